Context: an optimization exercise on an open-source flow, tuned for small area and a short achievable clock period. The choices shown serve that exercise and are no tape-out recipe.
RTL that was checked went through simulation tests only; none was proved equivalent to the original.
Order is by start time. A run may have started before the one above it ended, and the first run may already hold edits.
Some runs may be left out. An edit can pass the tests and still lose a function that they never use.
The RTL of runs 2 to 4 and 6 was laid out without a check of its function.
Power figures rest on the tool's default switching activity, not on a simulated workload.

## design.v

```verilog
package core_pkg;
  localparam int DATA_W     = 32;
  localparam int REG_ADDR_W = 4;
  localparam int NUM_REGS   = 16;
  localparam int IMM_W      = 8;
  typedef enum logic [3:0] {
    OP_EOR = 4'b0001,
    OP_SUB = 4'b0010,
    OP_ADD = 4'b0100,
    OP_TST = 4'b1000,
    OP_TEQ = 4'b1001,
    OP_CMP = 4'b1010,
    OP_ORR = 4'b1100,
    OP_MOV = 4'b1101,
    OP_BIC = 4'b1110,
    OP_MVN = 4'b1111
  } alu_op_e;
  typedef enum logic [3:0] {
    COND_EQ, COND_NE, COND_CS, COND_CC,
    COND_MI, COND_PL, COND_VS, COND_VC,
    COND_HI, COND_LS, COND_GE, COND_LT,
    COND_GT, COND_LE, COND_AL, COND_NV
  } cond_e;
  typedef struct packed {
    logic n;
    logic z;
    logic c;
    logic v;
  } flags_t;
  typedef struct packed {
    logic                  valid;
    cond_e                 cond;
    alu_op_e               op;
    logic                  imm_sel;
    logic                  set_flags;
    logic                  writes_rd;
    logic [REG_ADDR_W-1:0] rn;
    logic [REG_ADDR_W-1:0] rd;
    logic [REG_ADDR_W-1:0] rm;
    logic [IMM_W-1:0]      imm;
  } decoded_t;
  typedef struct packed {
    logic                  valid;
    logic [REG_ADDR_W-1:0] addr;
    logic [DATA_W-1:0]     data;
  } wb_t;
endpackage
`timescale 1ns/1ps
module reg_file (
  input  logic                            clk,
  input  logic [core_pkg::REG_ADDR_W-1:0] rd_addr1_i,
  input  logic [core_pkg::REG_ADDR_W-1:0] rd_addr2_i,
  output logic [core_pkg::DATA_W-1:0]     rd_data1_o,
  output logic [core_pkg::DATA_W-1:0]     rd_data2_o,
  input  core_pkg::wb_t                   wb_i
);
  logic [core_pkg::DATA_W-1:0] regs [core_pkg::NUM_REGS];
  always_ff @(posedge clk) begin
    if (wb_i.valid) begin
      regs[wb_i.addr] <= wb_i.data;
    end
  end
  assign rd_data1_o = regs[rd_addr1_i];
  assign rd_data2_o = regs[rd_addr2_i];
endmodule
`timescale 1ns/1ps
module alu (
  input  core_pkg::alu_op_e           op_i,
  input  logic [core_pkg::DATA_W-1:0] op1_i,
  input  logic [core_pkg::DATA_W-1:0] op2_i,
  input  core_pkg::flags_t            flags_i,
  output logic [core_pkg::DATA_W-1:0] result_o,
  output core_pkg::flags_t            flags_o
);
  logic [core_pkg::DATA_W:0]   sum;
  logic [core_pkg::DATA_W:0]   diff;
  logic                        add_ovf;
  logic                        sub_ovf;
  assign sum     = {1'b0, op1_i} + {1'b0, op2_i};
  assign diff    = {1'b0, op1_i} + {1'b0, ~op2_i} + 1'b1;
  assign add_ovf = (op1_i[core_pkg::DATA_W-1] == op2_i[core_pkg::DATA_W-1]) &&
                   (sum[core_pkg::DATA_W-1] != op1_i[core_pkg::DATA_W-1]);
  assign sub_ovf = (op1_i[core_pkg::DATA_W-1] != op2_i[core_pkg::DATA_W-1]) &&
                   (diff[core_pkg::DATA_W-1] != op1_i[core_pkg::DATA_W-1]);
  always_comb begin
    flags_o.c = flags_i.c;
    flags_o.v = flags_i.v;
    case (op_i)
      core_pkg::OP_ADD: begin
        result_o  = sum[core_pkg::DATA_W-1:0];
        flags_o.c = sum[core_pkg::DATA_W];
        flags_o.v = add_ovf;
      end
      core_pkg::OP_SUB, core_pkg::OP_CMP: begin
        result_o  = diff[core_pkg::DATA_W-1:0];
        flags_o.c = diff[core_pkg::DATA_W];
        flags_o.v = sub_ovf;
      end
      core_pkg::OP_EOR, core_pkg::OP_TEQ: result_o = op1_i ^ op2_i;
      core_pkg::OP_TST: result_o = op1_i & op2_i;
      core_pkg::OP_ORR: result_o = op1_i | op2_i;
      core_pkg::OP_BIC: result_o = op1_i & ~op2_i;
      core_pkg::OP_MVN: result_o = ~op2_i;
      core_pkg::OP_MOV: result_o = op2_i;
      default: result_o = '0;
    endcase
    flags_o.n = result_o[core_pkg::DATA_W-1];
    flags_o.z = (result_o == '0);
  end
endmodule
`timescale 1ns/1ps
module flag_unit (
  input  logic             clk,
  input  logic             nreset,
  input  core_pkg::cond_e  cond_i,
  input  logic             update_i,
  input  core_pkg::flags_t flags_next_i,
  output core_pkg::flags_t flags_o,
  output logic             cond_pass_o
);
  core_pkg::flags_t flags_q;
  always_ff @(posedge clk) begin
    if (!nreset) begin
      flags_q <= '0;
    end else if (update_i) begin
      flags_q <= flags_next_i;
    end
  end
  assign flags_o = flags_q;
  always_comb begin
    case (cond_i)
      core_pkg::COND_EQ: cond_pass_o = flags_q.z;
      core_pkg::COND_NE: cond_pass_o = !flags_q.z;
      core_pkg::COND_CS: cond_pass_o = flags_q.c;
      core_pkg::COND_CC: cond_pass_o = !flags_q.c;
      core_pkg::COND_MI: cond_pass_o = flags_q.n;
      core_pkg::COND_PL: cond_pass_o = !flags_q.n;
      core_pkg::COND_VS: cond_pass_o = flags_q.v;
      core_pkg::COND_VC: cond_pass_o = !flags_q.v;
      core_pkg::COND_HI: cond_pass_o = flags_q.c && !flags_q.z;
      core_pkg::COND_LS: cond_pass_o = !flags_q.c || flags_q.z;
      core_pkg::COND_GE: cond_pass_o = (flags_q.n == flags_q.v);
      core_pkg::COND_LT: cond_pass_o = (flags_q.n != flags_q.v);
      core_pkg::COND_GT: cond_pass_o = !flags_q.z && (flags_q.n == flags_q.v);
      core_pkg::COND_LE: cond_pass_o = flags_q.z || (flags_q.n != flags_q.v);
      core_pkg::COND_AL: cond_pass_o = 1'b1;
      default: cond_pass_o = 1'b0;
    endcase
  end
endmodule
`timescale 1ns/1ps
module decode_stage (
  input  logic                            clk,
  input  logic                            nreset,
  input  logic                            instr_valid_i,
  input  logic [core_pkg::DATA_W-1:0]     instr_i,
  output core_pkg::decoded_t              dec_o,
  output logic [core_pkg::REG_ADDR_W-1:0] rd_addr1_o,
  output logic [core_pkg::REG_ADDR_W-1:0] rd_addr2_o
);
  core_pkg::decoded_t dec_d;
  core_pkg::decoded_t dec_q;
  logic               s_bit;
  assign s_bit = instr_i[20];
  always_comb begin
    dec_d.valid   = instr_valid_i;
    dec_d.cond    = core_pkg::cond_e'(instr_i[31:28]);
    dec_d.op      = core_pkg::alu_op_e'(instr_i[24:21]);
    dec_d.imm_sel = instr_i[25];
    dec_d.rn      = instr_i[19:16];
    dec_d.rd      = instr_i[15:12];
    dec_d.rm      = instr_i[3:0];
    dec_d.imm     = instr_i[core_pkg::IMM_W-1:0];
    case (dec_d.op)
      core_pkg::OP_TST, core_pkg::OP_TEQ, core_pkg::OP_CMP: begin
        dec_d.writes_rd = 1'b0;
        dec_d.set_flags = 1'b1;
      end
      core_pkg::OP_EOR, core_pkg::OP_SUB, core_pkg::OP_ADD, core_pkg::OP_ORR,
      core_pkg::OP_MOV, core_pkg::OP_BIC, core_pkg::OP_MVN: begin
        dec_d.writes_rd = 1'b1;
        dec_d.set_flags = s_bit;
      end
      default: begin
        dec_d.writes_rd = 1'b0;
        dec_d.set_flags = 1'b0;
      end
    endcase
  end
  always_ff @(posedge clk) begin
    if (instr_valid_i) begin
      dec_q <= dec_d;
    end
    if (!nreset) begin
      dec_q.valid <= 1'b0;
    end else begin
      dec_q.valid <= instr_valid_i;
    end
  end
  assign dec_o      = dec_q;
  assign rd_addr1_o = dec_q.rn;
  assign rd_addr2_o = dec_q.rm;
endmodule
`timescale 1ns/1ps
module execute_stage (
  input  logic                        clk,
  input  logic                        nreset,
  input  core_pkg::decoded_t          dec_i,
  input  logic [core_pkg::DATA_W-1:0] rd_data1_i,
  input  logic [core_pkg::DATA_W-1:0] rd_data2_i,
  input  core_pkg::flags_t            flags_i,
  input  logic                        cond_pass_i,
  output logic                        flag_update_o,
  output core_pkg::flags_t            flags_next_o,
  output core_pkg::cond_e             cond_o,
  output core_pkg::wb_t               wb_o
);
  logic [core_pkg::DATA_W-1:0] op1;
  logic [core_pkg::DATA_W-1:0] rm_val;
  logic [core_pkg::DATA_W-1:0] op2;
  logic [core_pkg::DATA_W-1:0] imm_ext;
  logic [core_pkg::DATA_W-1:0] alu_result;
  logic                        fwd1;
  logic                        fwd2;
  logic                        commit;
  core_pkg::wb_t               wb_q;
  assign fwd1    = wb_q.valid && (wb_q.addr == dec_i.rn);
  assign fwd2    = wb_q.valid && (wb_q.addr == dec_i.rm);
  assign op1     = fwd1 ? wb_q.data : rd_data1_i;
  assign rm_val  = fwd2 ? wb_q.data : rd_data2_i;
  assign imm_ext = {{(core_pkg::DATA_W-core_pkg::IMM_W){1'b0}}, dec_i.imm};
  assign op2     = dec_i.imm_sel ? imm_ext : rm_val;
  alu u_alu (
    .op_i     (dec_i.op),
    .op1_i    (op1),
    .op2_i    (op2),
    .flags_i  (flags_i),
    .result_o (alu_result),
    .flags_o  (flags_next_o)
  );
  assign cond_o        = dec_i.cond;
  assign commit        = dec_i.valid && cond_pass_i;
  assign flag_update_o = commit && dec_i.set_flags;
  always_ff @(posedge clk) begin
    wb_q.addr <= dec_i.rd;
    wb_q.data <= alu_result;
    if (!nreset) begin
      wb_q.valid <= 1'b0;
    end else begin
      wb_q.valid <= commit && dec_i.writes_rd;
    end
  end
  assign wb_o = wb_q;
endmodule
`timescale 1ns/1ps
module core_top (
  input  logic                        clk,
  input  logic                        nreset,
  input  logic                        instr_valid_i,
  input  logic [core_pkg::DATA_W-1:0] instr_i,
  output core_pkg::wb_t               wb_o,
  output core_pkg::flags_t            flags_o
);
  core_pkg::decoded_t                  dec;
  logic [core_pkg::REG_ADDR_W-1:0]     rd_addr1;
  logic [core_pkg::REG_ADDR_W-1:0]     rd_addr2;
  logic [core_pkg::DATA_W-1:0]         rd_data1;
  logic [core_pkg::DATA_W-1:0]         rd_data2;
  logic                                flag_update;
  core_pkg::flags_t                    flags_next;
  core_pkg::cond_e                     cond;
  logic                                cond_pass;
  decode_stage u_decode (
    .clk           (clk),
    .nreset        (nreset),
    .instr_valid_i (instr_valid_i),
    .instr_i       (instr_i),
    .dec_o         (dec),
    .rd_addr1_o    (rd_addr1),
    .rd_addr2_o    (rd_addr2)
  );
  reg_file u_reg_file (
    .clk        (clk),
    .rd_addr1_i (rd_addr1),
    .rd_addr2_i (rd_addr2),
    .rd_data1_o (rd_data1),
    .rd_data2_o (rd_data2),
    .wb_i       (wb_o)
  );
  execute_stage u_execute (
    .clk           (clk),
    .nreset        (nreset),
    .dec_i         (dec),
    .rd_data1_i    (rd_data1),
    .rd_data2_i    (rd_data2),
    .flags_i       (flags_o),
    .cond_pass_i   (cond_pass),
    .flag_update_o (flag_update),
    .flags_next_o  (flags_next),
    .cond_o        (cond),
    .wb_o          (wb_o)
  );
  flag_unit u_flag_unit (
    .clk          (clk),
    .nreset       (nreset),
    .cond_i       (cond),
    .update_i     (flag_update),
    .flags_next_i (flags_next),
    .flags_o      (flags_o),
    .cond_pass_o  (cond_pass)
  );
endmodule
`timescale 1ns/1ps
module dp_core (
  input  logic        clk,
  input  logic        nreset,
  input  logic        instr_valid_i,
  input  logic [31:0] instr_i,
  output logic        wb_valid_o,
  output logic [3:0]  wb_addr_o,
  output logic [31:0] wb_data_o,
  output logic [3:0]  flags_o
);
  core_pkg::wb_t    wb;
  core_pkg::flags_t flags;
  core_top u_core (
    .clk           (clk),
    .nreset        (nreset),
    .instr_valid_i (instr_valid_i),
    .instr_i       (instr_i),
    .wb_o          (wb),
    .flags_o       (flags)
  );
  assign wb_valid_o = wb.valid;
  assign wb_addr_o  = wb.addr;
  assign wb_data_o  = wb.data;
  assign flags_o    = {flags.n, flags.z, flags.c, flags.v};
endmodule
```

## constraint.sdc

```tcl
create_clock -name core_clock -period 6.5 [get_ports {clk}]
set_input_delay 1.3000 -clock core_clock [delete_from_list [all_inputs] [get_ports {clk}]]
set_output_delay 1.3000 -clock core_clock [all_outputs]
set_load 0.01 [all_outputs]
```

## config.mk

```make
export PLATFORM = sky130hd
export DESIGN_NAME = dp_core
export DESIGN_NICKNAME = dp_core
export VERILOG_FILES = /design/flow/design.v
export SDC_FILE = /design/flow/constraint.sdc
export NUM_CORES = 4
export LEC_CHECK = 0
export CAP_MARGIN = 20
export CORE_MARGIN = 2
export CORE_UTILIZATION = 40
export SLEW_MARGIN = 20
```

## run.sh

```bash
#!/bin/bash
# synth_recipe.tcl (not shown) runs the flow's synth.tcl, then flattens the netlist and writes it again
# the make line also repeats each setting of config.mk as NAME=value (left out here)
make -C /OpenROAD-flow-scripts/flow DESIGN_CONFIG=/design/flow/config.mk WORK_HOME=/design/flow/orfs CLKGATE_MAP_FILE= SYNTH_SCRIPT=/design/flow/synth_recipe.tcl finish
```

==> metrics.md, run 1 <==
| Metric | Value |
|---|---|
| Number of cells on the worst hold path | 0 |
| Max-Cap Viols | 0 |
| Crit-path slowest cell | or4b_1 |
| Die X | 292 µm |
| Crit path buf inv count | 3 |
| Initial antenna violation count | 3 |
| R2R depth | 20 |
| Synth Register Bits | 589 |
| Clock latency on the worst-skew pair | 0.62 ns |
| RSZ-0062 raised after global routing | false |
| Most used DFF post-synth | edfxtp_1 |
| Element type at the critical path start | register |
| CTS clock-pin slew for the worst setup and hold paths | 0.06 ns |
| Final setup vio count | 0 |
| Commonest cells in the netlist | 539 x edfxtp_1, 285 x mux4_2, 156 x nand2_1 |
| Setup TNS Final | 0 ns |
| Post-synth EDFFs | 539 |
| Clock Skews | 0.0388 ns |
| Area Growth Syn to Fin | 16.2% |
| Critical Path AT | 6.81 ns |
| Avg Inst Size Synth | 14.0 µm² |
| Final Hold Viols | 0 |
| FFs w/ async S/R, synth | 0% |
| Nets@finish | 2697 |
| Vias | 23700 |
| Largest net degree at the start of global routing | 45 |
| Fillers | 7090 |
| Tmin final | 6.25 ns |
| Max VDD drop | 224 µV |
| FMAX | 0.160 GHz |
| DIE HEIGHT | 292 µm |
| Final WL | 111 mm |
| H-tree levels | 3 |
| DR WL/cell | 30.3 µm |
| Root Buffer | clkbuf_16 |
| Worst reg2reg setup slack | 0.25 ns |
| Sequential cell area fraction in the yosys report | 51.8% |
| Routability Congestion | 1.02 |
| Ys Warns | 5 |
| Placed cell count | 3557 |
| Seq. cell area | 17200 µm² |
| CTS Sinks | 589 |
| Residual DRC | 0 |
| Worst Hold End | u_core.u_execute.wb_q[33] |
| Initial DRC Count | 3003 |
| Crit path max fanout | 29 |
| Final Max Tran Viols | 0 |
| Global-route wire length before repair | 161 mm |
| Final setup margin | 0.249 ns |
| Vias in the first global route | 23700 |
| Setup bufs post-CTS | 0 |
| TritonCTS buffer count | 66 |
| CP Data Required Time | 7.06 ns |
| CTS max path bufs | 3 |
| Class of the worst hold path | register to register |
| IO Port Bufs | 69 |
| Leading area contributor after synthesis | edfxtp_1 |
| CP endpoint kind | register |
| Outcome | complete, no violations |
| Num ports | 76 |
| Leakage power | 13.4 nW |
| Post-synth top area share | 48.8% |
| Tcrit/Tclk final | 96.2% |
| Setup Slack @ Placement | -0.00556 ns |
| Area of the multi-input gates | 15100 µm² |
| Die ar. | 85300 µm² |
| Crit-path max cell delay | 0.55 ns |
| Total track usage | 25.8% |
| Worst path top cell family by delay | compound AO/OA/AOI/OAI gates |
| Relative slew slack | 28.5% |
| Starting Density | 40.4% |
| CTS Hold Buffers Added | 0 |
| Post-synthesis cell count | 2378 |
| Count leader, synth | edfxtp_1 |
| Hold path start | u_core.u_decode.dec_q[13] |
| Netlist Area Pre-Place | 33200 µm² |
| CTS tree | built |
| Final ANT Viol Nets | 0 |
| Worst reg2reg path endpoint | u_core.u_flag_unit.flags_q[2] |
| Power density over cell area | 312 nW/µm² |
| Critical path cell sequence | buf_4 > mux4_2 > a22o_1 > nor2_1 > o21ai_0 > buf_4 > nand2_1 > ha_1 > a21oi_1 > o21ai_0 > nor2_1 > a2111o_1 > a31oi_1 > and3_1 > a211o_1 > a221o_1 > or4b_1 > nor4_2 > buf_4 > a31o_1 |
| Total grt overflow | 0 |
| Initial DRT Pass Iterations | 6 |
| Non-Filler Instances | 3679 |
| Drt via density | 6.44 |
| WS Path Type | register to register |
| Actual slew at the worst max-slew pin | 1.07 ns |
| Share of layout cells above drive strength 1 | 25.8% |
| # rows | 105 |
| DP Wirelength | 75.1 mm |
| Synth area leaders | edfxtp_1 49%, mux4_2 19%, ha_1 3.9% |
| Core Region | 82100 µm² |
| Syn nets | 2518 |
| CP most frequent cell | buf_4 |
| Synth unique cells | 92 |
repair_timing:
action / 4_1_cts / 5_1_grt
setup endpoints to repair: 1 / 2
resized for setup: 1 / 23
cloned: 0 / 2
sequential cells by signal, indices dropped and copies added (netlist names), named ones only:
register                    flops
u_core.u_reg_file.regs        512
u_core.u_execute.wb_q          37
u_core.u_flag_unit.flags_q      4
u_core.u_decode.dec_q          28
stage by stage:
step                utilization [%]  hold slack [ns]  total power, W  cell area (µm²)
global placement               44.1            0.326         0.00811            36200
global route                   46.9            0.360          0.0124            38500
finish                         46.9            0.342          0.0120            38500
CTS                            46.8            0.346          0.0120            38400
floorplan                         -            0.323         0.00672            33200
detailed placement             44.1            0.331         0.00817            36200
layout make-up:
type	instances	area share [%]
well taps	1070	3.47
inverters	105	1.02
clock inverters	39	1.16
diodes	2	0.0130
multi-input cells	1521	39.1
repair buffers	274	6.17
flip-flops and latches	589	44.6
clock buffers	79	4.47
per-layer routing:
| metal | part of all wire [%] | vias up | global-route usage [%] |
|---|---|---|---|
| met5 | 0 | - | 0 |
| met4 | 3.8 | 0 | 9.82 |
| met3 | 9.6 | 207 | 4.73 |
| met2 | 47 | 1335 | 41.8 |
| met1 | 39 | 12200 | 34.6 |
| li1 | - | 9971 | - |
cells in the final DEF, fill, tap and decap left out, types with 10 or more instances in the layout:
cell type / count
a211oi_1: 21
a21o_1: 16
a21oi_1: 117
a221o_1: 12
a221oi_1: 22
a22oi_1: 55
a31oi_1: 16
and2_1: 12
and3_1: 20
buf_4: 192
clkbuf_1: 12
clkbuf_16: 69
clkdlybuf4s50_1: 68
clkinv_1: 13
dfxtp_1: 44
edfxtp_1: 539
ha_1: 102
inv_1: 101
mux2_2: 18
mux2i_1: 40
mux4_2: 285
nand2_1: 156
nand2b_1: 14
nand3_1: 23
nand4_1: 16
nor2_1: 106
nor2_4: 12
nor2b_1: 28
nor3_1: 37
nor4_1: 13
o211ai_1: 20
o21ai_0: 81
o221ai_1: 14
o22ai_1: 23
o31ai_1: 13
or3_1: 10
xnor2_1: 31
where the power goes:
part           switching [W]  leakage [nW]  internal (W)
Clock                0.00156          1.04       0.00223
Sequential          0.000396          5.32       0.00458
Combinational        0.00193          7.06       0.00131
logic make-up (layout without fill, tap and decap cells):
group,after synthesis,in the layout,share of synthesized area [%]
adder cells (fa/ha/maj),105,105,4.01
other,0,2,0
AND/OR/NAND/NOR,503,503,7.38
AO/OA/AOI/OAI,534,534,11.2
XOR/XNOR,33,33,0.871
buffers and inverters,268,497,3.47
flip-flops,589,589,51.8
multiplexers,346,346,21.3
worst max path at each step:
stage	startpoint	endpoint	slack, ns	depth (start not counted)
CTS	register	u_core.u_flag_unit.flags_q[2]	0.007	20
finish	register	u_core.u_flag_unit.flags_q[2]	0.25	20
global route	register	u_core.u_flag_unit.flags_q[2]	0.04	21
global placement	register	u_core.u_flag_unit.flags_q[2]	0.04	20
detailed placement	register	u_core.u_flag_unit.flags_q[2]	-0.006	20
floorplan	register	u_core.u_flag_unit.flags_q[2]	0.58	21
==> inputs of run 2 (changes only) <==
==> design.v (replaced) <==
package core_pkg;
  localparam int DATA_W     = 32;
  localparam int REG_ADDR_W = 4;
  localparam int NUM_REGS   = 16;
  localparam int IMM_W      = 8;
  typedef enum logic [3:0] {
    OP_EOR = 4'b0001,
    OP_SUB = 4'b0010,
    OP_ADD = 4'b0100,
    OP_TST = 4'b1000,
    OP_TEQ = 4'b1001,
    OP_CMP = 4'b1010,
    OP_ORR = 4'b1100,
    OP_MOV = 4'b1101,
    OP_BIC = 4'b1110,
    OP_MVN = 4'b1111
  } alu_op_e;
  typedef enum logic [3:0] {
    COND_EQ, COND_NE, COND_CS, COND_CC,
    COND_MI, COND_PL, COND_VS, COND_VC,
    COND_HI, COND_LS, COND_GE, COND_LT,
    COND_GT, COND_LE, COND_AL, COND_NV
  } cond_e;
  typedef struct packed {
    logic n;
    logic z;
    logic c;
    logic v;
  } flags_t;
  typedef struct packed {
    logic                  valid;
    cond_e                 cond;
    alu_op_e               op;
    logic                  imm_sel;
    logic                  set_flags;
    logic                  writes_rd;
    logic [REG_ADDR_W-1:0] rn;
    logic [REG_ADDR_W-1:0] rd;
    logic [REG_ADDR_W-1:0] rm;
    logic [IMM_W-1:0]      imm;
  } decoded_t;
  typedef struct packed {
    logic                  valid;
    logic [REG_ADDR_W-1:0] addr;
    logic [DATA_W-1:0]     data;
  } wb_t;
endpackage
`timescale 1ns/1ps
module dp_core (
  input  logic        clk,
  input  logic        nreset,
  input  logic        instr_valid_i,
  input  logic [31:0] instr_i,
  output logic        wb_valid_o,
  output logic [3:0]  wb_addr_o,
  output logic [31:0] wb_data_o,
  output logic [3:0]  flags_o
);
  logic [3:0]  opc, rn, rm, rd;
  logic        imm_sel;
  assign opc     = instr_i[24:21];
  assign rn      = instr_i[19:16];
  assign rd      = instr_i[15:12];
  assign rm      = instr_i[3:0];
  assign imm_sel = instr_i[25];
  logic d_wr, d_setf, d_arith, d_cin, d_inv, d_and, d_or, d_xor;
  always_comb begin
    d_wr = 1'b0; d_setf = 1'b0; d_arith = 1'b0; d_cin = 1'b0; d_inv = 1'b0;
    d_and = 1'b0; d_or = 1'b0; d_xor = 1'b0;
    case (opc)
      4'b0001: begin d_wr = 1'b1; d_setf = instr_i[20]; d_xor = 1'b1; end             
      4'b0010: begin d_wr = 1'b1; d_setf = instr_i[20]; d_arith = 1'b1;               
                     d_cin = 1'b1; d_inv = 1'b1; end
      4'b0100: begin d_wr = 1'b1; d_setf = instr_i[20]; d_arith = 1'b1; end           
      4'b1000: begin d_setf = 1'b1; d_and = 1'b1; end                                 
      4'b1001: begin d_setf = 1'b1; d_xor = 1'b1; end                                 
      4'b1010: begin d_setf = 1'b1; d_arith = 1'b1; d_cin = 1'b1; d_inv = 1'b1; end   
      4'b1100: begin d_wr = 1'b1; d_setf = instr_i[20]; d_or = 1'b1; end              
      4'b1101: begin d_wr = 1'b1; d_setf = instr_i[20]; end                           
      4'b1110: begin d_wr = 1'b1; d_setf = instr_i[20]; d_and = 1'b1; d_inv = 1'b1; end  
      4'b1111: begin d_wr = 1'b1; d_setf = instr_i[20]; d_inv = 1'b1; end             
      default: ;
    endcase
  end
  logic [31:0] regs [16];
  logic        wb_v;
  logic [3:0]  wb_a;
  logic [31:0] wb_d;
  always_ff @(posedge clk) begin
    if (wb_v) regs[wb_a] <= wb_d;
  end
  logic [31:0] op1_d, op2_d;
  assign op1_d = (wb_v && wb_a == rn) ? wb_d : regs[rn];
  assign op2_d = (imm_sel ? {24'b0, instr_i[7:0]}
                          : ((wb_v && wb_a == rm) ? wb_d : regs[rm])) ^ {32{d_inv}};
  logic        ex_v;
  logic [3:0]  ex_cond, ex_rd;
  logic        ex_wr, ex_setf, ex_arith, ex_cin, ex_inv, ex_and, ex_or, ex_xor;
  logic        ex_f1, ex_f2;
  logic [31:0] ex_a, ex_b;
  always_ff @(posedge clk) begin
    ex_v     <= nreset & instr_valid_i;
    ex_cond  <= instr_i[31:28];
    ex_rd    <= rd;
    ex_wr    <= d_wr;
    ex_setf  <= d_setf;
    ex_arith <= d_arith;
    ex_cin   <= d_cin;
    ex_inv   <= d_inv;
    ex_and   <= d_and;
    ex_or    <= d_or;
    ex_xor   <= d_xor;
    ex_f1    <= (ex_rd == rn);
    ex_f2    <= (ex_rd == rm) & ~imm_sel;
    ex_a     <= op1_d;
    ex_b     <= op2_d;
  end
  logic [3:0]  fl;    
  logic [31:0] a, b;
  assign a = (wb_v & ex_f1) ? wb_d : ex_a;
  assign b = (wb_v & ex_f2) ? (wb_d ^ {32{ex_inv}}) : ex_b;
  logic [32:0] sum;
  logic [31:0] lres, res;
  assign sum = {1'b0, a} + {1'b0, b} + {32'b0, ex_cin};
  always_comb begin
    if (ex_and)      lres = a & b;
    else if (ex_or)  lres = a | b;
    else if (ex_xor) lres = a ^ b;
    else             lres = b;
  end
  assign res = ex_arith ? sum[31:0] : lres;
  logic [3:0] fl_next;
  assign fl_next[3] = res[31];
  assign fl_next[2] = (res == 32'b0);
  assign fl_next[1] = ex_arith ? sum[32] : fl[1];
  assign fl_next[0] = ex_arith ? ((a[31] == b[31]) & (sum[31] != a[31])) : fl[0];
  logic pass;
  always_comb begin
    case (ex_cond)
      4'd0:  pass = fl[2];
      4'd1:  pass = ~fl[2];
      4'd2:  pass = fl[1];
      4'd3:  pass = ~fl[1];
      4'd4:  pass = fl[3];
      4'd5:  pass = ~fl[3];
      4'd6:  pass = fl[0];
      4'd7:  pass = ~fl[0];
      4'd8:  pass = fl[1] & ~fl[2];
      4'd9:  pass = ~fl[1] | fl[2];
      4'd10: pass = (fl[3] == fl[0]);
      4'd11: pass = (fl[3] != fl[0]);
      4'd12: pass = ~fl[2] & (fl[3] == fl[0]);
      4'd13: pass = fl[2] | (fl[3] != fl[0]);
      4'd14: pass = 1'b1;
      default: pass = 1'b0;
    endcase
  end
  logic commit;
  assign commit = ex_v & pass;
  always_ff @(posedge clk) begin
    if (!nreset)               fl <= 4'b0;
    else if (commit & ex_setf) fl <= fl_next;
    wb_v <= nreset & commit & ex_wr;
    wb_a <= ex_rd;
    wb_d <= res;
  end
  assign wb_valid_o = wb_v;
  assign wb_addr_o  = wb_a;
  assign wb_data_o  = wb_d;
  assign flags_o    = fl;
endmodule
==> run 2 against run 1 <==
  * First-iteration DRC count decreased by 35%
  * Via count decreased by 23%
  * Sequential power decreased by 4.8%
  * Combinational power decreased by 52%
  * Fmax increased by 7.5%
  * Global-route usage decreased by 4.2 points
  * Cell count decreased by 15%
  * Setup slack improved by 0.43 ns
  * Clock skew decreased by 0.0078 ns
  * Clock power increased by 4%
  * Die area decreased by 6.2%
  * Critical endpoint is now fl[2]
  * Largest cell class unchanged
  * Largest power group unchanged
  * Highest routed layer unchanged
==> metrics.md, run 2 <==
| Metric | Value |
|---|---|
| Setup bufs post-CTS | 0 |
| Most used DFF post-synth | edfxtp_1 |
| Post-CTS Resized | 0 |
| Num ports | 76 |
| Sequential cell area fraction in the yosys report | 55.7% |
| CTS Hold Buffers Added | 0 |
| Leading cell type in the layout, fill and taps excluded | edfxtp_1 |
| Fillers | 6604 |
| CTS clock-pin slew for the worst setup and hold paths | 0.06 ns |
| Final ANT Viol Nets | 0 |
| Area Growth Syn to Fin | 14.4% |
| H-tree levels | 3 |
| CTS tree | built |
| Netlist Area Pre-Place | 31100 µm² |
| # rows | 102 |
| Initial DRT Pass Iterations | 5 |
| Largest net degree at the start of global routing | 65 |
| Drt via density | 5.87 |
| Vias in the first global route | 19500 |
| Crit path buf inv count | 2 |
| Final Max Tran Viols | 0 |
| Initial DRC Count | 1947 |
| Leading area contributor after synthesis | edfxtp_1 |
| Clock Skews | 0.0310 ns |
| Final Hold Viols | 0 |
| Post-synth top area share | 49.5% |
| Placed cell count | 3000 |
| CP most frequent cell | mux4_2 |
| DR WL/cell | 26.9 µm |
| Routability Congestion | 0.882 |
| CTS max path bufs | 3 |
| Max-Cap Viols | 0 |
| Leakage power | 12.0 nW |
| Relative slew slack | 29.1% |
| Commonest cells in the netlist | 512 x edfxtp_1, 320 x mux4_2, 109 x nor2_1 |
| Power density over cell area | 288 nW/µm² |
| Post-synthesis cell count | 1962 |
| Tcrit/Tclk final | 89.5% |
| Critical path cell sequence | buf_12 > mux4_2 > mux4_2 > mux2i_1 > ha_1 > a21oi_1 > nand2_1 > a221oi_1 > o41ai_2 > xnor2_1 > a22oi_1 > nor4_1 > buf_4 > nor4b_2 > nand4_1 > or4b_1 > o21ai_1 |
| Synth Register Bits | 608 |
| Avg Inst Size Synth | 15.8 µm² |
| Class of the worst hold path | register to register |
| Share of layout cells above drive strength 1 | 26.4% |
| Synth area leaders | edfxtp_1 49%, mux4_2 23%, dfxtp_1 6.2% |
| CP endpoint kind | register |
| Root Buffer | clkbuf_16 |
| Outcome | complete, no violations |
| RSZ-0062 raised after global routing | false |
| Max VDD drop | 171 µV |
| Hold slack | 0.398 ns |
| CP Data Required Time | 7.05 ns |
| Max FFs per register | 512 |
| Total track usage | 21.6% |
| Syn nets | 2063 |
| DIE HEIGHT | 283 µm |
| DP Wirelength | 52.0 mm |
| Element type at the critical path start | register |
| Initial antenna violation count | 0 |
| TritonCTS buffer count | 67 |
| Tmin final | 5.82 ns |
| Final setup vio count | 0 |
| Post-synth EDFFs | 512 |
| Global-route wire length before repair | 127 mm |
| Setup TNS Final | 0 ns |
| Count leader, synth | edfxtp_1 |
| Synth unique cells | 76 |
| Die X | 283 µm |
| Final WL | 84.2 mm |
| Biggest regs | regs: 512 flops, ex_b: 32 flops, wb_d: 32 flops |
| FFs w/ async S/R, synth | 0% |
| FMAX | 0.172 GHz |
| Core Region | 77200 µm² |
| Total grt overflow | 0 |
| Crit path max fanout | 40 |
| WS Path Type | register to register |
| Ys Warns | 1 |
| Hold path start | ex_rd[1] |
| Commonest cells after routing, fill and taps aside | 512 x edfxtp_1, 320 x mux4_2, 97 x nor2_1 |
| IO Port Bufs | 69 |
| Area of the multi-input gates | 13000 µm² |
| Final setup margin | 0.683 ns |
| Die ar. | 79900 µm² |
| Nets@finish | 2131 |
| Crit-path slowest cell | or4b_1 |
| Seq. cell area | 17300 µm² |
| Crit-path max cell delay | 0.60 ns |
| Starting Density | 40.2% |
| CTS Sinks | 608 |
| Actual slew at the worst max-slew pin | 1.06 ns |
| Overall Power | 0.0103 W |
| Setup Slack @ Placement | 0.753 ns |
| Critical Path AT | 6.37 ns |
| Largest reg by FF count | regs |
| Vias | 18400 |
| Residual DRC | 0 |
| Clock latency on the worst-skew pair | 0.62 ns |
| ANT cells | 0 |
| Worst path top cell family by delay | simple AND/OR/NAND/NOR gates |
| Non-Filler Instances | 3125 |
run 2: cell count changes in the layout (fill, tap and decap cells not counted), sizes merged, moves of 28 or more:
cell   delta
a22oi    -54
buf     -133
dfxtp    +46
ha       -39
inv      -28
mux2i    +28
mux4     +35
nand2    -74
nor3     -30
xnor2    +50
run 2: cells by family (layout without fill, tap and decap cells):
kind of cell / count (synthesis) / after routing / share of synthesized area, %
flops: 608 / 608 / 55.7
compound gates: 291 / 291 / 6.08
fa+ha+maj: 66 / 66 / 2.71
simple gates: 279 / 279 / 4.12
buf+inv: 216 / 339 / 2.78
xor+xnor: 106 / 106 / 2.99
mux: 396 / 396 / 25.7
run 2: path summary, 6_finish.rpt:
path | to | slack [ns] | cells past startpoint
setup reg to reg | fl[2] | 0.68 | 17
hold reg to reg | wb_a[1] | 0.40 | 0
hold / removal | wb_a[1] | 0.40 | 0
setup / recovery | fl[2] | 0.68 | 17
run 2: area by class of cell:
cell class / instances / share of cell area, %
Inverter: 79 / 0.834
Tap cell: 1040 / 3.66
Sequential cell: 608 / 48.7
Multi-Input combinational cell: 1138 / 36.7
Clock buffer: 85 / 5.20
Timing Repair Buffer: 136 / 3.65
Clock inverter: 39 / 1.26
run 2: layer usage:
metal  vias to the layer above  share of wire, %  global-route usage (%)  wire, µm
met1                      9604                41                    28.2     34200
met5                         -                 0                       0         0
met4                         0               2.0                    5.86      1690
li1                       8005                 -                       -         -
met3                       116               5.9                    2.95      4970
met2                       625                51                    37.8     43300
run 2: power breakdown:
| part | internal, W | leakage, nW | switching, W |
|---|---|---|---|
| combinational | 0.000696 | 5.46 | 0.000864 |
| sequential | 0.00451 | 5.43 | 0.000229 |
| clock | 0.00235 | 1.12 | 0.00160 |
run 2: per-stage QoR:
step                      cell area (µm²)  utilization (%)
after floorplan                     31100                -
after detailed placement            33200             43.0
after global routing                35500             46.0
final                               35500             46.0
after global placement              33200             43.0
after CTS                           35500             46.0
==> inputs of run 3 (changes only) <==
--- a/design.v
+++ b/design.v
@@ -84,3 +84,3 @@
   end
-  logic [31:0] regs [16];
+  logic [15:0][31:0] regs;
   logic        wb_v;
@@ -89,8 +89,21 @@
   always_ff @(posedge clk) begin
-    if (wb_v) regs[wb_a] <= wb_d;
+    for (int i = 0; i < 16; i++)
+      if (wb_v && wb_a == i) regs[i] <= wb_d;
+  end
+  logic [15:0] sel1, sel2;
+  logic [31:0] rd1, rd2;
+  always_comb begin
+    rd1 = '0;
+    rd2 = '0;
+    for (int i = 0; i < 16; i++) begin
+      sel1[i] = (rn == i);
+      sel2[i] = (rm == i);
+      rd1 = rd1 | (regs[i] & {32{sel1[i]}});
+      rd2 = rd2 | (regs[i] & {32{sel2[i]}});
+    end
   end
   logic [31:0] op1_d, op2_d;
-  assign op1_d = (wb_v && wb_a == rn) ? wb_d : regs[rn];
+  assign op1_d = (wb_v && wb_a == rn) ? wb_d : rd1;
   assign op2_d = (imm_sel ? {24'b0, instr_i[7:0]}
-                          : ((wb_v && wb_a == rm) ? wb_d : regs[rm])) ^ {32{d_inv}};
+                          : ((wb_v && wb_a == rm) ? wb_d : rd2)) ^ {32{d_inv}};
   logic        ex_v;
@@ -133,3 +146,7 @@
   assign fl_next[3] = res[31];
-  assign fl_next[2] = (res == 32'b0);
+  logic [31:0] zc;
+  logic        z_add;
+  assign zc     = {a[30:0] | b[30:0], ex_cin};
+  assign z_add  = ((a ^ b) == zc);
+  assign fl_next[2] = ex_arith ? z_add : (lres == 32'b0);
   assign fl_next[1] = ex_arith ? sum[32] : fl[1];
==> run 3 against run 2 <==
  * Still clean on timing, DRC and antenna
  * Critical path depth fell by 1
  * Clock skew fell by 0.0028 ns
  * Setup slack gained 0.68 ns
==> metrics.md, run 3 <==
| Metric | Value |
|---|---|
| Post-CTS Resized | 0 |
| Post-synthesis cell count | 2552 |
| Routability Congestion | 0.931 |
| Final Max Tran Viols | 0 |
| Commonest cells in the netlist | 512 x edfxtp_1, 309 x a22oi_1, 208 x nor2_1 |
| Top Layer Used | met4 |
| Sw Share | 28.4% |
| Initial antenna violation count | 0 |
| Die ar. | 78700 µm² |
| CTS Sinks | 636 |
| Share of layout cells above drive strength 1 | 11.0% |
| Final ANT Viol Nets | 0 |
| Tcrit/Tclk final | 79.0% |
| CTS tree | built |
| Flop pwr share | 45.9% |
| Outcome | complete, no violations |
| Count leader, synth | edfxtp_1 |
| Syn nets | 2653 |
| Relative slew slack | 24.2% |
| Largest reg by FF count | regs |
| FMAX | 0.195 GHz |
| Residual DRC | 0 |
| Clock latency on the worst-skew pair | 0.63 ns |
| Starting Density | 40.4% |
| Setup TNS Final | 0 ns |
| Post-synth top area share | 50.2% |
| Hold slack | 0.396 ns |
| Critical path cell sequence | and2_1 > buf_4 > nor2_1 > a21oi_1 > inv_1 > fa_1 > fa_1 > and2b_1 > o21ai_2 > a21oi_1 > o21ai_1 > nor3b_1 > o21ai_0 > a21boi_0 > o21a_1 > nor3_1 |
| CP endpoint kind | register |
| Synth Register Bits | 636 |
| Element type at the critical path start | register |
| # rows | 101 |
| Met3 routed WL | 16.1 mm |
| H-tree levels | 3 |
| Met1 Wirelength | 45.0 mm |
| Nets@finish | 2691 |
| Post-synth EDFFs | 512 |
| Crit path max fanout | 26 |
| Crit-path max cell delay | 0.81 ns |
| Final Hold Viols | 0 |
| Ys Warns | 1 |
| Total track usage | 29.7% |
| DP Wirelength | 67.0 mm |
| Global-route wire length before repair | 168 mm |
| Setup bufs post-CTS | 0 |
| Root Buffer | clkbuf_16 |
| Area Growth Syn to Fin | 14.4% |
| Sequential cell area fraction in the yosys report | 58.3% |
| Crit path buf inv count | 2 |
| Clock Skews | 0.0283 ns |
| Initial DRT Pass Iterations | 9 |
| CTS max path bufs | 3 |
| Synth area leaders | edfxtp_1 50%, dfxtp_1 8.1%, a22oi_1 7.6% |
| IO Port Bufs | 69 |
| CTS Hold Buffers Added | 0 |
| Netlist Area Pre-Place | 30600 µm² |
| Max VDD drop | 176 µV |
| WS Path Type | register to register |
| Max FFs per register | 512 |
| Clock network power share | 37.5% |
| CP Data Required Time | 7.04 ns |
| Total grt overflow | 0 |
| DR WL/cell | 32.8 µm |
| Drt via density | 6.79 |
| RSZ-0062 raised after global routing | false |
| Commonest cells after routing, fill and taps aside | 512 x edfxtp_1, 309 x a22oi_1, 186 x nor2_1 |
| Vias in the first global route | 23700 |
| Worst path top cell family by delay | compound AO/OA/AOI/OAI gates |
| Synth unique cells | 75 |
| Switching power | 0.00309 W |
| ANT cells | 0 |
| Met2 Routed Length | 51.0 mm |
| FFs w/ async S/R, synth | 0% |
| Class of the worst hold path | register to register |
| Max-Cap Viols | 0 |
| DIE HEIGHT | 281 µm |
| Largest net degree at the start of global routing | 66 |
| Critical Path AT | 5.67 ns |
| Power share of the combinational group | 16.5% |
| Final setup vio count | 0 |
| Actual slew at the worst max-slew pin | 1.13 ns |
| Die X | 281 µm |
| Most used DFF post-synth | edfxtp_1 |
| Num ports | 76 |
| Leakage power | 12.2 nW |
| Final setup margin | 1.37 ns |
| Leading cell type in the layout, fill and taps excluded | edfxtp_1 |
| Power density over cell area | 311 nW/µm² |
| Internal power | 0.00780 W |
| Final WL | 119 mm |
| Tmin final | 5.13 ns |
| Crit-path slowest cell | o21ai_0 |
| Leading area contributor after synthesis | edfxtp_1 |
| Avg Inst Size Synth | 12.0 µm² |
| CTS clock-pin slew for the worst setup and hold paths | 0.06 ns |
| Core Region | 75800 µm² |
| TritonCTS buffer count | 68 |
| Setup Slack @ Placement | 1.46 ns |
| Initial DRC Count | 4483 |
| Fillers | 6711 |
| Vias | 24600 |
## run 3: kinds of logic (layout without fill, tap and decap cells)
| family | count (synthesis) | count (layout) | share of synthesized area [%] |
|---|---|---|---|
| compound gates | 861 | 861 | 20.8 |
| xor+xnor | 137 | 137 | 3.92 |
| simple gates | 528 | 528 | 8.63 |
| buf+inv | 270 | 364 | 3.76 |
| fa+ha+maj | 66 | 66 | 2.75 |
| mux | 54 | 54 | 1.77 |
| flops | 636 | 636 | 58.3 |
## run 3: metal layers
metal,vias up,track usage (%)
met2,2130,44.4
li1,10100,-
met3,427,6.96
met4,0,14.8
met5,-,0
met1,12000,40.5
## run 3: area by class of cell
cell class	instances	area, µm²	area share (%)
clock buffers	91	1920	5.49
clock inverters	35	413	1.18
inverters	79	297	0.847
multi-input cells	1646	11900	34.0
flip-flops and latches	636	17900	51.0
well taps	978	1220	3.49
repair buffers	159	1400	3.99
## run 3: through the flow
stage / instance area, µm² / cells / utilization [%] / power, W
after floorplan: 30600 / 2552 / - / 0.00605
after global placement: 32700 / 3498 / 43.1 / 0.00680
after detailed placement: 32700 / 3498 / 43.1 / 0.00683
after CTS: 35000 / 3624 / 46.2 / 0.0109
after global routing: 35000 / 3624 / 46.2 / 0.0112
final: 35000 / 3624 / 46.2 / 0.0109
## run 3: path summary, 6_finish.rpt
kind / endpoint / from / slack (ns) / cells past startpoint
hold reg to reg: wb_a[0] / ex_rd[0] / 0.40 / 0
setup / recovery: fl[1] / ex_f2 / 1.37 / 16
setup reg to reg: fl[1] / ex_f2 / 1.37 / 16
hold / removal: wb_a[0] / ex_rd[0] / 0.40 / 0
## run 3: power groups by stage
stage                     Combinational, W  Clock [W]  Sequential (W)
after floorplan                    0.00102          0         0.00503
after global placement             0.00173          0         0.00507
after detailed placement           0.00174          0         0.00509
after CTS                          0.00176    0.00412         0.00500
after global routing               0.00192    0.00427         0.00502
final                              0.00180    0.00409         0.00501
==> inputs of run 4 (changes only) <==
--- a/config.mk
+++ b/config.mk
@@ -10,2 +10,3 @@
 export CORE_UTILIZATION = 40
+export SETUP_SLACK_MARGIN = 2.5
 export SLEW_MARGIN = 20
==> run 4 against run 3 <==
  * Clock skew about the same
  * Count of clock-buffer cells in the layout unchanged
  * Via count up 0.24%
  * Synthesized cell count unchanged
  * Area after synthesis unchanged
  * Register-to-register slack better by 1.3 ns
  * Sequential cell count unchanged
==> metrics.md, run 4 <==
| Metric | Value |
|---|---|
| Outcome | complete, no violations |
| IO Port Bufs | 69 |
| Global-route wire length before repair | 169 mm |
| Actual slew at the worst max-slew pin | 1.04 ns |
| Starting Density | 40.4% |
| TritonCTS buffer count | 68 |
| # rows | 101 |
| Final setup margin | 2.48 ns |
| Internal power | 0.00783 W |
| Fillers | 6687 |
| Share of layout cells above drive strength 1 | 12.4% |
| Netlist Area Pre-Place | 30600 µm² |
| Compound-cell area share of the yosys netlist | 20.8% |
| Synth Register Bits | 636 |
| Die ar. | 78700 µm² |
| Leading area contributor after synthesis | edfxtp_1 |
| Clock latency on the worst-skew pair | 0.63 ns |
| CTS max path bufs | 3 |
| Relative slew slack | 30.3% |
| GRT met3 Usage | 7.27% |
| Initial DRT Pass Iterations | 9 |
| Post-synthesis cell count | 2552 |
| Critical Path AT | 4.48 ns |
| CP Data Required Time | 6.95 ns |
| Leakage power | 12.3 nW |
| DIE HEIGHT | 281 µm |
| WS Path Type | primary input to register |
| Max VDD drop | 178 µV |
| Hold path start | ex_rd[0] |
| RSZ-0062 raised after global routing | true |
| Switching power | 0.00310 W |
| Routability Congestion | 0.931 |
| Sequential cell area fraction in the yosys report | 58.3% |
| Area Growth Syn to Fin | 15.4% |
| Post-synth EDFFs | 512 |
| Largest net degree at the start of global routing | 66 |
| Initial DRC Count | 4598 |
| Worst reg2reg setup slack | 2.62 ns |
| Class of the worst hold path | register to register |
| Largest reg by FF count | regs |
| Post-synth top area share | 50.2% |
| Core Region | 75800 µm² |
| Multiplexer share of the synthesized area | 1.77% |
| Final setup vio count | 0 |
| Root Buffer | clkbuf_16 |
| FFs w/ async S/R, synth | 0% |
| R2R depth | 17 |
| Ys Warns | 1 |
| Count leader, synth | edfxtp_1 |
| Crit-path slowest cell | clkdlybuf4s50_1 |
| Crit-path max cell delay | 0.77 ns |
| Final Max Tran Viols | 0 |
| Drt via density | 6.79 |
| Final Hold Viols | 0 |
| CP endpoint kind | register |
| Max-Cap Viols | 0 |
| Max FFs per register | 512 |
| Sw Share | 28.4% |
| Main combinational cell family by area after synthesis | compound AO/OA/AOI/OAI gates |
| ANT cells | 0 |
| Tmin final | 4.02 ns |
| Commonest cells in the netlist | 512 x edfxtp_1, 309 x a22oi_1, 208 x nor2_1 |
| Area of the multi-input gates | 12000 µm² |
| Met1 usage | 40.5% |
| Total track usage | 29.8% |
| DP Wirelength | 67.0 mm |
| FF-to-FF Start | ex_f2 |
| Xor and xnor fraction of the mapped netlist area | 3.92% |
| Clock network power share | 37.4% |
| Final ANT Viol Nets | 0 |
| CTS clock-pin slew for the worst setup and hold paths | 0.06 ns |
| Worst Hold End | wb_a[0] |
| Crit path max fanout | 22 |
| Syn nets | 2653 |
| Worst reg2reg path endpoint | wb_d[22] |
| Clock Skews | 0.0285 ns |
| Power density over cell area | 309 nW/µm² |
| Nets@finish | 2701 |
| Num ports | 76 |
| H-tree levels | 3 |
| Tcrit/Tclk final | 61.9% |
| Vias | 24700 |
| Avg Inst Size Synth | 12.0 µm² |
| Die X | 281 µm |
| Total grt overflow | 0 |
| Flop pwr share | 45.8% |
| Element type at the critical path start | primary input |
| Commonest cells after routing, fill and taps aside | 512 x edfxtp_1, 309 x a22oi_1, 186 x nor2_1 |
| CTS tree | built |
| Initial antenna violation count | 0 |
| CTS Sinks | 636 |
| Adder-cell area share of the yosys netlist | 2.75% |
| Critical path cell sequence | clkdlybuf4s50_1 > nand2b_1 > nor2_4 > buf_4 > a22o_1 > a221oi_1 > nand3_1 > nor2_1 > a21oi_1 |
| Synth area leaders | edfxtp_1 50%, dfxtp_1 8.1%, a22oi_1 7.6% |
| Met2 GRT Util | 44.6% |
| Final WL | 119 mm |
| Vias in the first global route | 23700 |
| Most used DFF post-synth | edfxtp_1 |
| Gr busiest metal | met2 |
| Number of cells on the worst hold path | 0 |
| FMAX | 0.249 GHz |
| Residual DRC | 0 |
| DR WL/cell | 32.9 µm |
| Setup TNS Final | 0 ns |
| Simple-gate portion of the synthesized area | 8.63% |
| Synth unique cells | 75 |
| Power share of the combinational group | 16.8% |
| Setup Slack @ Placement | 1.46 ns |
| Leading cell type in the layout, fill and taps excluded | edfxtp_1 |
| Seq. cell area | 17900 µm² |
-- run 4: cell counts after synthesis --
No cell type changed its count.
-- run 4: how the worst max path moves through the flow --
stage	start	slack, ns	endpoint	depth (start not counted)
floorplan	wb_v	2.62	wb_d[28]	15
CTS	wb_v	2.48	wb_d[22]	15
global placement	instr_i[0]	1.51	ex_b[2]	11
finish	instr_i[16]	2.48	ex_a[18]	9
global route	wb_d[7]	2.48	wb_d[22]	14
detailed placement	instr_i[0]	1.46	ex_b[1]	9
-- run 4: final cells by class --
class,instances,share of cell area [%]
clock buffer,91,5.45
clock inverter,35,1.17
inverter,79,0.840
multi-input combinational,1646,34.0
sequential,636,50.6
tap,978,3.47
timing repair buffer,169,4.46
-- run 4: what timing repair did --
action,in CTS,in global routing
setup buffers,4,5
pin swaps,2,3
endpoints found under the setup margin,49,22
gates resized for setup,33,30
hold buffers,0,0
cloned,1,0
-- run 4: kinds of logic (layout without fill, tap and decap cells) --
family	count (synthesis)	count (layout)
AO/OA/AOI/OAI	861	861
XOR/XNOR	137	137
adder cells (fa/ha/maj)	66	66
buffers and inverters	270	374
flip-flops	636	636
multiplexers	54	54
AND/OR/NAND/NOR	528	528
-- run 4: routing by layer --
| metal | up-vias | part of all wire [%] | routed length [µm] |
|---|---|---|---|
| met4 | 0 | 5.7 | 6850 |
| li1 | 10100 | - | - |
| met2 | 2078 | 43 | 50900 |
| met1 | 12000 | 38 | 45300 |
| met5 | - | 0 | 0 |
| met3 | 462 | 14 | 16400 |
-- run 4: per-stage QoR --
| stage | hold slack (ns) | area [µm²] | power, W | utilization, % | std cells |
|---|---|---|---|---|---|
| after floorplan | 0.373 | 30600 | 0.00605 | - | 2552 |
| after global placement | 0.385 | 32700 | 0.00680 | 43.1 | 3498 |
| after detailed placement | 0.386 | 32700 | 0.00683 | 43.1 | 3498 |
| after CTS | 0.397 | 35200 | 0.0109 | 46.4 | 3629 |
| after global routing | 0.407 | 35300 | 0.0113 | 46.6 | 3634 |
| final | 0.396 | 35300 | 0.0109 | 46.6 | 3634 |
-- run 4: power groups by stage --
stage	combinational, W	clock, W	sequential [W]
finish	0.00184	0.00408	0.00501
global route	0.00196	0.00427	0.00502
CTS	0.00178	0.00412	0.00500
detailed placement	0.00174	0	0.00509
global placement	0.00173	0	0.00507
floorplan	0.00102	0	0.00503
-- run 4: worst max-delay path, delay by kind of cell --
family / cells / cell delay [ns]
buf+inv: 2 / 1.34
compound gates: 3 / 0.74
simple gates: 4 / 1.05
==> inputs of run 5 (changes only) <==
--- a/design.v
+++ b/design.v
@@ -135,4 +135,6 @@
   logic [32:0] sum;
+  logic [33:0] sum_x;
   logic [31:0] lres, res;
-  assign sum = {1'b0, a} + {1'b0, b} + {32'b0, ex_cin};
+  assign sum_x = {1'b0, a, 1'b1} + {1'b0, b, ex_cin};
+  assign sum   = sum_x[33:1];
   always_comb begin
--- a/config.mk
+++ b/config.mk
@@ -10,3 +10,3 @@
 export CORE_UTILIZATION = 40
-export SETUP_SLACK_MARGIN = 2.5
+export SETUP_SLACK_MARGIN = 3.5
 export SLEW_MARGIN = 20
==> run 5 against run 4 <==
  * Critical path type is now register to register
  * Fmax up 21%
  * Critical endpoint is now fl[0]
  * Combinational power up 32%
  * Wire length up 6.8%
  * Highest routed layer is now met5
  * Largest power group unchanged
  * Die area down 0.14%
  * Cell count up 4.5%
  * Sequential share of layout area down 3.9 points
==> metrics.md, run 5 <==
| Metric | Value |
|---|---|
| Outcome | complete, no violations |
| Final setup margin | 3.18 ns |
| RSZ-0062 raised after global routing | true |
| Core Region | 75800 µm² |
| Class of the worst hold path | register to register |
| CP endpoint kind | register |
| FF-to-FF Start | ex_f2 |
| CTS tree | built |
| Syn nets | 2663 |
| Synth area leaders | edfxtp_1 50%, dfxtp_1 8.1%, a22oi_1 6.5% |
| Initial antenna violation count | 2 |
| Root Buffer | clkbuf_16 |
| Initial DRT Pass Iterations | 9 |
| Netlist Area Pre-Place | 30600 µm² |
| Post-synth EDFFs | 512 |
| Vias | 26100 |
| R2R depth | 16 |
| Total grt overflow | 0 |
| Final setup vio count | 0 |
| Tmin final | 3.32 ns |
| Count leader, synth | edfxtp_1 |
| Post-synth top area share | 50.3% |
| Max-Cap Viols | 0 |
| Critical Path AT | 3.82 ns |
| Relative slew slack | 31.8% |
| Leading cell type in the layout, fill and taps excluded | edfxtp_1 |
| Setup TNS Final | 0 ns |
| Max VDD drop | 185 µV |
| H-tree levels | 3 |
| Die ar. | 78600 µm² |
| FFs w/ async S/R, synth | 0% |
| Leading area contributor after synthesis | edfxtp_1 |
| CP most frequent cell | buf_12 |
| Worst reg2reg setup slack | 3.18 ns |
| Post-synthesis cell count | 2563 |
| Drt via density | 6.86 |
| Commonest cells after routing, fill and taps aside | 512 x edfxtp_1, 263 x a22oi_1, 177 x buf_4 |
| Crit path buf inv count | 6 |
| Non-Filler Instances | 3798 |
| Worst reg2reg path endpoint | fl[0] |
| Setup Slack @ Placement | 1.37 ns |
| Synth Register Bits | 636 |
| Number of cells on the worst hold path | 0 |
| Leakage power | 13.4 nW |
| Final Max Tran Viols | 0 |
| CTS max path bufs | 3 |
| Crit-path slowest cell | dfxtp_4 |
| Power density over cell area | 296 nW/µm² |
| Worst Hold End | wb_a[2] |
| Routability Congestion | 0.938 |
| Starting Density | 40.3% |
| IO Port Bufs | 69 |
| WS Path Type | register to register |
| Vias in the first global route | 25300 |
| Global-route wire length before repair | 178 mm |
| # rows | 101 |
| DP Wirelength | 65.1 mm |
| Avg Inst Size Synth | 11.9 µm² |
| FMAX | 0.301 GHz |
| Residual DRC | 0 |
| Nets@finish | 2862 |
| Tcrit/Tclk final | 51.0% |
| Crit-path max cell delay | 0.35 ns |
| Crit path from | ex_f2 |
| Clock Skews | 0.0318 ns |
| Final ANT Viol Nets | 0 |
| Area Growth Syn to Fin | 25.9% |
| DR WL/cell | 33.6 µm |
| Commonest cells in the netlist | 512 x edfxtp_1, 265 x a22oi_1, 169 x nor2_1 |
| Hold slack | 0.378 ns |
| Final Hold Viols | 0 |
| Clock latency on the worst-skew pair | 0.64 ns |
| Placed cell count | 3495 |
| Actual slew at the worst max-slew pin | 1.02 ns |
| Largest net degree at the start of global routing | 57 |
| Share of layout cells above drive strength 1 | 23.2% |
| Most used DFF post-synth | edfxtp_1 |
| Initial DRC Count | 4309 |
| Crit path max fanout | 7 |
| Synth unique cells | 78 |
| Element type at the critical path start | register |
| Final WL | 128 mm |
| Max FFs per register | 512 |
| CP Data Required Time | 7.00 ns |
| Critical path cell sequence | buf_12 > and2_4 > buf_12 > buf_6 > buf_12 > a21oi_4 > ha_4 > o21a_1 > o211ai_1 > buf_4 > a2111o_1 > a21oi_4 > buf_6 > o311ai_4 > a211oi_2 > a311o_1 |
| Worst path top cell family by delay | compound AO/OA/AOI/OAI gates |
| Ys Warns | 1 |
| Largest reg by FF count | regs |
| Num ports | 76 |
| CTS Sinks | 636 |
| DIE HEIGHT | 280 µm |
| Sequential cell area fraction in the yosys report | 58.4% |
| CTS clock-pin slew for the worst setup and hold paths | 0.06 ns |
| Total track usage | 31.6% |
| TritonCTS buffer count | 69 |
| Die X | 280 µm |
| Hold path start | ex_rd[2] |
run 5: cell count changes after synthesis, sizes merged, moves of 19 or more:
cell | before | now
a211oi | 30 | 11
a221oi | 113 | 137
a22o | 106 | 128
a22oi | 309 | 265
buf | 86 | 61
clkbuf | 105 | 139
nor2 | 208 | 169
nor3 | 22 | 58
run 5: cell type report:
cell class / instances / area, µm²
fill: 6331 / 37300
inverter: 93 / 349
clock buffer: 86 / 1830
clock inverter: 41 / 438
tap: 978 / 1220
timing repair buffer: 324 / 3320
multi-input combinational: 1638 / 13400
antenna: 2 / 5.00
sequential: 636 / 18000
run 5: cells by family (layout without fill, tap and decap cells):
group                      count (synthesis)  count (layout)  share of synthesized area, %
other                                      0               2                             0
and+or+nand+nor                          551             555                          9.23
muxes                                     60              60                          1.97
DFF                                      636             636                          58.4
AOI/OAI and AO/OA                        823             823                          19.9
buffers and inverters                    293             544                          3.87
adders and majority gates                 65              65                          2.69
xor gates and xnor gates                 135             135                          3.87
run 5: worst reg2reg max path, cell delays in order (launching register included):
cell and delay, ns:
dfxtp_4 0.35, buf_12 0.12, and2_4 0.16, buf_12 0.16, buf_6 0.13, buf_12 0.13
a21oi_4 0.17, ha_4 0.25, o21a_1 0.13, o211ai_1 0.17, buf_4 0.15, a2111o_1 0.27
a21oi_4 0.12, buf_6 0.15, o311ai_4 0.31, a211oi_2 0.11, a311o_1 0.33
run 5: where the power goes:
group | total, W | internal, W | switching [W]
logic | 0.00243 | 0.000975 | 0.00146
clock network | 0.00397 | 0.00227 | 0.00170
registers | 0.00499 | 0.00474 | 0.000244
run 5: worst max-delay path by stage:
stage                     cells past startpoint        end
after floorplan                               3  regs[192]
after global routing                         13      fl[3]
after detailed placement                      9   ex_b[18]
after global placement                       10   ex_b[12]
after CTS                                    15      fl[3]
final                                        16      fl[0]
run 5: metrics by stage:
stage	cell area [µm²]	power (W)	utilization, %
floorplan	30800	0.00608	-
global placement	32800	0.00680	43.3
detailed placement	32800	0.00684	43.3
CTS	37800	0.0111	49.8
global route	38500	0.0117	50.8
finish	38500	0.0114	50.8
run 5: routing by layer:
layer	vias up	global-route usage [%]	routed length [µm]
met1	12500	38.7	44100
met5	-	0	15
met4	2	20.6	9890
li1	10500	-	-
met3	638	10.3	18400
met2	2419	47.9	55100
run 5: what timing repair did:
item / CTS / global route
setup buffers: 129 / 34
hold buffers: 0 / 0
endpoints found under the setup margin: 132 / 69
pin swaps: 72 / 61
cloned: 10 / 1
hold endpoints to repair: 0 / 0
gates resized for setup: 357 / 98
==> inputs of run 6 (changes only) <==
--- a/design.v
+++ b/design.v
@@ -65,3 +65,4 @@
   assign imm_sel = instr_i[25];
-  logic d_wr, d_setf, d_arith, d_cin, d_inv, d_and, d_or, d_xor;
+  logic d_wr, d_setf, d_arith, d_cin, d_inv, d_and, d_or, d_xor, d_mov;
+  assign d_mov = (opc == 4'b1101) | (opc == 4'b1111);
   always_comb begin
@@ -88,25 +89,26 @@
   logic [31:0] wb_d;
+  logic [15:0] we;
   always_ff @(posedge clk) begin
     for (int i = 0; i < 16; i++)
-      if (wb_v && wb_a == i) regs[i] <= wb_d;
+      if (we[i]) regs[i] <= wb_d;
   end
   logic [15:0] sel1, sel2;
-  logic [31:0] rd1, rd2;
+  logic        byp1, byp2;
+  logic [31:0] op1_d, op2_d;
   always_comb begin
-    rd1 = '0;
-    rd2 = '0;
+    byp1  = wb_v & (wb_a == rn);
+    byp2  = wb_v & (wb_a == rm) & ~imm_sel;
+    op1_d = wb_d & {32{byp1}};
+    op2_d = {24'b0, instr_i[7:0] & {8{imm_sel}}} | (wb_d & {32{byp2}});
     for (int i = 0; i < 16; i++) begin
-      sel1[i] = (rn == i);
-      sel2[i] = (rm == i);
-      rd1 = rd1 | (regs[i] & {32{sel1[i]}});
-      rd2 = rd2 | (regs[i] & {32{sel2[i]}});
+      we[i]   = wb_v & (wb_a == i);
+      sel1[i] = (rn == i) & ~we[i];
+      sel2[i] = (rm == i) & ~we[i] & ~imm_sel;
+      op1_d   = op1_d | (regs[i] & {32{sel1[i]}});
+      op2_d   = op2_d | (regs[i] & {32{sel2[i]}});
     end
   end
-  logic [31:0] op1_d, op2_d;
-  assign op1_d = (wb_v && wb_a == rn) ? wb_d : rd1;
-  assign op2_d = (imm_sel ? {24'b0, instr_i[7:0]}
-                          : ((wb_v && wb_a == rm) ? wb_d : rd2)) ^ {32{d_inv}};
   logic        ex_v;
   logic [3:0]  ex_cond, ex_rd;
-  logic        ex_wr, ex_setf, ex_arith, ex_cin, ex_inv, ex_and, ex_or, ex_xor;
+  logic        ex_wr, ex_setf, ex_arith, ex_cin, ex_inv, ex_and, ex_or, ex_xor, ex_mov;
   logic        ex_f1, ex_f2;
@@ -125,23 +127,35 @@
     ex_xor   <= d_xor;
-    ex_f1    <= (ex_rd == rn);
-    ex_f2    <= (ex_rd == rm) & ~imm_sel;
+    ex_mov   <= d_mov;
+    ex_f1    <= wr_now & (ex_rd == rn);
+    ex_f2    <= wr_now & (ex_rd == rm) & ~imm_sel;
     ex_a     <= op1_d;
-    ex_b     <= op2_d;
+    ex_b     <= op2_d ^ {32{d_inv}};
   end
   logic [3:0]  fl;    
+  logic        wr_now;
   logic [31:0] a, b;
-  assign a = (wb_v & ex_f1) ? wb_d : ex_a;
-  assign b = (wb_v & ex_f2) ? (wb_d ^ {32{ex_inv}}) : ex_b;
+  assign a = ex_f1 ? wb_d : ex_a;
+  assign b = ex_f2 ? (wb_d ^ {32{ex_inv}}) : ex_b;
   logic [32:0] sum;
-  logic [33:0] sum_x;
   logic [31:0] lres, res;
-  assign sum_x = {1'b0, a, 1'b1} + {1'b0, b, ex_cin};
-  assign sum   = sum_x[33:1];
-  always_comb begin
-    if (ex_and)      lres = a & b;
-    else if (ex_or)  lres = a | b;
-    else if (ex_xor) lres = a ^ b;
-    else             lres = b;
-  end
-  assign res = ex_arith ? sum[31:0] : lres;
+  logic [32:0] pg_g [7];
+  logic [32:0] pg_p [7];
+  assign pg_g[0] = {a & b, ex_cin};
+  assign pg_p[0] = {a ^ b, 1'b0};
+  for (genvar l = 0; l < 6; l++) begin : g_ks
+    for (genvar i = 0; i < 33; i++) begin : g_bit
+      if (i >= (1 << l)) begin : g_op
+        assign pg_g[l+1][i] = pg_g[l][i] | (pg_p[l][i] & pg_g[l][i-(1<<l)]);
+        assign pg_p[l+1][i] = pg_p[l][i] & pg_p[l][i-(1<<l)];
+      end else begin : g_pass
+        assign pg_g[l+1][i] = pg_g[l][i];
+        assign pg_p[l+1][i] = pg_p[l][i];
+      end
+    end
+  end
+  assign sum[31:0] = pg_p[0][32:1] ^ pg_g[6][31:0];
+  assign sum[32]   = pg_g[6][32];
+  assign lres = ({32{ex_and}} & (a & b)) | ({32{ex_or}} & (a | b)) |
+                ({32{ex_xor}} & (a ^ b)) | ({32{ex_mov}} & b);
+  assign res  = lres | ({32{ex_arith}} & sum[31:0]);
   logic [3:0] fl_next;
@@ -178,2 +192,3 @@
   assign commit = ex_v & pass;
+  assign wr_now = nreset & commit & ex_wr;
   always_ff @(posedge clk) begin
@@ -181,3 +196,3 @@
     else if (commit & ex_setf) fl <= fl_next;
-    wb_v <= nreset & commit & ex_wr;
+    wb_v <= wr_now;
     wb_a <= ex_rd;
--- a/config.mk
+++ b/config.mk
@@ -10,2 +10,4 @@
 export CORE_UTILIZATION = 40
+export CTS_BUF_LIST = sky130_fd_sc_hd__clkbuf_4 sky130_fd_sc_hd__clkbuf_8
+export CTS_CLUSTER_SIZE = 24
 export SETUP_SLACK_MARGIN = 3.5
==> run 6 against run 5 <==
  * Cell count decreased by 2.6%
  * First-iteration DRC count increased by 10%
  * Via count decreased by 2.9%
  * Global-route usage increased by 0.10 points
  * Clock power decreased by 2%
  * Setup slack got worse by 0.10 ns
  * Critical endpoint is now wb_d[19]
==> metrics.md, run 6 <==
| Metric | Value |
|---|---|
| Outcome | complete, no violations |
| Crit path buf inv count | 3 |
| Main combinational cell family by area after synthesis | compound AO/OA/AOI/OAI gates |
| CTS Sinks | 637 |
| Final setup vio count | 0 |
| Die X | 277 µm |
| Simple-gate portion of the synthesized area | 7.38% |
| FF-to-FF Start | ex_f1 |
| Total grt overflow | 0 |
| Design area | 37600 µm² |
| Final WL | 126 mm |
| Vias | 25300 |
| Starting Density | 40.5% |
| Fillers | 6147 |
| Residual DRC | 0 |
| CP endpoint kind | register |
| Compound-cell area share of the yosys netlist | 20.9% |
| WS Path Type | register to register |
| CTS Hold Buffers Added | 0 |
| Critical Path AT | 4.02 ns |
| DP Wirelength | 64.2 mm |
| Final Max Tran Viols | 0 |
| Xor and xnor fraction of the mapped netlist area | 4.04% |
| Global-route wire length before repair | 176 mm |
| Netlist Area Pre-Place | 29700 µm² |
| Adder-cell area share of the yosys netlist | 2.76% |
| IO Port Bufs | 69 |
| Syn nets | 2471 |
| Total track usage | 31.7% |
| FMAX | 0.292 GHz |
| Avg Inst Size Synth | 12.5 µm² |
| Drt via density | 6.84 |
| CP Data Required Time | 7.09 ns |
| DIE HEIGHT | 277 µm |
| Worst reg2reg path endpoint | wb_d[19] |
| R2R depth | 14 |
| Leakage power | 13.2 nW |
| Tmin final | 3.42 ns |
| Num ports | 76 |
| Element type at the critical path start | register |
| Hold path start | ex_rd[2] |
| Routability Congestion | 0.911 |
| Relative slew slack | 23.4% |
| Count leader, synth | edfxtp_1 |
| Setup Slack @ Placement | 1.73 ns |
| Tcrit/Tclk final | 52.7% |
| Crit-path slowest cell | dfxtp_4 |
| Sequential cell area fraction in the yosys report | 60.1% |
| Non-Filler Instances | 3701 |
| Class of the worst hold path | register to register |
| Root Buffer | clkbuf_8 |
| Synth unique cells | 78 |
| Area Growth Syn to Fin | 26.3% |
| TritonCTS buffer count | 105 |
| Initial DRC Count | 4740 |
| Number of cells on the worst hold path | 0 |
| Share of layout cells above drive strength 1 | 27.5% |
| Area post-placement | 32100 µm² |
| Most used DFF post-synth | edfxtp_1 |
| Post-synth EDFFs | 512 |
| Critical path cell sequence | buf_12 > buf_16 > mux2i_4 > fa_2 > and2b_1 > o2111ai_2 > buf_4 > a21oi_4 > or3_1 > a21o_1 > a311o_1 > a31oi_2 > xor2_1 > o21ai_1 |
| Leading area contributor after synthesis | edfxtp_1 |
| Final ANT Viol Nets | 0 |
| Ys Warns | 3 |
| Post-synthesis cell count | 2371 |
| CTS clock-pin slew for the worst setup and hold paths | 0.07 ns |
| Worst reg2reg setup slack | 3.08 ns |
| Clock Skews | 0.0405 ns |
| DR WL/cell | 34.1 µm |
| Clock latency on the worst-skew pair | 0.76 ns |
| Setup TNS Final | 0 ns |
| Initial antenna violation count | 2 |
| H-tree levels | 3 |
| Final setup margin | 3.08 ns |
| Post-synth top area share | 51.7% |
| Leading cell type in the layout, fill and taps excluded | edfxtp_1 |
| FFs w/ async S/R, synth | 0% |
| Core Region | 73300 µm² |
| Critical path depth | 14 |
| Synth Register Bits | 637 |
| Largest reg by FF count | regs |
| Worst Hold End | wb_a[2] |
| Max-Cap Viols | 0 |
| Synth area leaders | edfxtp_1 52%, dfxtp_1 8.4%, a22oi_1 6.5% |
| Vias in the first global route | 24500 |
| Crit-path max cell delay | 0.39 ns |
| Initial DRT Pass Iterations | 9 |
| Hold slack | 0.381 ns |
| Commonest cells in the netlist | 512 x edfxtp_1, 258 x a22oi_1, 149 x a221oi_1 |
| # rows | 99 |
| Placed cell count | 3292 |
| CTS max path bufs | 3 |
| RSZ-0062 raised after global routing | true |
| Nets@finish | 2747 |
| Max VDD drop | 146 µV |
| Final Hold Viols | 0 |
| Crit path max fanout | 5 |
| Largest net degree at the start of global routing | 35 |
| Max FFs per register | 512 |
| Worst path top cell family by delay | compound AO/OA/AOI/OAI gates |
| Power density over cell area | 297 nW/µm² |
| Actual slew at the worst max-slew pin | 1.15 ns |
| Multiplexer share of the synthesized area | 1.12% |
| Commonest cells after routing, fill and taps aside | 512 x edfxtp_1, 257 x a22oi_1, 207 x buf_4 |
| Die ar. | 76500 µm² |
| CTS tree | built |
run 6: cells by family after synthesis:
kind of cell | count (synthesis)
flip-flops | 637
buffers and inverters | 264
AO/OA/AOI/OAI | 814
adder cells (fa/ha/maj) | 65
AND/OR/NAND/NOR | 421
XOR/XNOR | 137
multiplexers | 33
run 6: area by class of cell:
type	instances	area [µm²]	area share (%)
multi-input combinational	1471	12300	32.9
tap	959	1200	3.19
clock inverter	54	546	1.45
antenna	4	10.0	0.0266
inverter	87	329	0.876
timing repair buffer	345	3330	8.87
sequential	637	18000	48.0
clock buffer	144	1780	4.73
run 6: power breakdown:
group	internal (W)	switching, W
sequential	0.00472	0.000258
combinational	0.000925	0.00135
clock	0.00219	0.00172
total	0.00783	0.00333
run 6: worst max-delay path by stage:
stage / start / endpoint
global placement: instr_i[25] / ex_b[21]
global route: ex_inv / fl[3]
detailed placement: instr_i[25] / ex_b[21]
CTS: ex_inv / fl[3]
floorplan: ex_inv / fl[3]
finish: ex_f1 / wb_d[19]
run 6: what timing repair did:
item	CTS	global route
setup buffers	151	51
resized for setup	334	79
setup endpoints to repair	135	77
hold endpoints to repair	0	0
cloned	4	1
pin swaps	78	47
run 6: per-stage QoR:
| step | util, % | total power (W) |
|---|---|---|
| floorplan | - | 0.00600 |
| global placement | 43.8 | 0.00661 |
| detailed placement | 43.8 | 0.00664 |
| CTS | 50.3 | 0.0109 |
| global route | 51.2 | 0.0115 |
| finish | 51.2 | 0.0112 |
run 6: metal layers:
| metal | vias to the layer above | GRT usage (%) | routed length, µm |
|---|---|---|---|
| met2 | 2376 | 47.2 | 54100 |
| met4 | 2 | 16.1 | 7210 |
| met3 | 526 | 12.4 | 20200 |
| li1 | 10100 | - | - |
| met5 | - | 1.00 | 106 |
| met1 | 12300 | 40.1 | 44700 |
==> inputs of run 7 (changes only) <==
--- a/design.v
+++ b/design.v
@@ -65,4 +65,3 @@
   assign imm_sel = instr_i[25];
-  logic d_wr, d_setf, d_arith, d_cin, d_inv, d_and, d_or, d_xor, d_mov;
-  assign d_mov = (opc == 4'b1101) | (opc == 4'b1111);
+  logic d_wr, d_setf, d_arith, d_cin, d_inv, d_and, d_or, d_xor;
   always_comb begin
@@ -89,26 +88,25 @@
   logic [31:0] wb_d;
-  logic [15:0] we;
   always_ff @(posedge clk) begin
     for (int i = 0; i < 16; i++)
-      if (we[i]) regs[i] <= wb_d;
+      if (wb_v && wb_a == i) regs[i] <= wb_d;
   end
   logic [15:0] sel1, sel2;
-  logic        byp1, byp2;
+  logic [31:0] rd1, rd2;
+  always_comb begin
+    rd1 = '0;
+    rd2 = '0;
+    for (int i = 0; i < 16; i++) begin
+      sel1[i] = (rn == i);
+      sel2[i] = (rm == i);
+      rd1 = rd1 | (regs[i] & {32{sel1[i]}});
+      rd2 = rd2 | (regs[i] & {32{sel2[i]}});
+    end
+  end
   logic [31:0] op1_d, op2_d;
-  always_comb begin
-    byp1  = wb_v & (wb_a == rn);
-    byp2  = wb_v & (wb_a == rm) & ~imm_sel;
-    op1_d = wb_d & {32{byp1}};
-    op2_d = {24'b0, instr_i[7:0] & {8{imm_sel}}} | (wb_d & {32{byp2}});
-    for (int i = 0; i < 16; i++) begin
-      we[i]   = wb_v & (wb_a == i);
-      sel1[i] = (rn == i) & ~we[i];
-      sel2[i] = (rm == i) & ~we[i] & ~imm_sel;
-      op1_d   = op1_d | (regs[i] & {32{sel1[i]}});
-      op2_d   = op2_d | (regs[i] & {32{sel2[i]}});
-    end
-  end
+  assign op1_d = (wb_v && wb_a == rn) ? wb_d : rd1;
+  assign op2_d = (imm_sel ? {24'b0, instr_i[7:0]}
+                          : ((wb_v && wb_a == rm) ? wb_d : rd2)) ^ {32{d_inv}};
   logic        ex_v;
   logic [3:0]  ex_cond, ex_rd;
-  logic        ex_wr, ex_setf, ex_arith, ex_cin, ex_inv, ex_and, ex_or, ex_xor, ex_mov;
+  logic        ex_wr, ex_setf, ex_arith, ex_cin, ex_inv, ex_and, ex_or, ex_xor;
   logic        ex_f1, ex_f2;
@@ -127,3 +125,2 @@
     ex_xor   <= d_xor;
-    ex_mov   <= d_mov;
     ex_f1    <= wr_now & (ex_rd == rn);
@@ -131,3 +128,3 @@
     ex_a     <= op1_d;
-    ex_b     <= op2_d ^ {32{d_inv}};
+    ex_b     <= op2_d;
   end
@@ -157,5 +154,9 @@
   assign sum[32]   = pg_g[6][32];
-  assign lres = ({32{ex_and}} & (a & b)) | ({32{ex_or}} & (a | b)) |
-                ({32{ex_xor}} & (a ^ b)) | ({32{ex_mov}} & b);
-  assign res  = lres | ({32{ex_arith}} & sum[31:0]);
+  always_comb begin
+    if (ex_and)      lres = a & b;
+    else if (ex_or)  lres = a | b;
+    else if (ex_xor) lres = a ^ b;
+    else             lres = b;
+  end
+  assign res = ex_arith ? sum[31:0] : lres;
   logic [3:0] fl_next;
--- a/config.mk
+++ b/config.mk
@@ -10,4 +10,2 @@
 export CORE_UTILIZATION = 40
-export CTS_BUF_LIST = sky130_fd_sc_hd__clkbuf_4 sky130_fd_sc_hd__clkbuf_8
-export CTS_CLUSTER_SIZE = 24
 export SETUP_SLACK_MARGIN = 3.5
==> run 7 against run 6 <==
  * Still clean on timing, DRC and antenna
  * Largest power group unchanged
  * Sequential cell count shrank 1
  * Global-route usage shrank 0.46 points
  * Critical path type is now register to primary output
  * Sequential power grew 1%
==> metrics.md, run 7 <==
| Metric | Value |
|---|---|
| Post-synth EDFFs | 512 |
| Final setup vio count | 0 |
| Crit-path max cell delay | 0.64 ns |
| Core Region | 74800 µm² |
| Post-Route Utilization | 50.6% |
| Root Buffer | clkbuf_16 |
| DIE HEIGHT | 279 µm |
| Simple-gate portion of the synthesized area | 8.73% |
| Commonest cells in the netlist | 512 x edfxtp_1, 253 x a22oi_1, 208 x nor2_1 |
| CTS Sinks | 636 |
| Leakage power | 12.9 nW |
| Synth area leaders | edfxtp_1 51%, dfxtp_1 8.2%, a22oi_1 6.3% |
| Initial antenna violation count | 1 |
| Netlist Area Pre-Place | 30300 µm² |
| H-tree levels | 3 |
| Final ANT Viol Nets | 0 |
| Die ar. | 78100 µm² |
| WS Path Type | register to primary output |
| Overall Power | 0.0114 W |
| Critical path cell sequence | clkdlybuf4s50_1 |
| Clock network power share | 35.9% |
| FFs w/ async S/R, synth | 0% |
| Critical path depth | 1 |
| Tmin final | 3.17 ns |
| Largest reg by FF count | regs |
| DP Wirelength | 65.7 mm |
| Leading area contributor after synthesis | edfxtp_1 |
| Ys Warns | 3 |
| Max-Cap Viols | 0 |
| Multiplexer share of the synthesized area | 2.24% |
| Worst path top cell family by delay | buffers and inverters |
| Power share of the combinational group | 19.9% |
| Number of cells on the worst hold path | 0 |
| Final Max Tran Viols | 0 |
| Sequential cell area fraction in the yosys report | 58.9% |
| CP endpoint kind | primary output |
| Count leader, synth | edfxtp_1 |
| Crit path buf inv count | 1 |
| # rows | 100 |
| Largest net degree at the start of global routing | 57 |
| Actual slew at the worst max-slew pin | 1.16 ns |
| IO Port Bufs | 69 |
| Xor and xnor fraction of the mapped netlist area | 3.98% |
| Vias in the first global route | 24300 |
| Nets@finish | 2801 |
| CTS max path bufs | 3 |
| Leading cell type in the layout, fill and taps excluded | edfxtp_1 |
| Final WL | 127 mm |
| Main combinational cell family by area after synthesis | compound AO/OA/AOI/OAI gates |
| Vias | 25500 |
| Setup Slack @ Placement | 1.60 ns |
| Flop pwr share | 44.2% |
| Die X | 279 µm |
| Num ports | 76 |
| Share of layout cells above drive strength 1 | 23.0% |
| Most used DFF post-synth | edfxtp_1 |
| CTS Hold Buffers Added | 0 |
| DR WL/cell | 34.2 µm |
| Post-synth top area share | 50.7% |
| Total grt overflow | 0 |
| Initial DRC Count | 4579 |
| Max VDD drop | 189 µV |
| RSZ-0062 raised after global routing | true |
| FMAX | 0.315 GHz |
| Global-route wire length before repair | 175 mm |
| Critical Path AT | 1.87 ns |
| Max FFs per register | 512 |
| Crit path max fanout | 21 |
| CP Data Required Time | 5.20 ns |
| Residual DRC | 0 |
| Synth unique cells | 77 |
| Drt via density | 6.83 |
| Initial DRT Pass Iterations | 10 |
| Avg Inst Size Synth | 12.1 µm² |
| Final Hold Viols | 0 |
| TritonCTS buffer count | 70 |
| CTS clock-pin slew for the worst setup and hold paths | 0.06 ns |
| Area Growth Syn to Fin | 24.8% |
| Syn nets | 2616 |
| Synth Register Bits | 636 |
| Internal power | 0.00803 W |
| Relative slew slack | 22.3% |
| Power density over cell area | 301 nW/µm² |
| Tcrit/Tclk final | 48.8% |
| Post-synthesis cell count | 2516 |
| Element type at the critical path start | register |
| Starting Density | 40.5% |
| Outcome | complete, no violations |
| Clock latency on the worst-skew pair | 0.62 ns |
| Compound-cell area share of the yosys netlist | 19.5% |
| Routability Congestion | 0.890 |
| Final setup margin | 3.33 ns |
| Class of the worst hold path | register to register |
| R2R depth | 13 |
| Commonest cells after routing, fill and taps aside | 512 x edfxtp_1, 253 x a22oi_1, 182 x nor2_1 |
| Sw Share | 29.5% |
| Crit-path slowest cell | clkdlybuf4s50_1 |
| Setup TNS Final | 0 ns |
| Total track usage | 31.3% |
| Switching power | 0.00336 W |
| Clock Skews | 0.0174 ns |
| CTS tree | built |
| Adder-cell area share of the yosys netlist | 2.71% |
-- run 7: layout make-up --
type	instances	area, µm²
antenna	2	5.00
clock buffer	79	1800
clock inverter	49	549
fill	6275	37000
inverter	96	364
multi-input combinational	1593	12900
sequential	636	18000
tap	969	1210
timing repair buffer	303	3070
timing repair inverter	1	7.51
-- run 7: cell families (layout without fill, tap and decap cells) --
family | count (synthesis) | after routing
buffers and inverters | 291 | 528
other | 0 | 2
multiplexers | 68 | 68
AO/OA/AOI/OAI | 796 | 796
XOR/XNOR | 137 | 137
flip-flops | 636 | 636
adder cells (fa/ha/maj) | 65 | 65
AND/OR/NAND/NOR | 523 | 527
-- run 7: timing repair --
item / 4_1_cts / 5_1_grt
hold endpoints to repair: 0 / 0
endpoints found under the setup margin: 130 / 61
setup buffers: 105 / 40
pin swaps: 50 / 55
resized for setup: 311 / 110
gates cloned: 10 / 5
-- run 7: power groups by stage --
stage	logic, W	registers [W]	clock network [W]
final	0.00226	0.00503	0.00409
after global routing	0.00237	0.00504	0.00427
after CTS	0.00202	0.00501	0.00410
after detailed placement	0.00164	0.00513	0
after global placement	0.00163	0.00512	0
after floorplan	0.00101	0.00503	0
-- run 7: path summary, 6_finish.rpt --
| path | startpoint | end | slack, ns |
|---|---|---|---|
| min reg2reg | ex_rd[0] | wb_a[0] | 0.38 |
| max reg2reg | ex_f1 | wb_d[31] | 3.33 |
| min | ex_rd[0] | wb_a[0] | 0.38 |
| max | wb_d[21] | wb_data_o[21] | 3.33 |
-- run 7: stage by stage --
step	instances	cell area (µm²)	hold slack, ns
final	3728	37900	0.382
after global routing	3726	37900	0.391
after CTS	3681	36900	0.382
after detailed placement	3438	32400	0.386
after global placement	3438	32400	0.382
after floorplan	2516	30400	0.375
-- run 7: metal layers --
metal  up-vias  GRT usage [%]  routed length [µm]
met1     12400           40.2               45300
met3       530           8.55               17900
met5         -              0                   0
met4         0           17.6                8230
li1      10300              -                   -
met2      2291           47.8               56100
==> inputs of run 8 (changes only) <==
==> flow/run.sh (new file) <==
#!/bin/bash
# The standard layout, with plain buf_2 port buffers in place of the
# delay cells buffer_ports picks by default
set -euo pipefail
export BUFFER_PORTS_ARGS="-buffer_cell sky130_fd_sc_hd__buf_2"
bash standard.sh > standard_flow.log 2>&1
==> standard.sh (new file) <==
#!/bin/bash
# synth_recipe.tcl (not shown) runs the flow's synth.tcl, then flattens the netlist and writes it again
# the make line also repeats each setting of config.mk as NAME=value (left out here)
make -C /OpenROAD-flow-scripts/flow DESIGN_CONFIG=/design/flow/config.mk WORK_HOME=/design/flow/orfs CLKGATE_MAP_FILE= SYNTH_SCRIPT=/design/flow/synth_recipe.tcl "${@:-finish}"
removed: run.sh
==> run 8 against run 7 <==
  * Clock skew is 0.016 ns higher
  * Count of clock-buffer cells in the layout grew 17
  * Sequential cell count stayed put
  * Clock power fell by 7.3%
  * Sequential share of layout area is 1.7 points higher
  * Core utilization decreased by 1.9 points
==> metrics.md, run 8 <==
| Metric | Value |
|---|---|
| Outcome | complete, no violations |
| Final ANT Viol Nets | 0 |
| Tcrit/Tclk final | 48.9% |
| Setup Slack @ Placement | 1.97 ns |
| Syn nets | 2616 |
| IO Port Bufs | 69 |
| Global-route wire length before repair | 171 mm |
| H-tree levels | 3 |
| Die ar. | 78100 µm² |
| Area Growth Syn to Fin | 20.2% |
| Power density over cell area | 298 nW/µm² |
| DIE HEIGHT | 279 µm |
| WS Path Type | register to register |
| Post-Route Utilization | 48.7% |
| Leading cell type in the layout, fill and taps excluded | edfxtp_1 |
| Critical Path AT | 3.66 ns |
| CTS Hold Buffers Added | 0 |
| Max FFs per register | 512 |
| DP Wirelength | 66.3 mm |
| Crit path max fanout | 6 |
| Starting Density | 40.5% |
| Critical path cell sequence | buf_12 > buf_4 > xnor2_2 > a21oi_2 > ha_4 > nor2b_4 > o31a_1 > o21ai_4 > o21ai_4 > a32o_1 > a311o_2 > xnor2_2 > a21oi_2 |
| RSZ-0062 raised after global routing | true |
| Synth unique cells | 77 |
| Total grt overflow | 0 |
| CP Data Required Time | 6.98 ns |
| Final Hold Viols | 0 |
| Ys Warns | 3 |
| Vias | 24900 |
| CP endpoint kind | register |
| Nets@finish | 2754 |
| FFs w/ async S/R, synth | 0% |
| Most used DFF post-synth | edfxtp_1 |
| Final setup margin | 3.32 ns |
| Class of the worst hold path | register to register |
| Sw Share | 29.1% |
| Share of layout cells above drive strength 1 | 21.9% |
| Post-synth top area share | 50.7% |
| Root Buffer | clkbuf_16 |
| Hold slack | 0.400 ns |
| Initial DRC Count | 4541 |
| Overall Power | 0.0109 W |
| Post-synth EDFFs | 512 |
| Power share of the combinational group | 18.5% |
| CTS clock-pin slew for the worst setup and hold paths | 0.06 ns |
| Crit-path slowest cell | a311o_2 |
| Final Max Tran Viols | 0 |
| Clock latency on the worst-skew pair | 0.63 ns |
| DR WL/cell | 33.2 µm |
| Core Region | 74800 µm² |
| Internal power | 0.00771 W |
| Final WL | 122 mm |
| Leading area contributor after synthesis | edfxtp_1 |
| Flop pwr share | 46.7% |
| Die X | 279 µm |
| Sequential cell area fraction in the yosys report | 58.9% |
| Commonest cells after routing, fill and taps aside | 512 x edfxtp_1, 253 x a22oi_1, 182 x nor2_1 |
| Max VDD drop | 176 µV |
| Count leader, synth | edfxtp_1 |
| Residual DRC | 0 |
| Netlist Area Pre-Place | 30300 µm² |
| Num ports | 76 |
| Total track usage | 30.4% |
| Vias in the first global route | 24000 |
| Relative slew slack | 14.6% |
| Post-synthesis cell count | 2516 |
| # rows | 100 |
| Tmin final | 3.18 ns |
| Synth Register Bits | 636 |
| CTS Sinks | 636 |
| Leakage power | 12.5 nW |
| Setup TNS Final | 0 ns |
| Final setup vio count | 0 |
| Routability Congestion | 0.890 |
| Element type at the critical path start | register |
| CTS tree | built |
| Clock Skews | 0.0333 ns |
| FMAX | 0.315 GHz |
| Synth area leaders | edfxtp_1 51%, dfxtp_1 8.2%, a22oi_1 6.3% |
| Initial antenna violation count | 0 |
| Initial DRT Pass Iterations | 8 |
| Drt via density | 6.77 |
| Commonest cells in the netlist | 512 x edfxtp_1, 253 x a22oi_1, 208 x nor2_1 |
| TritonCTS buffer count | 68 |
| CTS max path bufs | 3 |
| Avg Inst Size Synth | 12.1 µm² |
| Max-Cap Viols | 0 |
| Switching power | 0.00316 W |
| ANT cells | 0 |
| Largest reg by FF count | regs |
| Largest net degree at the start of global routing | 57 |
| Crit-path max cell delay | 0.41 ns |
| Clock network power share | 34.8% |
| Actual slew at the worst max-slew pin | 1.28 ns |
==> run 8: final timing paths <==
| path | start | slack, ns | endpoint | cells past startpoint |
|---|---|---|---|---|
| setup / recovery | ex_inv | 3.32 | wb_d[31] | 13 |
| hold reg to reg | ex_rd[2] | 0.40 | wb_a[2] | 0 |
| hold / removal | ex_rd[2] | 0.40 | wb_a[2] | 0 |
| setup reg to reg | ex_inv | 3.32 | wb_d[31] | 13 |
==> run 8: layer usage <==
layer	global-route usage, %	vias up	part of all wire [%]
li1	-	10200	-
met1	37.4	12100	35
met2	47.1	2148	45
met3	9.84	535	14
met4	17.3	0	6.6
met5	0	-	0
==> run 8: cells by family (layout without fill, tap and decap cells) <==
| logic type | count (synthesis) | in the layout | synth area share (%) |
|---|---|---|---|
| xor+xnor | 137 | 137 | 3.98 |
| simple gates | 523 | 524 | 8.73 |
| fa+ha+maj | 65 | 65 | 2.71 |
| buf+inv | 291 | 482 | 4.00 |
| flops | 636 | 636 | 58.9 |
| mux | 68 | 68 | 2.24 |
| compound gates | 796 | 796 | 19.5 |
==> run 8: critical path: cells and delay by family, from the launching register on <==
family	cells	cell delay, ns
compound gates	7	1.64
fa+ha+maj	1	0.24
buf+inv	2	0.31
flops	1	0.39
xor+xnor	2	0.34
simple gates	1	0.13
==> run 8: what timing repair did <==
| item | in CTS | in global routing |
|---|---|---|
| endpoints found under the setup margin | 81 | 64 |
| setup buffers | 71 | 35 |
| endpoints found under the hold margin | 0 | 0 |
| pin swaps | 43 | 43 |
| gates cloned | 3 | 2 |
| gates resized for setup | 174 | 113 |
==> run 8: power groups by stage <==
stage / Sequential [W] / Clock (W) / Combinational (W)
2_1_floorplan: 0.00503 / 0 / 0.00101
3_3_place_gp: 0.00510 / 0 / 0.00159
3_5_place_dp: 0.00511 / 0 / 0.00160
4_1_cts: 0.00504 / 0.00381 / 0.00180
5_1_grt: 0.00509 / 0.00396 / 0.00212
6_report: 0.00507 / 0.00379 / 0.00201
==> run 8: layout make-up <==
type | count | area [µm²]
multi-input combinational | 1590 | 12600
tap | 969 | 1210
timing repair inverter | 1 | 7.51
fill | 6467 | 38400
clock buffer | 96 | 1890
sequential | 636 | 17900
inverter | 96 | 364
clock inverter | 28 | 230
timing repair buffer | 261 | 2260
==> run 8: through the flow <==
step / std cells / area [µm²]
5_1_grt: 3677 / 36500
3_3_place_gp: 3438 / 32100
4_1_cts: 3640 / 35600
3_5_place_dp: 3442 / 32100
2_1_floorplan: 2516 / 30400
6_report: 3677 / 36500
==> inputs of run 9 (changes only) <==
--- a/design.v
+++ b/design.v
@@ -111,3 +111,4 @@
   logic        ex_wr, ex_setf, ex_arith, ex_cin, ex_inv, ex_and, ex_or, ex_xor;
-  logic        ex_f1, ex_f2;
+  logic        f1_d, f2_d;
+  logic [31:0] lres, res;
   logic [31:0] ex_a, ex_b;
@@ -125,6 +126,4 @@
     ex_xor   <= d_xor;
-    ex_f1    <= wr_now & (ex_rd == rn);
-    ex_f2    <= wr_now & (ex_rd == rm) & ~imm_sel;
-    ex_a     <= op1_d;
-    ex_b     <= op2_d;
+    ex_a     <= f1_d ? res : op1_d;
+    ex_b     <= f2_d ? (res ^ {32{d_inv}}) : op2_d;
   end
@@ -133,6 +132,5 @@
   logic [31:0] a, b;
-  assign a = ex_f1 ? wb_d : ex_a;
-  assign b = ex_f2 ? (wb_d ^ {32{ex_inv}}) : ex_b;
+  assign a = ex_a;
+  assign b = ex_b;
   logic [32:0] sum;
-  logic [31:0] lres, res;
   logic [32:0] pg_g [7];
@@ -194,2 +192,4 @@
   assign wr_now = nreset & commit & ex_wr;
+  assign f1_d   = wr_now & (ex_rd == rn);
+  assign f2_d   = wr_now & (ex_rd == rm) & ~imm_sel;
   always_ff @(posedge clk) begin
==> run 9 against run 8 <==
  * Design area increased by 0.32%
  * Largest power group unchanged
  * Critical endpoint is now ex_b[31]
  * Highest routed layer is now met5
  * Still clean on timing, DRC and antenna
  * Synthesized cell count increased by 2.4%
  * Clock skew decreased by 0.0061 ns
  * First-iteration DRC count decreased by 2.7%
  * Area after synthesis increased by 2.1%
  * Non-clock buffer count decreased by 37
==> metrics.md, run 9 <==
| Metric | Value |
|---|---|
| Synth unique cells | 99 |
| Actual slew at the worst max-slew pin | 0.855 ns |
| DR WL/cell | 32.9 µm |
| Max-Cap Viols | 0 |
| Final setup vio count | 0 |
| Share of layout cells above drive strength 1 | 19.9% |
| Commonest cells after routing, fill and taps aside | 512 x edfxtp_1, 189 x a22oi_1, 156 x a22o_1 |
| Post-synth EDFFs | 512 |
| Final WL | 123 mm |
| DP Wirelength | 67.5 mm |
| Die ar. | 79600 µm² |
| Design area | 36600 µm² |
| # rows | 102 |
| Gr busiest metal | met2 |
| IO Port Bufs | 69 |
| Nets@finish | 2758 |
| Routability Congestion | 0.920 |
| Area post-placement | 32700 µm² |
| CTS max path bufs | 3 |
| Most used DFF post-synth | edfxtp_1 |
| Root Buffer | clkbuf_16 |
| Leading area contributor after synthesis | edfxtp_1 |
| Count leader, synth | edfxtp_1 |
| Synth Register Bits | 633 |
| Class of the worst hold path | register to register |
| ANT cells | 0 |
| Critical Path AT | 3.53 ns |
| Max VDD drop | 208 µV |
| Total grt overflow | 0 |
| CTS Sinks | 633 |
| Max FFs per register | 512 |
| Non-Filler Instances | 3750 |
| Post-synthesis cell count | 2576 |
| Overall Power | 0.0109 W |
| Num ports | 76 |
| Core Region | 77100 µm² |
| Starting Density | 40.2% |
| CTS tree | built |
| Met2 GRT Util | 46.5% |
| Leading cell type in the layout, fill and taps excluded | edfxtp_1 |
| Crit path max fanout | 29 |
| Outcome | complete, no violations |
| Relative slew slack | 43.0% |
| Placed cell count | 3548 |
| Setup TNS Final | 0 ns |
| Largest net degree at the start of global routing | 67 |
| WS Path Type | primary input to register |
| Initial DRT Pass Iterations | 8 |
| Die X | 282 µm |
| Leakage power | 12.7 nW |
| Setup Slack @ Placement | 1.88 ns |
| Final ANT Viol Nets | 0 |
| Synth area leaders | edfxtp_1 50%, dfxtp_1 7.8%, a22oi_1 4.6% |
| Initial antenna violation count | 1 |
| Commonest cells in the netlist | 512 x edfxtp_1, 191 x a22oi_1, 156 x a22o_1 |
| Vias | 25600 |
| Worst reg2reg setup slack | 3.50 ns |
| Final Max Tran Viols | 0 |
| Power density over cell area | 298 nW/µm² |
| Global-route wire length before repair | 173 mm |
| Element type at the critical path start | primary input |
| Tcrit/Tclk final | 46.5% |
| CP Data Required Time | 7.01 ns |
| Syn nets | 2676 |
| Final Hold Viols | 0 |
| Tmin final | 3.02 ns |
| CP endpoint kind | register |
| Initial DRC Count | 4420 |
| Total track usage | 30.2% |
| Met1 usage | 37.8% |
| FMAX | 0.331 GHz |
| GRT met3 Usage | 9.22% |
| Vias in the first global route | 24500 |
| Drt via density | 6.83 |
| Post-synth top area share | 49.7% |
| Sequential cell area fraction in the yosys report | 57.5% |
| Largest reg by FF count | regs |
| Clock Skews | 0.0272 ns |
| Final setup margin | 3.48 ns |
| RSZ-0062 raised after global routing | true |
| Ys Warns | 3 |
| FFs w/ async S/R, synth | 0% |
| H-tree levels | 3 |
| Netlist Area Pre-Place | 31000 µm² |
| CTS clock-pin slew for the worst setup and hold paths | 0.06 ns |
| Avg Inst Size Synth | 12.0 µm² |
| Area Growth Syn to Fin | 18.2% |
| Clock latency on the worst-skew pair | 0.63 ns |
| TritonCTS buffer count | 66 |
| DIE HEIGHT | 282 µm |
| Residual DRC | 0 |
-- run 9: cell types whose count changed after synthesis, sizes merged, moves of 15 or more --
cell,before,now
a22oi,253,191
buf,98,78
mux2i,68,48
nor2,208,122
a21oi,134,99
clkbuf,97,135
nor3,43,60
nand2,66,100
a211oi,3,48
xnor2,101,47
a22o,130,156
a221oi,139,154
nor2b,7,30
-- run 9: per-layer routing --
layer	wire [µm]	vias up
met5	7	-
met2	54200	2134
met3	17200	514
met4	7800	2
met1	44200	12500
li1	-	10400
-- run 9: what timing repair did --
action | 4_1_cts | 5_1_grt
setup buffers | 67 | 9
pin swaps | 33 | 29
cloned | 4 | 2
endpoints found under the hold margin | 0 | 0
hold buffers | 0 | 0
endpoints found under the setup margin | 78 | 59
gates resized for setup | 126 | 93
-- run 9: final cells by class --
type                       instances  area, µm²
fill                            6711      40500
inverter                          89        335
clock buffer                      82       1770
tap                             1040       1300
sequential                       633      17800
multi-input combinational       1644      12900
clock inverter                    38        464
timing repair buffer             224       1940
-- run 9: per-stage QoR --
stage          util [%]  hold WS (ns)
2_1_floorplan         -         0.373
3_3_place_gp       42.4         0.381
3_5_place_dp       42.4         0.383
6_report           47.5         0.394
5_1_grt            47.5         0.402
4_1_cts            46.7         0.395
-- run 9: cells by family after synthesis --
group	share of synthesized area (%)
compound gates	21.0
fa+ha+maj	2.65
xor+xnor	2.69
flops	57.5
buf+inv	4.27
simple gates	10.1
mux	1.88
-- run 9: worst paths after layout --
| path | startpoint | to | cells past startpoint |
|---|---|---|---|
| max | instr_i[3] | ex_b[31] | 10 |
| min | ex_rd[1] | wb_a[1] | 0 |
| max reg2reg | ex_b[15] | ex_b[30] | 11 |
| min reg2reg | ex_rd[1] | wb_a[1] | 0 |
-- run 9: where the power goes --
part / switching [W] / total (W) / internal (W) / leakage [nW]
registers: 0.000268 / 0.00498 / 0.00471 / 5.65
clock network: 0.00166 / 0.00397 / 0.00232 / 1.09
logic: 0.00124 / 0.00194 / 0.000704 / 5.92
-- run 9: worst max-delay path, stage by stage --
cell	delay [ns]
buf_16	0.16
and4bb_4	0.47
buf_4	0.31
a22oi_1	0.14
nand4_1	0.18
nor3_4	0.08
a211oi_1	0.51
nor3_1	0.10
nor3_1	0.18
nand3b_1	0.09
==> inputs of run 10 (changes only) <==
--- a/design.v
+++ b/design.v
@@ -88,22 +88,25 @@
   logic [31:0] wb_d;
+  logic [15:0] we;
+  always_comb begin
+    for (int i = 0; i < 16; i++) we[i] = wb_v & (wb_a == i);
+  end
   always_ff @(posedge clk) begin
     for (int i = 0; i < 16; i++)
-      if (wb_v && wb_a == i) regs[i] <= wb_d;
+      if (we[i]) regs[i] <= wb_d;
   end
   logic [15:0] sel1, sel2;
-  logic [31:0] rd1, rd2;
-  always_comb begin
-    rd1 = '0;
-    rd2 = '0;
+  logic        byp1, byp2;
+  logic [31:0] op1_d, op2_d;
+  always_comb begin
+    byp1  = wb_v & (wb_a == rn);
+    byp2  = wb_v & (wb_a == rm) & ~imm_sel;
+    op1_d = wb_d & {32{byp1}};
+    op2_d = {24'b0, instr_i[7:0] & {8{imm_sel}}} | (wb_d & {32{byp2}});
     for (int i = 0; i < 16; i++) begin
-      sel1[i] = (rn == i);
-      sel2[i] = (rm == i);
-      rd1 = rd1 | (regs[i] & {32{sel1[i]}});
-      rd2 = rd2 | (regs[i] & {32{sel2[i]}});
+      sel1[i] = (rn == i) & ~we[i];
+      sel2[i] = (rm == i) & ~we[i] & ~imm_sel;
+      op1_d   = op1_d | (regs[i] & {32{sel1[i]}});
+      op2_d   = op2_d | (regs[i] & {32{sel2[i]}});
     end
   end
-  logic [31:0] op1_d, op2_d;
-  assign op1_d = (wb_v && wb_a == rn) ? wb_d : rd1;
-  assign op2_d = (imm_sel ? {24'b0, instr_i[7:0]}
-                          : ((wb_v && wb_a == rm) ? wb_d : rd2)) ^ {32{d_inv}};
   logic        ex_v;
@@ -127,3 +130,3 @@
     ex_a     <= f1_d ? res : op1_d;
-    ex_b     <= f2_d ? (res ^ {32{d_inv}}) : op2_d;
+    ex_b     <= f2_d ? (res ^ {32{d_inv}}) : (op2_d ^ {32{d_inv}});
   end
==> run 10 against run 9 <==
  * Critical path type unchanged
  * Combinational power shrank 4%
  * Area after synthesis fell by 3.9%
  * Core utilization is 1.3 points higher
  * Fmax fell by 2.3%
  * Sequential share of layout area increased by 0.76 points
  * Count of clock-buffer cells in the layout down 6
  * Largest cell class unchanged
  * Non-clock buffer count up 8
  * Clock skew increased by 0.00061 ns
==> metrics.md, run 10 <==
| Metric | Value |
|---|---|
| Outcome | complete, no violations |
| TritonCTS buffer count | 60 |
| Leakage power | 12.3 nW |
| CTS Hold Buffers Added | 0 |
| Global-route wire length before repair | 169 mm |
| CTS clock-pin slew for the worst setup and hold paths | 0.07 ns |
| FMAX | 0.323 GHz |
| Sequential cell area fraction in the yosys report | 59.8% |
| Largest net degree at the start of global routing | 65 |
| Design area | 36100 µm² |
| Synth Register Bits | 633 |
| Leading cell type in the layout, fill and taps excluded | edfxtp_1 |
| Power density over cell area | 300 nW/µm² |
| DR WL/cell | 34.3 µm |
| Element type at the critical path start | primary input |
| CTS tree | built |
| Share of layout cells above drive strength 1 | 23.3% |
| Max FFs per register | 512 |
| Root Buffer | clkbuf_16 |
| Tcrit/Tclk final | 47.6% |
| Commonest cells in the netlist | 512 x edfxtp_1, 242 x a22oi_1, 132 x a21oi_1 |
| Max VDD drop | 260 µV |
| Final setup vio count | 0 |
| CP endpoint kind | register |
| Num ports | 76 |
| Residual DRC | 0 |
| Class of the worst hold path | register to register |
| Setup TNS Final | 0 ns |
| Routability Congestion | 0.947 |
| WS Path Type | primary input to register |
| Post-synth top area share | 51.7% |
| Clock Skews | 0.0278 ns |
| Most used DFF post-synth | edfxtp_1 |
| Syn nets | 2516 |
| Synth area leaders | edfxtp_1 52%, dfxtp_1 8.1%, a22oi_1 6.1% |
| Leading area contributor after synthesis | edfxtp_1 |
| Final Max Tran Viols | 0 |
| Final ANT Viol Nets | 0 |
| Avg Inst Size Synth | 12.3 µm² |
| # rows | 100 |
| Netlist Area Pre-Place | 29800 µm² |
| Die X | 277 µm |
| Die ar. | 76600 µm² |
| Count leader, synth | edfxtp_1 |
| DP Wirelength | 66.2 mm |
| Critical Path AT | 3.58 ns |
| Post-Route Utilization | 48.7% |
| Drt via density | 6.97 |
| Largest reg by FF count | regs |
| IO Port Bufs | 69 |
| CTS Sinks | 633 |
| Nets@finish | 2624 |
| Core Region | 74100 µm² |
| Post-synthesis cell count | 2416 |
| Final WL | 121 mm |
| Clock latency on the worst-skew pair | 0.65 ns |
| CP Data Required Time | 6.99 ns |
| H-tree levels | 2 |
| Area post-placement | 32000 µm² |
| Relative slew slack | 42.5% |
| Total grt overflow | 0 |
| Initial DRT Pass Iterations | 9 |
| Commonest cells after routing, fill and taps aside | 512 x edfxtp_1, 241 x a22oi_1, 127 x a22o_1 |
| Area Growth Syn to Fin | 21.3% |
| Starting Density | 40.2% |
| RSZ-0062 raised after global routing | true |
| CTS max path bufs | 3 |
| Final Hold Viols | 0 |
| Initial antenna violation count | 3 |
| Post-synth EDFFs | 512 |
| Synth unique cells | 73 |
| DIE HEIGHT | 277 µm |
| Tmin final | 3.10 ns |
| Ys Warns | 3 |
| Vias | 24700 |
| Crit path max fanout | 12 |
| Max-Cap Viols | 0 |
| Total track usage | 30.4% |
| Initial DRC Count | 4916 |
| FFs w/ async S/R, synth | 0% |
| Vias in the first global route | 23600 |
| Actual slew at the worst max-slew pin | 0.863 ns |
[run 10: cell types whose count changed in the layout (fill, tap and decap cells not counted), moves of 22 or more]
cell       change
a22oi_1       +52
a221oi_1      -49
nor2_1        -43
mux2i_1       -31
a22o_1        -29
nand3_1       -27
a2111oi_2     +25
o21ai_0       -25
a221oi_2      +24
a21oi_1       +22
[run 10: through the flow]
step,worst slack (ns),power (W),cells,hold WS [ns]
6_report,3.40,0.0108,3545,0.393
5_1_grt,3.41,0.0111,3544,0.404
4_1_cts,3.44,0.0106,3524,0.396
3_5_place_dp,1.91,0.00673,3341,0.389
3_3_place_gp,1.92,0.00670,3341,0.378
2_1_floorplan,3.39,0.00609,2416,0.364
[run 10: path summary, 6_finish.rpt]
path,slack [ns],cells after the start,startpoint,endpoint
worst max-delay path,3.40,11,instr_i[0],ex_b[28]
worst min-delay path,0.39,0,ex_rd[2],wb_a[2]
worst min register to register,0.39,0,ex_rd[2],wb_a[2]
worst max register to register,3.53,10,ex_b[18],ex_a[24]
[run 10: per-layer routing]
| layer | vias to the layer above | wire length (µm) | global-route usage, % |
|---|---|---|---|
| li1 | 9929 | - | - |
| met1 | 12100 | 43500 | 39.2 |
| met2 | 2226 | 52500 | 45.4 |
| met3 | 511 | 18700 | 10.6 |
| met4 | 0 | 6780 | 15.0 |
| met5 | - | 0 | 0 |
[run 10: cells by family (layout without fill, tap and decap cells)]
| kind of cell | count (synthesis) | in the layout | share of synthesized area, % |
|---|---|---|---|
| simple gates | 446 | 446 | 7.79 |
| fa+ha+maj | 65 | 65 | 2.76 |
| mux | 23 | 23 | 0.782 |
| buf+inv | 294 | 453 | 4.22 |
| flops | 633 | 633 | 59.8 |
| other cells | 0 | 1 | 0 |
| compound gates | 850 | 850 | 21.6 |
| xor+xnor | 105 | 105 | 3.09 |
[run 10: power breakdown]
group	switching (W)	leakage (nW)	total, W	internal, W
logic	0.00114	5.58	0.00186	0.000719
registers	0.000386	5.66	0.00513	0.00475
clock network	0.00161	1.05	0.00383	0.00221
total	0.00314	12.3	0.0108	0.00768
[run 10: timing repair]
action,CTS,global route
setup buffers,66,19
gates resized for setup,115,152
gates cloned,4,1
pin swaps,36,37
setup endpoints to repair,81,73
[run 10: cell type report]
cell class | instances | area (µm²)
Clock inverter | 37 | 527
Sequential cell | 633 | 17900
Inverter | 108 | 408
Clock buffer | 76 | 1610
Tap cell | 969 | 1210
Antenna cell | 1 | 2.50
Timing Repair Buffer | 232 | 2110
Multi-Input combinational cell | 1489 | 12400
Fill cell | 6410 | 38000
[run 10: worst max-delay path, stage by stage]
cell,delay [ns]
buf_6,0.15
nand2b_4,0.20
buf_4,0.16
nor3_4,0.54
buf_4,0.41
a22o_1,0.21
a221oi_1,0.06
nand4_1,0.16
or3_1,0.12
o21ai_1,0.07
xor2_1,0.16
==> inputs of run 11 (changes only) <==
--- a/config.mk
+++ b/config.mk
@@ -10,2 +10,4 @@
 export CORE_UTILIZATION = 40
+export CTS_CLUSTER_DIAMETER = 100
+export CTS_CLUSTER_SIZE = 30
 export SETUP_SLACK_MARGIN = 3.5
==> run 11 against run 10 <==
  * Synthesized cell count is the same
  * Clock skew down 0.0093 ns
  * Sequential power barely moved
  * Design area decreased by 3.6%
  * Global-route usage decreased by 0.44 points
  * Total power shrank 17%
  * Fmax increased by 2.6%
  * Non-clock buffer count up 10
  * Area after synthesis stayed put
  * Register-to-register slack got worse by 0.03 ns
  * Core utilization is 1.7 points lower
==> metrics.md, run 11 <==
| Metric | Value |
|---|---|
| Leading area contributor after synthesis | edfxtp_1 |
| Routability Congestion | 0.947 |
| Crit path buf inv count | 1 |
| Largest net degree at the start of global routing | 65 |
| Num ports | 76 |
| Total track usage | 29.9% |
| Leakage power | 11.7 nW |
| Worst path top cell family by delay | flip-flops |
| Die X | 277 µm |
| IO Port Bufs | 69 |
| Final WL | 121 mm |
| Sequential cell area fraction in the yosys report | 59.8% |
| Synth unique cells | 73 |
| Final Hold Viols | 0 |
| Worst reg2reg path endpoint | ex_a[10] |
| R2R depth | 10 |
| Setup TNS Final | 0 ns |
| Met2 Routed Length | 52.2 mm |
| Critical path cell sequence | buf_2 |
| CTS tree | built |
| Tcrit/Tclk final | 46.4% |
| Worst Setup EP | wb_data_o[3] |
| FMAX | 0.331 GHz |
| CTS Hold Buffers Added | 0 |
| Nets@finish | 2599 |
| Residual DRC | 0 |
| Clock Skews | 0.0185 ns |
| CTS max path bufs | 3 |
| Element type at the critical path start | register |
| Post-synth EDFFs | 512 |
| Core Region | 74100 µm² |
| Drt via density | 7.00 |
| Actual slew at the worst max-slew pin | 0.963 ns |
| Share of layout cells above drive strength 1 | 21.5% |
| Crit-path slowest cell | dfxtp_1 |
| Area Growth Syn to Fin | 16.9% |
| Seq. cell area | 17900 µm² |
| H-tree levels | 1 |
| Largest reg by FF count | regs |
| Starting Density | 40.2% |
| RSZ-0062 raised after global routing | true |
| Leading cell type in the layout, fill and taps excluded | edfxtp_1 |
| Synth Register Bits | 633 |
| TritonCTS buffer count | 25 |
| Outcome | complete, no violations |
| Max FFs per register | 512 |
| Count leader, synth | edfxtp_1 |
| Worst reg2reg setup slack | 3.50 ns |
| Top Layer Used | met4 |
| Synth area leaders | edfxtp_1 52%, dfxtp_1 8.1%, a22oi_1 6.1% |
| Die ar. | 76600 µm² |
| ANT cells | 0 |
| WS Path Type | register to primary output |
| Root Buffer | clkbuf_16 |
| Crit-path max cell delay | 0.79 ns |
| Relative slew slack | 35.8% |
| Commonest cells after routing, fill and taps aside | 512 x edfxtp_1, 241 x a22oi_1, 127 x a22o_1 |
| Final ANT Viol Nets | 0 |
| Syn nets | 2516 |
| Commonest cells in the netlist | 512 x edfxtp_1, 242 x a22oi_1, 132 x a21oi_1 |
| Global-route wire length before repair | 167 mm |
| Max-Cap Viols | 0 |
| DP Wirelength | 66.2 mm |
| DR WL/cell | 34.6 µm |
| Total grt overflow | 0 |
| Class of the worst hold path | register to register |
| Most used DFF post-synth | edfxtp_1 |
| DIE HEIGHT | 277 µm |
| CTS Sinks | 633 |
| Initial DRC Count | 4643 |
| Power density over cell area | 259 nW/µm² |
| Ys Warns | 3 |
| Avg Inst Size Synth | 12.3 µm² |
| Area of the multi-input gates | 12300 µm² |
| Critical Path AT | 1.72 ns |
| Critical path depth | 1 |
| CP endpoint kind | primary output |
| Vias | 24400 |
| Vias in the first global route | 23100 |
| Overall Power | 0.00900 W |
| FF-to-FF Start | wb_a[3] |
| Initial antenna violation count | 1 |
| Netlist Area Pre-Place | 29800 µm² |
| Clock latency on the worst-skew pair | 0.62 ns |
| Final setup vio count | 0 |
| Post-synthesis cell count | 2416 |
| CTS clock-pin slew for the worst setup and hold paths | 0.12 ns |
| Tmin final | 3.02 ns |
| Crit path max fanout | 19 |
| Fillers | 6545 |
| Met3 routed WL | 18.2 mm |
| Post-synth top area share | 51.7% |
| Met1 Wirelength | 43.9 mm |
| Max VDD drop | 212 µV |
| Hold slack | 0.397 ns |
| Crit path from | wb_d[3] |
| Final Max Tran Viols | 0 |
| FFs w/ async S/R, synth | 0% |
| CP Data Required Time | 5.20 ns |
| Initial DRT Pass Iterations | 10 |
| # rows | 100 |
run 11: cell counts after synthesis:
No cell type changed its count.
run 11: per-layer routing:
| metal | vias up | global-route usage [%] |
|---|---|---|
| met1 | 11900 | 39.4 |
| met2 | 2195 | 45.2 |
| met4 | 0 | 13.6 |
| met5 | - | 0 |
| li1 | 9819 | - |
| met3 | 483 | 9.41 |
run 11: through the flow:
step	instances	setup slack, ns	utilization (%)	instance area [µm²]
global route	3485	3.44	47.0	34800
finish	3485	3.48	47.0	34800
CTS	3455	3.43	45.7	33900
detailed placement	3341	1.91	43.2	32000
global placement	3341	1.92	43.2	32000
floorplan	2416	3.39	-	30600
run 11: worst min path at each step:
stage              end  cells past startpoint  startpoint  slack [ns]
2_1_floorplan  wb_a[0]                      0    ex_rd[0]        0.36
3_3_place_gp   wb_a[3]                      0    ex_rd[3]        0.38
3_5_place_dp   wb_a[3]                      0    ex_rd[3]        0.39
4_1_cts        wb_a[1]                      0    ex_rd[1]        0.40
5_1_grt        wb_a[3]                      0    ex_rd[3]        0.41
6_report       wb_a[1]                      0    ex_rd[1]        0.40
run 11: layout make-up:
cell class / instances / share of cell area, %
Clock buffer: 41 / 1.97
Sequential cell: 633 / 51.4
Inverter: 108 / 1.17
Clock inverter: 3 / 0.0971
Multi-Input combinational cell: 1489 / 35.5
Timing Repair Buffer: 242 / 6.43
Tap cell: 969 / 3.48
run 11: cell families after synthesis:
family	synth area share (%)
adder cells (fa/ha/maj)	2.76
buffers and inverters	4.22
AND/OR/NAND/NOR	7.79
XOR/XNOR	3.09
multiplexers	0.782
flip-flops	59.8
AO/OA/AOI/OAI	21.6
run 11: power by group:
group	internal [W]	switching, W	total, W
sequential	0.00474	0.000388	0.00513
clock	0.000745	0.00126	0.00201
combinational	0.000724	0.00114	0.00186
total	0.00621	0.00279	0.00900
run 11: timing repair:
action | 4_1_cts | 5_1_grt
setup buffers | 67 | 27
setup endpoints to repair | 78 | 71
gates cloned | 3 | 3
pin swaps | 35 | 44
gates resized for setup | 117 | 160

static timing again, ports no longer ideal:
Ports are ideal in the flow. The routed layouts listed here were re-timed in OpenROAD.
Step 1 (the two cells are an assumption about what drives the block):
set clk [get_ports {clk}]
set_driving_cell -lib_cell sky130_fd_sc_hd__clkbuf_16 $clk
set_driving_cell -lib_cell sky130_fd_sc_hd__buf_2 [delete_from_list [all_inputs] $clk]
Step 2 times the ports against the registers' clock, not the clock port: input delays grow and output delays shrink by t, the midpoint of the rising clock arrivals with the driver on.
Three values: no drivers, after step 1, after step 2; two values: the first two.
| run | shift t [ns] | slack for setup (ns) | worst register clock-pin slew, ns |
|---|---|---|---|
| run 1 | 0.665 | 0.249 / 0.249 / 0.249 | 0.07 / 0.07 |
| run 2 | 0.667 | 0.683 / 0.683 / 0.683 | 0.07 / 0.07 |
| run 3 | 0.682 | 1.368 / 1.368 / 1.365 | 0.07 / 0.07 |
| run 4 | 0.685 | 2.477 / 2.516 / 1.831 | 0.07 / 0.07 |
| run 5 | 0.690 | 3.182 / 3.182 / 2.788 | 0.07 / 0.07 |
| run 6 | 0.800 | 3.077 / 3.077 / 2.718 | 0.08 / 0.08 |
| run 7 | 0.677 | 3.329 / 3.265 / 2.864 | 0.07 / 0.07 |
| run 8 | 0.673 | 3.323 / 3.323 / 2.864 | 0.07 / 0.07 |
| run 9 | 0.683 | 3.476 / 3.382 / 2.699 | 0.07 / 0.07 |
| run 10 | 0.696 | 3.403 / 3.423 / 2.727 | 0.07 / 0.07 |
| run 11 | 0.679 | 3.481 / 3.416 / 2.876 | 0.12 / 0.12 |
After both steps setup and hold are still met in every run listed. For run 9, which loses most, drivers alone change the setup slack by -0.094 ns; drivers and shift together by -0.777 ns.
